From an optimization exercise on the open Yosys and OpenROAD flow, aimed at small area, a short achievable clock period and few clock cycles per item; shortcuts taken in it are not production practice. Only simulation tests tie the RTL to the original design; equivalence was not proved. The runs stand in the order in which they began. Some may have run side by side, so a run need not build on the results above it, and the first need not be the original design. Some runs may be left out. An edit can pass the tests and still lose a function that they never use.

==> flow/config.mk <==
export PLATFORM = sky130hd
export DESIGN_NAME = bba_top
export DESIGN_NICKNAME = bba_top
export VERILOG_FILES = /design/flow/design.v
export SDC_FILE = /design/flow/constraint.sdc
export NUM_CORES = 4
export LEC_CHECK = 0
export CAP_MARGIN = 20
export CORE_MARGIN = 2
export CORE_UTILIZATION = 40
export SLEW_MARGIN = 20
==> flow/constraint.sdc <==
create_clock -name core_clock -period 10.0 [get_ports {clk}]
set_input_delay 2.0000 -clock core_clock [delete_from_list [all_inputs] [get_ports {clk}]]
set_output_delay 2.0000 -clock core_clock [all_outputs]
set_load 0.01 [all_outputs]
==> flow/design.v <==
package bba_pkg;
    localparam int BLK_W = 14;
    localparam int DEF_NUM_BITS  = 8192;
    localparam int DEF_WORD_BITS = 32;
    localparam logic [BLK_W-1:0] LIMIT_RESET = BLK_W'(8192);
    localparam int LIMIT_MAX = (1 << BLK_W) - 1;
    localparam logic OP_ALLOC = 1'b0;
    localparam logic OP_FREE  = 1'b1;
    typedef enum logic [1:0] {
        ST_DONE    = 2'd0,
        ST_NOSPACE = 2'd1,
        ST_INVALID = 2'd2
    } t_status;
    typedef struct packed {
        logic             op;
        logic [BLK_W-1:0] blk_num;
    } t_req;
    typedef struct packed {
        t_status          status;
        logic [BLK_W-1:0] allocated_block;
        logic [BLK_W-1:0] free_blocks;
    } t_rsp;
    typedef enum logic [2:0] {
        S_CLEAR,
        S_IDLE,
        S_DECIDE,
        S_SCAN,
        S_ALLOC_WR,
        S_FREE_WR
    } t_state;
    typedef struct packed {
        logic    clr_init;
        logic    clr_step;
        logic    scan_init;
        logic    scan_run;
        logic    scan_step;
        logic    free_rd;
        logic    free_wr;
        logic    alloc_wr;
        logic    reply;
        t_status status;
    } t_cmd;
    typedef struct packed {
        logic clr_last;
        logic is_free;
        logic bno_bad;
        logic lim_zero;
        logic chk_vld;
        logic hit;
        logic chk_last;
    } t_stat;
endpackage
module bba_ram #(
    parameter int WIDTH = 32,
    parameter int DEPTH = 256
) (
    input  logic                                  i_clk,
    input  logic                                  i_we,
    input  logic [(DEPTH > 1 ? $clog2(DEPTH) : 1)-1:0] i_waddr,
    input  logic [WIDTH-1:0]                      i_wdata,
    input  logic [(DEPTH > 1 ? $clog2(DEPTH) : 1)-1:0] i_raddr,
    output logic [WIDTH-1:0]                      o_rdata
);
    logic [WIDTH-1:0] r_mem [DEPTH];
    logic [WIDTH-1:0] r_rdata;
    always_ff @(posedge i_clk) begin
        if (i_we) begin
            r_mem[i_waddr] <= i_wdata;
        end
    end
    always_ff @(posedge i_clk) begin
        r_rdata <= r_mem[i_raddr];
    end
    assign o_rdata = r_rdata;
endmodule
module bba_ctrl (
    input  logic           i_clk,
    input  logic           i_rst_n,
    input  logic           i_accept,
    input  logic           i_cfg_we,
    input  bba_pkg::t_stat i_stat,
    output bba_pkg::t_cmd  o_cmd,
    output logic           o_busy
);
    bba_pkg::t_state r_state;
    bba_pkg::t_state n_state;
    always_ff @(posedge i_clk) begin
        if (!i_rst_n) begin
            r_state <= bba_pkg::S_CLEAR;
        end else begin
            r_state <= n_state;
        end
    end
    always_comb begin
        n_state = r_state;
        case (r_state)
            bba_pkg::S_CLEAR: begin
                if (i_stat.clr_last) n_state = bba_pkg::S_IDLE;
            end
            bba_pkg::S_IDLE: begin
                if (i_accept) n_state = bba_pkg::S_DECIDE;
            end
            bba_pkg::S_DECIDE: begin
                if (i_stat.is_free) begin
                    n_state = i_stat.bno_bad ? bba_pkg::S_IDLE : bba_pkg::S_FREE_WR;
                end else begin
                    n_state = i_stat.lim_zero ? bba_pkg::S_IDLE : bba_pkg::S_SCAN;
                end
            end
            bba_pkg::S_SCAN: begin
                if (i_stat.chk_vld && i_stat.hit) begin
                    n_state = bba_pkg::S_ALLOC_WR;
                end else if (i_stat.chk_vld && i_stat.chk_last) begin
                    n_state = bba_pkg::S_IDLE;
                end
            end
            bba_pkg::S_ALLOC_WR: n_state = bba_pkg::S_IDLE;
            bba_pkg::S_FREE_WR:  n_state = bba_pkg::S_IDLE;
            default:    n_state = bba_pkg::S_IDLE;
        endcase
        if (i_cfg_we) n_state = bba_pkg::S_CLEAR;
    end
    always_comb begin
        o_cmd          = '0;
        o_cmd.status   = bba_pkg::ST_DONE;
        o_cmd.clr_init = i_cfg_we;
        case (r_state)
            bba_pkg::S_CLEAR: begin
                o_cmd.clr_step = 1'b1;
            end
            bba_pkg::S_IDLE: begin
            end
            bba_pkg::S_DECIDE: begin
                if (i_stat.is_free) begin
                    if (i_stat.bno_bad) begin
                        o_cmd.reply  = 1'b1;
                        o_cmd.status = bba_pkg::ST_INVALID;
                    end else begin
                        o_cmd.free_rd = 1'b1;
                    end
                end else begin
                    if (i_stat.lim_zero) begin
                        o_cmd.reply  = 1'b1;
                        o_cmd.status = bba_pkg::ST_NOSPACE;
                    end else begin
                        o_cmd.scan_init = 1'b1;
                    end
                end
            end
            bba_pkg::S_SCAN: begin
                o_cmd.scan_run = 1'b1;
                if (i_stat.chk_vld && i_stat.hit) begin
                    o_cmd.scan_step = 1'b0;
                end else if (i_stat.chk_vld && i_stat.chk_last) begin
                    o_cmd.reply  = 1'b1;
                    o_cmd.status = bba_pkg::ST_NOSPACE;
                end else begin
                    o_cmd.scan_step = 1'b1;
                end
            end
            bba_pkg::S_ALLOC_WR: begin
                o_cmd.alloc_wr = 1'b1;
                o_cmd.reply    = 1'b1;
            end
            bba_pkg::S_FREE_WR: begin
                o_cmd.free_wr = 1'b1;
                o_cmd.reply   = 1'b1;
            end
            default: begin
            end
        endcase
    end
    assign o_busy = (r_state != bba_pkg::S_IDLE);
endmodule
module bba_dpath #(
    parameter int NUM_BITS  = bba_pkg::DEF_NUM_BITS,
    parameter int WORD_BITS = bba_pkg::DEF_WORD_BITS
) (
    input  logic                     i_clk,
    input  logic                     i_rst_n,
    input  logic                     i_accept,
    input  bba_pkg::t_req            i_req,
    input  logic                     i_cfg_we,
    input  logic [bba_pkg::BLK_W-1:0] i_cfg_wdata,
    input  bba_pkg::t_cmd            i_cmd,
    output bba_pkg::t_stat           o_stat,
    output logic                     o_done,
    output bba_pkg::t_rsp            o_rsp
);
    localparam int WS        = $clog2(WORD_BITS);
    localparam int MAP_WORDS = (NUM_BITS + WORD_BITS - 1) / WORD_BITS;
    localparam int AW        = (MAP_WORDS > 1) ? $clog2(MAP_WORDS) : 1;
    localparam logic [AW-1:0]    LAST_WORD = AW'(MAP_WORDS - 1);
    localparam logic [bba_pkg::BLK_W-1:0] LIM_CAP   =
        bba_pkg::BLK_W'((NUM_BITS > bba_pkg::LIMIT_MAX) ? bba_pkg::LIMIT_MAX : NUM_BITS);
    logic [bba_pkg::BLK_W-1:0]     r_limit;
    logic [bba_pkg::BLK_W-1:0]     r_free;
    logic [bba_pkg::BLK_W-1:0]     n_free;
    logic                 r_op;
    logic [bba_pkg::BLK_W-1:0]     r_bno;
    logic [AW-1:0]        r_clr_word;
    logic [AW-1:0]        r_rd_word;
    logic [AW-1:0]        r_chk_word;
    logic                 r_chk_vld;
    logic [WORD_BITS-1:0] r_wdata;
    logic [bba_pkg::BLK_W-1:0]     r_alloc_blk;
    logic                 r_done;
    bba_pkg::t_rsp                 r_rsp;
    logic [bba_pkg::BLK_W-1:0]     eff_lim;
    logic [bba_pkg::BLK_W-1:0]     cfg_eff;
    logic [bba_pkg::BLK_W-1:0]     lim_m1;
    logic [AW-1:0]        last_word;
    logic [WS-1:0]        rem;
    logic                 chk_last;
    logic [WORD_BITS-1:0] rd_data;
    logic [WORD_BITS-1:0] mask;
    logic [WORD_BITS-1:0] free_bits;
    logic [WS-1:0]        hit_pos;
    logic                 hit;
    logic [bba_pkg::BLK_W-1:0]     bm1;
    logic [AW-1:0]        free_word;
    logic [WS-1:0]        free_bit;
    logic                 ram_we;
    logic [AW-1:0]        ram_waddr;
    logic [WORD_BITS-1:0] ram_wdata;
    logic [AW-1:0]        ram_raddr;
    assign eff_lim = (r_limit > LIM_CAP) ? LIM_CAP : r_limit;
    assign cfg_eff = (i_cfg_wdata > LIM_CAP) ? LIM_CAP : i_cfg_wdata;
    assign lim_m1    = eff_lim - bba_pkg::BLK_W'(1);
    assign last_word = AW'(lim_m1 >> WS);
    assign rem       = lim_m1[WS-1:0];
    assign chk_last  = (r_chk_word == last_word);
    always_comb begin
        for (int j = 0; j < WORD_BITS; j++) begin
            mask[j] = !chk_last || (WS'(j) <= rem);
        end
    end
    assign free_bits = ~rd_data & mask;
    assign hit       = |free_bits;
    always_comb begin
        hit_pos = '0;
        for (int j = WORD_BITS - 1; j >= 0; j--) begin
            if (free_bits[j]) hit_pos = WS'(j);
        end
    end
    assign bm1       = r_bno - bba_pkg::BLK_W'(1);
    assign free_word = AW'(bm1 >> WS);
    assign free_bit  = bm1[WS-1:0];
    always_ff @(posedge i_clk) begin
        if (i_accept) begin
            r_op  <= i_req.op;
            r_bno <= i_req.blk_num;
        end
    end
    always_ff @(posedge i_clk) begin
        if (!i_rst_n) begin
            r_limit <= bba_pkg::LIMIT_RESET;
        end else if (i_cfg_we) begin
            r_limit <= i_cfg_wdata;
        end
    end
    always_ff @(posedge i_clk) begin
        if (!i_rst_n) begin
            r_clr_word <= '0;
        end else if (i_cmd.clr_init) begin
            r_clr_word <= '0;
        end else if (i_cmd.clr_step && r_clr_word != LAST_WORD) begin
            r_clr_word <= r_clr_word + AW'(1);
        end
    end
    always_ff @(posedge i_clk) begin
        if (!i_rst_n) begin
            r_chk_vld <= 1'b0;
        end else if (i_cmd.scan_init) begin
            r_chk_vld <= 1'b0;
        end else if (i_cmd.scan_step) begin
            r_chk_vld <= 1'b1;
        end
    end
    always_ff @(posedge i_clk) begin
        if (i_cmd.scan_init) begin
            r_rd_word <= '0;
        end else if (i_cmd.scan_step) begin
            r_chk_word <= r_rd_word;
            if (r_rd_word != last_word) r_rd_word <= r_rd_word + AW'(1);
        end
    end
    always_ff @(posedge i_clk) begin
        if (i_cmd.scan_run) begin
            r_wdata     <= rd_data | (WORD_BITS'(1) << hit_pos);
            r_alloc_blk <= bba_pkg::BLK_W'({r_chk_word, hit_pos}) + bba_pkg::BLK_W'(1);
        end
    end
    assign ram_raddr = i_cmd.free_rd ? free_word : r_rd_word;
    assign ram_we    = i_cmd.clr_step | i_cmd.alloc_wr | i_cmd.free_wr;
    always_comb begin
        if (i_cmd.clr_step) begin
            ram_waddr = r_clr_word;
            ram_wdata = '0;
        end else if (i_cmd.alloc_wr) begin
            ram_waddr = r_chk_word;
            ram_wdata = r_wdata;
        end else begin
            ram_waddr = free_word;
            ram_wdata = rd_data & ~(WORD_BITS'(1) << free_bit);
        end
    end
    bba_ram #(
        .WIDTH (WORD_BITS),
        .DEPTH (MAP_WORDS)
    ) u_map (
        .i_clk   (i_clk),
        .i_we    (ram_we),
        .i_waddr (ram_waddr),
        .i_wdata (ram_wdata),
        .i_raddr (ram_raddr),
        .o_rdata (rd_data)
    );
    always_comb begin
        n_free = r_free;
        if (i_cmd.alloc_wr && r_free != '0) begin
            n_free = r_free - bba_pkg::BLK_W'(1);
        end else if (i_cmd.free_wr && r_free < eff_lim) begin
            n_free = r_free + bba_pkg::BLK_W'(1);
        end
    end
    always_ff @(posedge i_clk) begin
        if (!i_rst_n) begin
            r_free <= (bba_pkg::LIMIT_RESET > LIM_CAP) ? LIM_CAP : bba_pkg::LIMIT_RESET;
        end else if (i_cfg_we) begin
            r_free <= cfg_eff;
        end else begin
            r_free <= n_free;
        end
    end
    always_ff @(posedge i_clk) begin
        if (!i_rst_n) begin
            r_done <= 1'b0;
        end else begin
            r_done <= i_cmd.reply;
        end
    end
    always_ff @(posedge i_clk) begin
        if (i_cmd.reply) begin
            r_rsp.status          <= i_cmd.status;
            r_rsp.allocated_block <= i_cmd.alloc_wr ? r_alloc_blk : '0;
            r_rsp.free_blocks     <= n_free;
        end
    end
    always_comb begin
        o_stat          = '0;
        o_stat.clr_last = (r_clr_word == LAST_WORD);
        o_stat.is_free  = (r_op == bba_pkg::OP_FREE);
        o_stat.bno_bad  = (r_bno == '0) || (r_bno > eff_lim);
        o_stat.lim_zero = (eff_lim == '0);
        o_stat.chk_vld  = r_chk_vld;
        o_stat.hit      = hit;
        o_stat.chk_last = chk_last;
    end
    assign o_done = r_done;
    assign o_rsp  = r_rsp;
endmodule
module block_bitmap_allocator_unit #(
    parameter int NUM_BITS  = bba_pkg::DEF_NUM_BITS,
    parameter int WORD_BITS = bba_pkg::DEF_WORD_BITS
) (
    input  logic                      i_clk,
    input  logic                      i_rst_n,
    input  logic                      start,
    input  bba_pkg::t_req             i_req,
    output logic                      busy,
    input  logic                      i_cfg_we,
    input  logic [bba_pkg::BLK_W-1:0] i_cfg_wdata,
    output logic                      o_done,
    output bba_pkg::t_rsp             o_rsp
);
    bba_pkg::t_cmd cmd;
    bba_pkg::t_stat stat;
    logic  accept;
    assign accept = start & ~busy;
    bba_ctrl u_ctrl (
        .i_clk    (i_clk),
        .i_rst_n  (i_rst_n),
        .i_accept (accept),
        .i_cfg_we (i_cfg_we),
        .i_stat   (stat),
        .o_cmd    (cmd),
        .o_busy   (busy)
    );
    bba_dpath #(
        .NUM_BITS  (NUM_BITS),
        .WORD_BITS (WORD_BITS)
    ) u_dpath (
        .i_clk       (i_clk),
        .i_rst_n     (i_rst_n),
        .i_accept    (accept),
        .i_req       (i_req),
        .i_cfg_we    (i_cfg_we),
        .i_cfg_wdata (i_cfg_wdata),
        .i_cmd       (cmd),
        .o_stat      (stat),
        .o_done      (o_done),
        .o_rsp       (o_rsp)
    );
endmodule
module bba_top (
    input  logic        clk,
    input  logic        rst_n,
    input  logic        start,
    input  logic        req_op,
    input  logic [13:0] req_blk,
    output logic        busy,
    input  logic        cfg_we,
    input  logic [13:0] cfg_wdata,
    output logic        done,
    output logic [1:0]  rsp_status,
    output logic [13:0] rsp_block,
    output logic [13:0] rsp_free
);
    bba_pkg::t_req req;
    bba_pkg::t_rsp rsp;
    assign req.op      = req_op;
    assign req.blk_num = req_blk;
    block_bitmap_allocator_unit #(
        .NUM_BITS  (4096),
        .WORD_BITS (32)
    ) u_unit (
        .i_clk       (clk),
        .i_rst_n     (rst_n),
        .start       (start),
        .i_req       (req),
        .busy        (busy),
        .i_cfg_we    (cfg_we),
        .i_cfg_wdata (cfg_wdata),
        .o_done      (done),
        .o_rsp       (rsp)
    );
    assign rsp_status = rsp.status;
    assign rsp_block  = rsp.allocated_block;
    assign rsp_free   = rsp.free_blocks;
endmodule
==> flow/run.sh <==
#!/bin/bash
# synth_recipe.tcl (not shown) runs the flow's synth.tcl, then flattens the netlist and writes it again
# the make line also repeats each setting of config.mk as NAME=value (left out here)
make -C /OpenROAD-flow-scripts/flow DESIGN_CONFIG=/design/flow/config.mk WORK_HOME=/design/flow/orfs CLKGATE_MAP_FILE= SYNTH_SCRIPT=/design/flow/synth_recipe.tcl finish
==> metrics.md, run 1 <==
| Metric | Value |
|---|---|
| Postcts setup bufs | 0 |
| Crit path launch type | flop |
| First-pass DRT Iterations | 8 |
| CTS Buf Count | 427 |
| Rel. slew slack | 18.42% |
| H-tree Lvls | 5 |
| Hold path endpoint | u_unit.u_dpath.r_clr_word[5] |
| #FFs+latches synth | 4271 |
| Unique masters post-synth | 85 |
| Total number of vias | 101300 |
| Final worst path period share | 75.65% |
| Synth area leaders | edfxtp_1 (74%), mux2i_1 (5.1%), nand2_1 (3.9%) |
| Sequential area share after synthesis | 75.11% |
| HP Start | u_unit.u_dpath.r_clr_word[5] |
| Core Util, Final | 45.79% |
| Worst-path maximum fanout | 41 |
| Area share of the largest cell type after synthesis | 74.18% |
| Post-layout min period | 7.565 ns |
| Post-synth top flop | edfxtp_1 |
| Setup CP Type | flop to flop |
| Max incr delay on CP | 0.89 ns |
| Initial antenna violation count | 34 |
| Max Root-Sink Buffers | 4 |
| Max-Cap Viols | 0 |
| Vias in the first global route | 96760 |
| Hold crit path type | flop to flop |
| First-pass GRT wire length | 736.0 mm |
| Root buffer cell | clkbuf_16 |
| Post-Syn Instances | 10790 |
| Die Wd | 655.3 um |
| Reg2Reg Depth | 18 |
| Count of final hold-check violations | 0 |
| Dpl hpwl | 309.8 mm |
| Die Ht | 655.3 um |
| Required @ worst endpoint | 10.82 ns |
| Synth warn | 3 |
| Slowest-stage cell, CP | a2111oi_0 |
| Cell taking the most area after synthesis | edfxtp_1 |
| Grt ovf | 0 |
| Post-synthesis async set-or-reset flop share | 0% |
| Cts repair resizes | 0 |
| Reg2Reg Capture Point | u_unit.u_dpath.u_map.r_rdata[13] |
| CTS tree | built |
| Worst path cell trace | nor2_2 > buf_4 > nand2_1 > ha_1 > and4_1 > nand3_1 > o32a_1 > nor3_1 > a21o_1 > buf_4 > a21o_4 > buf_4 > buf_4 > mux4_2 > a2111oi_0 > nor3_1 > a21oi_1 > nand3_1 |
| Total Neg Setup Slack | 0 ns |
| Final Max Tran Viols | 0 |
| Worst-path clk slew | 0.06 ns |
| Initial cell density of the core | 40.10% |
| Buffers on Ports | 63 |
| Synthesized area per cell | 15.73 um^2 |
| Synthesis-to-layout area growth | 14.18% |
| FMAX | 0.1322 GHz |
| Setup Viol. Count Final | 0 |
| Nets@finish | 11090 |
| RSZ-0062 raised after global routing | no |
| Ports | 65 |
| Post-CTS Hold Fix Bufs | 0 |
| Hold path cells | 2 |
| DR vias/cell | 5.938 |
| Total clock sinks | 4271 |
| CP Capture Type | flop |
| Core ar. | 0.4231 mm^2 |
| Die ar. | 0.4295 mm^2 |
| Outcome | timing/DRC/antenna clean |
| Fillers | 36040 |
| Critical Path Most Common Cell | buf_4 |
| Cell area after synthesis | 0.1697 mm^2 |
| Largest net degree at the start of global routing | 175 |
| Cell Rows | 239 |
| Fraction of layout cells with a size suffix above 1 | 14.54% |
| Worst-Skew Late Latency | 1.03 ns |
| Initial DRC Count | 14850 |
| R2R setup slack | 2.43 ns |
| Reg2Reg Launch Point | u_unit.u_dpath.r_limit[12] |
| Number of flops mapped to enable cells by yosys | 4192 |
| Final wirelength | 528.3 mm |
| DRC | 0 |
| GRT Total Usage | 23.97% |
| Gpl congestion | 0.9075 |
| Worst-margin pin slew | 1.224 ns |
| Skew final | 0.1128 ns |
| Antenna-violating nets left | 0 |
| Drt wl/cell | 30.98 um |
| Worst path arrival time | 8.38 ns |
[synthesized netlist by cell type (all sizes together), types with 19 or more instances]
| master | number |
|---|---|
| a22o | 43 |
| a21o | 45 |
| o211ai | 59 |
| mux2 | 85 |
| xor2 | 25 |
| buf | 218 |
| dfxtp | 79 |
| xnor2 | 28 |
| o22a | 28 |
| edfxtp | 4192 |
| nor2 | 254 |
| a211oi | 42 |
| o21bai | 38 |
| a311oi | 64 |
| and3 | 56 |
| a31o | 31 |
| a32oi | 32 |
| clkbuf | 451 |
| ha | 43 |
| nor4 | 49 |
| o21ai | 153 |
| nand2 | 1773 |
| nand4 | 19 |
| a31oi | 69 |
| a221o | 31 |
| nand3 | 616 |
| a21oi | 450 |
| a2111oi | 36 |
| mux4 | 254 |
| nand2b | 22 |
| nor3 | 102 |
| mux2i | 859 |
| inv | 54 |
| o2111ai | 61 |
| a22oi | 104 |
| a41oi | 32 |
| o22ai | 127 |
| nor2b | 23 |
[metal layers]
layer  vias to the layer above  track usage, %  routed length (um)
met5                         -               0                 282
met4                        10           11.07               27620
met3                       893           5.520               59910
met2                      5815           36.04              233200
met1                     52260           33.14              207300
li1                      42290               -                   -
[cell usage in the layout, fill, tap and decap left out, types with 105 or more instances in the layout]
cell type  count
edfxtp_1    4192
nand2_1     1756
mux2i_1      855
nand3_1      616
a21oi_1      441
clkbuf_16    432
buf_4        371
mux4_2       254
nor2_4       131
o22ai_1      126
nor2_1       114
clkinv_1     105
[state kept, by name (all words and copies together), names as in the netlist, 13 cells and up]
| signal | cells |
|---|---|
| u_unit.u_dpath.r_alloc_blk | 13 |
| u_unit.u_dpath.r_bno | 14 |
| u_unit.u_dpath.r_free | 14 |
| u_unit.u_dpath.r_limit | 14 |
| u_unit.u_dpath.r_rsp | 29 |
| u_unit.u_dpath.r_wdata | 32 |
| u_unit.u_dpath.u_map.r_mem | 4096 |
| u_unit.u_dpath.u_map.r_rdata | 32 |
[worst max-delay path, delay by kind of cell (launching register included)]
kind	cells	cell delay, ns
mux	1	0.60
buf+inv	4	1.79
flops	1	0.39
simple gates	7	1.46
compound gates	5	2.71
fa+ha+maj	1	0.34
[worst max-delay path by stage]
stage | start | slack [ns] | cells past startpoint | end
5_1_grt | u_unit.u_dpath.r_limit[12] | 2.29 | 19 | u_unit.u_dpath.u_map.r_rdata[19]
3_3_place_gp | u_unit.u_dpath.r_limit[12] | 2.40 | 19 | u_unit.u_dpath.u_map.r_rdata[23]
6_report | u_unit.u_dpath.r_limit[12] | 2.43 | 18 | u_unit.u_dpath.u_map.r_rdata[13]
4_1_cts | u_unit.u_dpath.r_limit[12] | 2.32 | 19 | u_unit.u_dpath.u_map.r_rdata[23]
2_1_floorplan | u_unit.u_ctrl.r_state[1] | 2.53 | 6 | u_unit.u_dpath.u_map.r_mem[0][31]
3_5_place_dp | u_unit.u_dpath.r_limit[12] | 2.35 | 19 | u_unit.u_dpath.u_map.r_rdata[23]
[cell families after synthesis]
| group | after synthesis | synth area share, % |
|---|---|---|
| DFF | 4271 | 75.11 |
| and+or+nand+nor | 2987 | 7.591 |
| AOI/OAI and AO/OA | 1509 | 5.996 |
| muxes | 1198 | 9.002 |
| buffers and inverters | 724 | 1.695 |
| xor gates and xnor gates | 53 | 0.2824 |
| adders and majority gates | 43 | 0.3170 |
| other | 2 | 0.004426 |
[final cells by class]
class / count / area (um^2) / area share, %
Sequential cell: 4271 / 127500 / 65.79
Clock buffer: 532 / 11320 / 5.840
Multi-Input combinational cell: 5793 / 41220 / 21.27
Inverter: 55 / 206.4 / 0.1066
Antenna cell: 20 / 50.05 / 0.02583
Tap cell: 5663 / 7086 / 3.657
Clock inverter: 250 / 2291 / 1.182
Timing Repair Buffer: 468 / 4124 / 2.128
[per-stage QoR]
| stage | std cells | hold WS [ns] | setup slack (ns) | instance area, um^2 |
|---|---|---|---|---|
| finish | 17050 | 0.5182 | 2.435 | 193800 |
| global route | 17040 | 0.5659 | 2.288 | 193700 |
| CTS | 17030 | 0.5113 | 2.321 | 193600 |
| detailed placement | 16250 | 0.5029 | 2.346 | 180000 |
| global placement | 16240 | 0.4999 | 2.395 | 179800 |
| floorplan | 10790 | 0.4064 | 2.530 | 169700 |
Testbench counts, summed over its fixed seeds: cycles 318,443, requests 24,000.
Power of run 1 is not shown: the default activity estimate is doubtful for this run.
==> inputs of run 2 (changes only) <==
==> flow/design.v (replaced) <==
module bba_top (
    input  logic        clk,
    input  logic        rst_n,
    input  logic        start,
    input  logic        req_op,
    input  logic [13:0] req_blk,
    output logic        busy,
    input  logic        cfg_we,
    input  logic [13:0] cfg_wdata,
    output logic        done,
    output logic [1:0]  rsp_status,
    output logic [13:0] rsp_block,
    output logic [13:0] rsp_free
);
    localparam int NR = 65;    
    function automatic [NR-1:0] pfx_excl(input [NR-1:0] x);
        reg [NR-1:0] s;
        integer k;
        begin
            s = x;
            for (k = 0; k < 7; k = k + 1) s = s | (s << (1 << k));
            pfx_excl = s << 1;
        end
    endfunction
    function automatic [63:0] pfx64_excl(input [63:0] x);
        reg [63:0] s;
        integer k;
        begin
            s = x;
            for (k = 0; k < 6; k = k + 1) s = s | (s << (1 << k));
            pfx64_excl = s << 1;
        end
    endfunction
    logic        r_v;
    logic        r_op;
    logic [13:0] r_blk;
    logic        clr;
    logic [13:0] cfg_raw;
    assign busy = clr;
    always_ff @(posedge clk) begin
        r_op  <= req_op;
        r_blk <= req_blk;
        r_v   <= rst_n & start & ~clr;
        clr   <= ~rst_n | cfg_we;
        if (!rst_n)      cfg_raw <= 14'd8192;
        else if (cfg_we) cfg_raw <= cfg_wdata;
    end
    logic [12:0] lim;
    logic [12:0] fcnt;
    logic [63:0] z;
    logic [6:0]  cw;
    logic [NR-1:0] nw_oh;
    logic [NR-1:0] a_nw;
    logic [NR-1:0] nf;
    logic [6:0]  nw_bin;
    logic        nw_v;
    logic        y_v;
    logic [6:0]  y_row;
    logic [63:0] y_data;
    logic [63:0] mem [1:63];
    logic        mem64;
    always_ff @(posedge clk) begin
        for (int w = 1; w < 64; w++) begin
            if (clr || (y_v && y_row == 7'(w))) mem[w] <= clr ? 64'd0 : y_data;
        end
        if (clr || (y_v && y_row == 7'd64)) mem64 <= clr ? 1'b0 : y_data[0];
    end
    logic [6:0]    fw;
    logic [5:0]    fb;
    logic [63:0]   fboh;
    logic [NR-1:0] fw_oh;
    logic [NR-1:0] cw_oh;
    logic          inv;
    logic          alloc_ok;
    logic          free_ok;
    assign fw = r_blk[12:6];
    assign fb = r_blk[5:0];
    always_comb begin
        for (int j = 0; j < 64; j++) fboh[j] = (fb == 6'(j));
        for (int w = 0; w < NR; w++) begin
            fw_oh[w] = (fw == 7'(w));
            cw_oh[w] = (cw == 7'(w));
        end
    end
    assign inv      = (r_blk == 14'd0) || (r_blk > {1'b0, lim});
    logic [NR-1:0] sel_oh;
    logic [6:0]    sel_row;
    logic [63:0]   rd_raw;
    logic [63:0]   rd;
    always_comb begin
        sel_oh  = r_op ? fw_oh : nw_oh;
        sel_row = r_op ? fw : nw_bin;
        rd_raw  = '0;
        for (int w = 1; w < 64; w++) rd_raw = rd_raw | (mem[w] & {64{sel_oh[w]}});
        rd_raw = rd_raw | ({{63{1'b1}}, mem64} & {64{sel_oh[64]}});
        rd     = (y_v && y_row == sel_row) ? y_data : rd_raw;
    end
    logic [63:0] zpre;
    logic [63:0] zoh;
    logic [63:0] zr;
    logic [5:0]  zidx;
    logic        zany;
    logic        fill;
    always_comb begin
        zpre = pfx64_excl(z);
        zoh  = z & ~zpre;
        zr   = z & ~zoh;
        zany = |z;
        fill = ~|zr;
        for (int k = 0; k < 6; k++) begin
            zidx[k] = 1'b0;
            for (int j = 0; j < 64; j++) if ((j >> k) & 1) zidx[k] = zidx[k] | zoh[j];
        end
    end
    assign alloc_ok = r_v & ~r_op & zany;
    assign free_ok  = r_v & r_op & ~inv;
    logic [NR-1:0] sx;
    logic [NR-1:0] s_above;
    logic [NR-1:0] s_oh;
    logic [6:0]    s_bin;
    always_comb begin
        sx      = nf & a_nw;
        s_above = pfx_excl(sx);
        s_oh    = sx & ~s_above;
        for (int k = 0; k < 7; k++) begin
            s_bin[k] = 1'b0;
            for (int w = 0; w < NR; w++) if ((w >> k) & 1) s_bin[k] = s_bin[k] | s_oh[w];
        end
    end
    logic [12:0]   lim_c;
    logic [63:0]   z_init;
    logic [NR-1:0] nf_init;
    logic [63:0]   last_init;
    assign lim_c = (cfg_raw > 14'd4096) ? 13'd4096 : cfg_raw[12:0];
    always_comb begin
        for (int j = 0; j < 64; j++) begin
            z_init[j]    = (j != 0) && (13'(j) <= lim_c);
            last_init[j] = (6'(j) > lim_c[5:0]);
        end
        for (int w = 0; w < NR; w++) nf_init[w] = (w != 0) && (7'(w) <= lim_c[12:6]);
    end
    logic [12:0] fcnt_n;
    always_comb begin
        fcnt_n = fcnt;
        if (alloc_ok && fcnt != 13'd0) fcnt_n = fcnt - 13'd1;
        else if (free_ok && fcnt < lim) fcnt_n = fcnt + 13'd1;
    end
    logic fw_eq_cw;
    logic fw_lt_cw;
    logic fw_lt_nw;
    assign fw_eq_cw = zany && (fw == cw);
    assign fw_lt_cw = !zany || (fw < cw);
    assign fw_lt_nw = !nw_v || (fw < nw_bin);
    always_ff @(posedge clk) begin
        y_v <= 1'b0;
        if (clr) begin
            lim    <= lim_c;
            fcnt   <= lim_c;
            z      <= z_init;
            cw     <= 7'd0;
            nf     <= nf_init;
            nw_v   <= (lim_c[12:6] != 7'd0);
            nw_oh  <= (lim_c[12:6] != 7'd0) ? {{(NR-2){1'b0}}, 2'b10} : '0;
            a_nw   <= (lim_c[12:6] != 7'd0) ? {{(NR-2){1'b1}}, 2'b00} : '0;
            nw_bin <= 7'd1;
            y_v    <= 1'b1;
            y_row  <= lim_c[12:6];
            y_data <= last_init;
        end else begin
            fcnt <= fcnt_n;
            if (alloc_ok) begin
                y_v    <= 1'b1;
                y_row  <= cw;
                y_data <= ~zr;
                if (fill) begin
                    cw     <= nw_bin;
                    z      <= nw_v ? ~rd : 64'd0;
                    nf     <= nf & ~cw_oh;
                    nw_oh  <= s_oh;
                    a_nw   <= s_above;
                    nw_bin <= s_bin;
                    nw_v   <= |sx;
                end else begin
                    z <= zr;
                end
            end else if (free_ok) begin
                y_v <= 1'b1;
                nf  <= nf | fw_oh;
                if (fw_eq_cw) begin
                    z      <= z | fboh;
                    y_row  <= cw;
                    y_data <= ~(z | fboh);
                end else if (fw_lt_cw) begin
                    z      <= fboh;
                    cw     <= fw;
                    y_row  <= fw;
                    y_data <= ~fboh;
                    nw_v   <= zany;
                    nw_oh  <= zany ? cw_oh : '0;
                    a_nw   <= zany ? pfx_excl(cw_oh) : '0;
                    nw_bin <= cw;
                end else begin
                    y_row  <= fw;
                    y_data <= rd & ~fboh;
                    if (fw_lt_nw) begin
                        nw_v   <= 1'b1;
                        nw_oh  <= fw_oh;
                        a_nw   <= pfx_excl(fw_oh);
                        nw_bin <= fw;
                    end
                end
            end
        end
    end
    always_ff @(posedge clk) begin
        done       <= rst_n & r_v;
        rsp_status <= r_op ? (inv ? 2'd2 : 2'd0) : (zany ? 2'd0 : 2'd1);
        rsp_block  <= alloc_ok ? {1'b0, cw, zidx} : 14'd0;
        rsp_free   <= {1'b0, fcnt_n};
    end
endmodule
==> metrics.md, run 2 <==
| Metric | Value |
|---|---|
| Final wirelength | 837.0 mm |
| Synthesized area per cell | 15.79 um^2 |
| Gpl congestion | 0.9870 |
| Unique masters post-synth | 101 |
| Die Wd | 665.4 um |
| Post-synthesis xor/xnor area fraction | 0.1101% |
| Worst-Skew Late Latency | 1.03 ns |
| Crit path launch type | flop |
| Fraction of layout cells with a size suffix above 1 | 12.41% |
| Dpl hpwl | 478.4 mm |
| Ports | 65 |
| DR vias/cell | 7.295 |
| Hold crit path type | flop to flop |
| Worst-path clk slew | 0.08 ns |
| Die ar. | 0.4428 mm^2 |
| Synth area leaders | edfxtp_1 (75%), a22oi_1 (4.2%), a22o_1 (2.4%) |
| First-pass GRT wire length | 1090 mm |
| DRC | 0 |
| Largest register FFs | 4032 |
| Cts repair resizes | 0 |
| Initial DRC Count | 27060 |
| Most frequent cells in the layout | edfxtp_1 (4373), a22oi_1 (975), nand2_1 (586) |
| Vias in the first global route | 114900 |
| #FFs+latches synth | 4462 |
| Total clock sinks | 4462 |
| Fillers | 36870 |
| Core ar. | 0.4351 mm^2 |
| Post-layout min period | 6.594 ns |
| GRT Total Usage | 36.63% |
| RSZ-0062 raised after global routing | no |
| CTS tree | built |
| Most common cell after layout, fill and taps aside | edfxtp_1 |
| Post-Syn Instances | 11080 |
| Rel. slew slack | 9.574% |
| Number of flops mapped to enable cells by yosys | 4373 |
| Total number of vias | 127300 |
| Hold path cells | 2 |
| H-tree Lvls | 5 |
| Die Ht | 665.4 um |
| Post-CTS Hold Fix Bufs | 0 |
| Cell Rows | 242 |
| Nets@finish | 11370 |
| PnR worst setup slack | 3.406 ns |
| Antenna-violating nets left | 0 |
| Post-synth top flop | edfxtp_1 |
| Initial antenna violation count | 80 |
| Adder-Cell Fraction of Synth Area | 0.2917% |
| Main combinational cell family by area after synthesis | compound AO/OA/AOI/OAI gates |
| Mux contribution to synthesized area | 0.2602% |
| Largest registers | mem (4032), nw_oh (65) |
| Post-synthesis async set-or-reset flop share | 0% |
| Cell taking the most area after synthesis | edfxtp_1 |
| Outcome | timing/DRC/antenna clean |
| Largest net degree at the start of global routing | 94 |
| Total Neg Setup Slack | 0 ns |
| Setup Viol. Count Final | 0 |
| Synthesis-to-layout area growth | 14.73% |
| Required @ worst endpoint | 10.63 ns |
| Most frequent cell after synthesis | edfxtp_1 |
| CTS Buf Count | 438 |
| CP Capture Type | flop |
| Simple-gate share of the synthesized area | 6.737% |
| FMAX | 0.1517 GHz |
| Max-Cap Viols | 0 |
| Core Util, Final | 46.14% |
| Sequential area share after synthesis | 76.05% |
| Count of final hold-check violations | 0 |
| Initial cell density of the core | 40.22% |
| Cell area after synthesis | 0.1750 mm^2 |
| Buffers on Ports | 62 |
| Postcts setup bufs | 0 |
| Biggest register | mem |
| First-pass DRT Iterations | 10 |
| Final worst path period share | 65.94% |
| Area share of the largest cell type after synthesis | 75.04% |
| Max Root-Sink Buffers | 4 |
| Reg2Reg Depth | 10 |
| Final Max Tran Viols | 0 |
| Grt ovf | 0 |
| Worst-margin pin slew | 1.356 ns |
| Setup CP Type | flop to flop |
| Most instantiated cells after synthesis | edfxtp_1 (4373), a22oi_1 (975), nand2_1 (632) |
| Post-Place Setup Slack | 3.494 ns |
| Synth warn | 2 |
| Complex-gate fraction of the synthesized area | 14.61% |
| Skew final | 0.08330 ns |
| Worst path arrival time | 7.22 ns |
| Worst-path maximum fanout | 68 |
| Root buffer cell | clkbuf_16 |
| Drt wl/cell | 47.97 um |
## run 2: layout make-up
class | instances | area (um^2) | area share (%)
well taps | 5734 | 7174 | 3.573
flip-flops and latches | 4462 | 133100 | 66.30
clock inverters | 250 | 2138 | 1.065
inverters | 93 | 359.1 | 0.1789
multi-input cells | 5746 | 40810 | 20.32
clock buffers | 554 | 11750 | 5.854
repair buffers | 559 | 5310 | 2.645
diodes | 49 | 122.6 | 0.06107
## run 2: critical path, cell delays in order, from the launching register on
cell      delay, ns
edfxtp_1       0.55
nor4_4         0.46
and3_1         0.50
nand3_1        0.56
a221oi_1       0.85
nand4_1        0.16
or3_1          0.47
nor2_1         0.56
a311oi_1       0.32
inv_4          0.77
buf_4          0.89
## run 2: kinds of logic (layout without fill, tap and decap cells)
family	Yosys count	after routing
adder cells (fa/ha/maj)	41	41
AO/OA/AOI/OAI	3344	3344
XOR/XNOR	22	22
buffers and inverters	876	1456
other	1	51
flip-flops	4462	4462
multiplexers	44	44
AND/OR/NAND/NOR	2293	2293
## run 2: final timing paths
path              from        end  slack (ns)
min reg2reg  nw_bin[5]  nw_bin[5]        0.51
max reg2reg       z[1]  nw_oh[22]        3.41
min          nw_bin[5]  nw_bin[5]        0.51
max               z[1]  nw_oh[22]        3.41
## run 2: layer usage
layer  routed length [um]  track usage [%]  share of wire [%]
met1               292400            48.24                 35
met2               345900            51.92                 41
met3               138300            13.28                 17
met4                59950            21.51                7.2
met5                  447                0              0.053
## run 2: metrics by stage
step,instance area (um^2),hold slack (ns),std cells
2_1_floorplan,175000,0.4588,11080
3_3_place_gp,185900,0.4914,16560
3_5_place_dp,186200,0.4890,16570
4_1_cts,200100,0.4995,17380
5_1_grt,200700,0.5179,17400
6_report,200800,0.5060,17450
Testbench counts for the RTL of run 2, summed over its fixed seeds: cycles 24,016, requests 24,000.
Power of run 2 is not shown: the default activity estimate is doubtful for this run.
==> inputs of run 3 (changes only) <==
--- a/flow/design.v
+++ b/flow/design.v
@@ -32,13 +32,34 @@
         end
     endfunction
+    function automatic two64(input [63:0] x);
+        reg [63:0] a;
+        reg [63:0] t;
+        integer n;
+        integer i;
+        begin
+            a = x;
+            t = '0;
+            for (n = 32; n >= 1; n = n / 2) begin
+                for (i = 0; i < n; i = i + 1) begin
+                    t[i] = t[2*i] | t[2*i+1] | (a[2*i] & a[2*i+1]);
+                    a[i] = a[2*i] | a[2*i+1];
+                end
+            end
+            two64 = t[0];
+        end
+    endfunction
     logic        r_v;
     logic        r_op;
     logic [13:0] r_blk;
+    logic        r_inv;
+    logic [64:0] rsel;
     logic        clr;
     logic [13:0] cfg_raw;
+    logic [12:0] lim;
     assign busy = clr;
     always_ff @(posedge clk) begin
         r_op  <= req_op;
         r_blk <= req_blk;
+        r_inv <= (req_blk == 14'd0) || (req_blk > {1'b0, lim});
         r_v   <= rst_n & start & ~clr;
         clr   <= ~rst_n | cfg_we;
@@ -46,9 +67,10 @@
         else if (cfg_we) cfg_raw <= cfg_wdata;
     end
-    logic [12:0] lim;
     logic [12:0] fcnt;
     logic [63:0] z;
     logic [6:0]  cw;
     logic [NR-1:0] nw_oh;
+    logic [NR-1:0] nw_oh_n;
+    logic [NR-1:0] a_nw_n;
     logic [NR-1:0] a_nw;
     logic [NR-1:0] nf;
@@ -79,9 +101,13 @@
         for (int j = 0; j < 64; j++) fboh[j] = (fb == 6'(j));
         for (int w = 0; w < NR; w++) begin
-            fw_oh[w] = (fw == 7'(w));
             cw_oh[w] = (cw == 7'(w));
         end
     end
-    assign inv      = (r_blk == 14'd0) || (r_blk > {1'b0, lim});
+    assign inv      = r_inv;
+    assign fw_oh    = rsel;
+    always_comb begin
+        for (int w = 0; w < NR - 1; w++) nw_oh[w] = a_nw[w + 1] & ~a_nw[w];
+        nw_oh[NR-1] = nw_v & ~a_nw[NR-1];
+    end
     logic [NR-1:0] sel_oh;
     logic [6:0]    sel_row;
@@ -89,5 +115,5 @@
     logic [63:0]   rd;
     always_comb begin
-        sel_oh  = r_op ? fw_oh : nw_oh;
+        sel_oh  = rsel;
         sel_row = r_op ? fw : nw_bin;
         rd_raw  = '0;
@@ -107,5 +133,5 @@
         zr   = z & ~zoh;
         zany = |z;
-        fill = ~|zr;
+        fill = ~two64(z);
         for (int k = 0; k < 6; k++) begin
             zidx[k] = 1'b0;
@@ -161,6 +187,5 @@
             nf     <= nf_init;
             nw_v   <= (lim_c[12:6] != 7'd0);
-            nw_oh  <= (lim_c[12:6] != 7'd0) ? {{(NR-2){1'b0}}, 2'b10} : '0;
-            a_nw   <= (lim_c[12:6] != 7'd0) ? {{(NR-2){1'b1}}, 2'b00} : '0;
+            a_nw   <= a_nw_n;
             nw_bin <= 7'd1;
             y_v    <= 1'b1;
@@ -177,6 +202,5 @@
                     z      <= nw_v ? ~rd : 64'd0;
                     nf     <= nf & ~cw_oh;
-                    nw_oh  <= s_oh;
-                    a_nw   <= s_above;
+                    a_nw   <= a_nw_n;
                     nw_bin <= s_bin;
                     nw_v   <= |sx;
@@ -197,6 +221,5 @@
                     y_data <= ~fboh;
                     nw_v   <= zany;
-                    nw_oh  <= zany ? cw_oh : '0;
-                    a_nw   <= zany ? pfx_excl(cw_oh) : '0;
+                    a_nw   <= a_nw_n;
                     nw_bin <= cw;
                 end else begin
@@ -205,6 +228,5 @@
                     if (fw_lt_nw) begin
                         nw_v   <= 1'b1;
-                        nw_oh  <= fw_oh;
-                        a_nw   <= pfx_excl(fw_oh);
+                        a_nw   <= a_nw_n;
                         nw_bin <= fw;
                     end
@@ -212,4 +234,29 @@
             end
         end
+    end
+    always_comb begin
+        nw_oh_n = nw_oh;
+        a_nw_n  = a_nw;
+        if (clr) begin
+            nw_oh_n = (lim_c[12:6] != 7'd0) ? {{(NR-2){1'b0}}, 2'b10} : '0;
+            a_nw_n  = (lim_c[12:6] != 7'd0) ? {{(NR-2){1'b1}}, 2'b00} : '0;
+        end else if (alloc_ok) begin
+            if (fill) begin
+                nw_oh_n = s_oh;
+                a_nw_n  = s_above;
+            end
+        end else if (free_ok) begin
+            if (fw_eq_cw) begin
+            end else if (fw_lt_cw) begin
+                nw_oh_n = zany ? cw_oh : '0;
+                a_nw_n  = zany ? pfx_excl(cw_oh) : '0;
+            end else if (fw_lt_nw) begin
+                nw_oh_n = fw_oh;
+                a_nw_n  = pfx_excl(fw_oh);
+            end
+        end
+    end
+    always_ff @(posedge clk) begin
+        for (int w = 0; w < NR; w++) rsel[w] <= req_op ? (req_blk[12:6] == 7'(w)) : nw_oh_n[w];
     end
     always_ff @(posedge clk) begin
==> flow/flow/run.sh (new file) <==
#!/bin/bash
# Own flow: the standard layout (standard.sh, unchanged synthesis), with setup repair
# aimed below the clock period so the achieved period shrinks. Each ORFS step keeps its own
# log under orfs/logs; make's output goes to flow_make.log.
set -euo pipefail
cd "$(dirname "$0")/.."
bash standard.sh SETUP_SLACK_MARGIN=6.3 finish > flow_make.log 2>&1
==> flow/standard.sh (new file) <==
#!/bin/bash
# synth_recipe.tcl (not shown) runs the flow's synth.tcl, then flattens the netlist and writes it again
# the make line also repeats each setting of config.mk as NAME=value (left out here)
make -C /OpenROAD-flow-scripts/flow DESIGN_CONFIG=/design/flow/config.mk WORK_HOME=/design/flow/orfs CLKGATE_MAP_FILE= SYNTH_SCRIPT=/design/flow/synth_recipe.tcl "${@:-finish}"
--- a/flow/config.mk
+++ b/flow/config.mk
@@ -6,6 +6,7 @@
 export NUM_CORES = 4
 export LEC_CHECK = 0
+export ABC_CLOCK_PERIOD_IN_PS = 3500
 export CAP_MARGIN = 20
 export CORE_MARGIN = 2
-export CORE_UTILIZATION = 40
+export CORE_UTILIZATION = 45
 export SLEW_MARGIN = 20
removed: flow/run.sh
==> metrics.md, run 3 <==
| Metric | Value |
|---|---|
| Most common cell after layout, fill and taps aside | edfxtp_1 |
| Hold crit path type | flop to flop |
| Fraction of layout cells with a size suffix above 1 | 15.54% |
| Reg2Reg Depth | 12 |
| Critical path depth | 12 |
| Synth area leaders | edfxtp_1 (75%), a22oi_1 (6.1%), a221oi_1 (1.8%) |
| Initial cell density of the core | 45.08% |
| Die Wd | 627.6 um |
| Post-Syn Instances | 11280 |
| Hold WS | 0.5244 ns |
| Dpl hpwl | 494.5 mm |
| PnR worst setup slack | 6.056 ns |
| Max incr delay on CP | 0.42 ns |
| Biggest register | mem |
| Grt ovf | 0 |
| Setup Viol. Count Final | 0 |
| Final worst path period share | 39.44% |
| Buffers on Ports | 62 |
| Ports | 65 |
| Max Root-Sink Buffers | 4 |
| Worst path arrival time | 4.65 ns |
| CTS Buf Count | 447 |
| Largest registers | mem (4032), rsel (65) |
| First-pass GRT wire length | 1161 mm |
| Worst path bufs/invs | 3 |
| Worst-path clk slew | 0.06 ns |
| Worst path top cell family by delay | compound AO/OA/AOI/OAI gates |
| Antenna-violating nets left | 0 |
| Synth warn | 2 |
| DRC | 0 |
| Cell Rows | 229 |
| Final wirelength | 907.8 mm |
| Synthesized area per cell | 15.52 um^2 |
| Skew final | 0.08698 ns |
| Drt wl/cell | 52.29 um |
| Worst-path maximum fanout | 35 |
| H-tree Lvls | 5 |
| Initial antenna violation count | 85 |
| Cell taking the most area after synthesis | edfxtp_1 |
| FMAX | 0.2536 GHz |
| Max-Cap Viols | 0 |
| Post-layout instance area | 0.2054 mm^2 |
| RSZ-0062 raised after global routing | yes |
| Most frequent cells in the layout | edfxtp_1 (4374), a22oi_1 (1402), nand2_1 (543) |
| First-pass DRT Iterations | 9 |
| Synthesis-to-layout area growth | 17.38% |
| Root buffer cell | clkbuf_16 |
| Rel. slew slack | 10.91% |
| Total number of vias | 134000 |
| Post-synth top flop | edfxtp_1 |
| Count of final hold-check violations | 0 |
| Core ar. | 0.3882 mm^2 |
| GRT Total Usage | 44.78% |
| Nets@finish | 11810 |
| Required @ worst endpoint | 10.70 ns |
| Initial DRC Count | 30130 |
| Hold path cells | 2 |
| #FFs+latches synth | 4463 |
| CP Capture Type | flop |
| Placed cell area | 0.1848 mm^2 |
| Unique masters post-synth | 92 |
| Crit path launch type | flop |
| Die Ht | 627.6 um |
| Cell area after synthesis | 0.1750 mm^2 |
| Gpl congestion | 1.050 |
| Die ar. | 0.3939 mm^2 |
| Sequential area share after synthesis | 76.07% |
| Setup CP Type | flop to flop |
| Total clock sinks | 4463 |
| Largest net degree at the start of global routing | 124 |
| Number of flops mapped to enable cells by yosys | 4374 |
| Post-layout min period | 3.944 ns |
| Vias in the first global route | 118800 |
| CTS tree | built |
| DR vias/cell | 7.717 |
| Worst-margin pin slew | 1.335 ns |
| Largest register FFs | 4032 |
| Worst-Skew Late Latency | 1.05 ns |
| Area share of the largest cell type after synthesis | 75.05% |
| Outcome | timing/DRC/antenna clean |
| Critical Path Most Common Cell | buf_12 |
| Total Neg Setup Slack | 0 ns |
| Final Max Tran Viols | 0 |
| Slowest-stage cell, CP | edfxtp_1 |
| Post-Place Setup Slack | 4.502 ns |
| Post-synthesis async set-or-reset flop share | 0% |
| Most instantiated cells after synthesis | edfxtp_1 (4374), a22oi_1 (1415), nand2_1 (641) |
| Most frequent cell after synthesis | edfxtp_1 |
| Worst path cell trace | buf_12 > buf_4 > buf_12 > a22o_1 > a221oi_1 > nand4_1 > nor3_1 > nand2_2 > mux2i_2 > a211oi_1 > a21oi_1 > o21ai_0 |
## run 3: cell count changes in the layout (fill, tap and decap cells not counted), sizes merged, moves of 36 or more
cell,before,now
nor4,59,131
a22oi,975,1415
o31ai,69,19
a222oi,146,9
nand4,309,430
a21oi,270,530
a221oi,456,366
a31o,42,6
a22o,472,341
buf,498,699
mux2i,32,105
nand3,278,194
or4,117,33
## run 3: worst paths after layout
kind | to | startpoint | slack (ns)
max | y_data[54] | rsel[19] | 6.06
min | cw[3] | nw_bin[3] | 0.52
max reg2reg | y_data[54] | rsel[19] | 6.06
min reg2reg | cw[3] | nw_bin[3] | 0.52
## run 3: repair_timing
action,CTS,global route
gates cloned,10,7
pin swaps,31,39
resized for setup,469,221
hold buffers,0,0
endpoints found under the setup margin,1367,999
setup buffers,83,92
## run 3: layout make-up
class                   count  area (um^2)
clock inverters           278         2626
well taps                5197         6502
clock buffers             541        11720
fillers                 31460       182800
flip-flops and latches   4463       133100
multi-input cells        5947        41920
inverters                 106        411.6
repair buffers            772         8949
diodes                     57        142.6
## run 3: logic make-up after synthesis
logic type / Yosys count / share of synthesized area (%)
flip-flops: 4463 / 76.07
AO/OA/AOI/OAI: 3493 / 14.41
AND/OR/NAND/NOR: 2268 / 6.545
buffers and inverters: 873 / 1.901
multiplexers: 114 / 0.6585
adder cells (fa/ha/maj): 42 / 0.2974
XOR/XNOR: 23 / 0.1151
other: 1 / 0.002143
## run 3: metal layers
layer	global-route usage (%)	part of all wire (%)	wire length, um
met5	0.03704	0.040	367
met4	26.01	7.1	64880
met3	16.93	18	159100
met2	62.25	41	370000
met1	59.84	35	313400
## run 3: stage by stage
stage,utilization (%),cells
global placement,47.49,16220
CTS,52.05,17150
finish,52.91,17360
global route,52.87,17310
detailed placement,47.61,16240
floorplan,-,11280
## run 3: worst reg2reg max path: cells and delay by family (launching register included)
family,cells,cell delay (ns)
AOI/OAI and AO/OA,5,1.37
and+or+nand+nor,3,0.61
DFF,1,0.42
buffers and inverters,3,0.86
muxes,1,0.36
Testbench counts for the RTL of run 3, summed over its fixed seeds: cycles 24,016, requests 24,000.
Power of run 3 is not shown: the default activity estimate is doubtful for this run.
==> inputs of run 4 (changes only) <==
--- a/flow/design.v
+++ b/flow/design.v
@@ -79,4 +79,9 @@
     logic        y_v;
     logic [6:0]  y_row;
+    logic        y_v_n;
+    logic [6:0]  y_row_n;
+    logic [7:0]  y_hi;        
+    logic [7:0]  y_lo;        
+    logic        y_64;        
     logic [63:0] y_data;
     logic [63:0] mem [1:63];
@@ -84,7 +89,7 @@
     always_ff @(posedge clk) begin
         for (int w = 1; w < 64; w++) begin
-            if (clr || (y_v && y_row == 7'(w))) mem[w] <= clr ? 64'd0 : y_data;
-        end
-        if (clr || (y_v && y_row == 7'd64)) mem64 <= clr ? 1'b0 : y_data[0];
+            if (clr || (y_hi[w >> 3] && y_lo[w & 7])) mem[w] <= clr ? 64'd0 : y_data;
+        end
+        if (clr || y_64) mem64 <= clr ? 1'b0 : y_data[0];
     end
     logic [6:0]    fw;
@@ -179,5 +184,4 @@
     assign fw_lt_nw = !nw_v || (fw < nw_bin);
     always_ff @(posedge clk) begin
-        y_v <= 1'b0;
         if (clr) begin
             lim    <= lim_c;
@@ -189,12 +193,8 @@
             a_nw   <= a_nw_n;
             nw_bin <= 7'd1;
-            y_v    <= 1'b1;
-            y_row  <= lim_c[12:6];
             y_data <= last_init;
         end else begin
             fcnt <= fcnt_n;
             if (alloc_ok) begin
-                y_v    <= 1'b1;
-                y_row  <= cw;
                 y_data <= ~zr;
                 if (fill) begin
@@ -209,14 +209,11 @@
                 end
             end else if (free_ok) begin
-                y_v <= 1'b1;
                 nf  <= nf | fw_oh;
                 if (fw_eq_cw) begin
                     z      <= z | fboh;
-                    y_row  <= cw;
                     y_data <= ~(z | fboh);
                 end else if (fw_lt_cw) begin
                     z      <= fboh;
                     cw     <= fw;
-                    y_row  <= fw;
                     y_data <= ~fboh;
                     nw_v   <= zany;
@@ -224,5 +221,4 @@
                     nw_bin <= cw;
                 end else begin
-                    y_row  <= fw;
                     y_data <= rd & ~fboh;
                     if (fw_lt_nw) begin
@@ -260,4 +256,20 @@
         for (int w = 0; w < NR; w++) rsel[w] <= req_op ? (req_blk[12:6] == 7'(w)) : nw_oh_n[w];
     end
+    always_comb begin
+        y_v_n   = clr | alloc_ok | free_ok;
+        y_row_n = fw;
+        if (clr)           y_row_n = lim_c[12:6];
+        else if (alloc_ok) y_row_n = cw;
+        else if (fw_eq_cw) y_row_n = cw;
+    end
+    always_ff @(posedge clk) begin
+        y_v  <= y_v_n;
+        y_row <= y_row_n;
+        y_64 <= y_v_n && y_row_n[6];
+        for (int i = 0; i < 8; i++) begin
+            y_hi[i] <= y_v_n && !y_row_n[6] && (y_row_n[5:3] == 3'(i));
+            y_lo[i] <= (y_row_n[2:0] == 3'(i));
+        end
+    end
     always_ff @(posedge clk) begin
         done       <= rst_n & r_v;
--- a/flow/flow/run.sh
+++ b/flow/flow/run.sh
@@ -5,3 +5,3 @@
 set -euo pipefail
 cd "$(dirname "$0")/.."
-bash standard.sh SETUP_SLACK_MARGIN=6.3 finish > flow_make.log 2>&1
+bash standard.sh SETUP_SLACK_MARGIN=6.5 finish > flow_make.log 2>&1
==> metrics.md, run 4 <==
| Metric | Value |
|---|---|
| Outcome | timing/DRC/antenna clean |
| H-tree Lvls | 5 |
| Worst Setup EP | rsel[55] |
| Total Neg Setup Slack | 0 ns |
| Nets@finish | 12390 |
| Number of flops mapped to enable cells by yosys | 4367 |
| Final worst path period share | 38.21% |
| Antenna-violating nets left | 0 |
| Most frequent cell after synthesis | edfxtp_1 |
| FMAX | 0.2617 GHz |
| Max incr delay on CP | 0.55 ns |
| Placed cell area | 0.1872 mm^2 |
| Fillers | 30460 |
| Largest register FFs | 4032 |
| Max Root-Sink Buffers | 4 |
| R2R setup slack | 6.18 ns |
| Critical Path Most Common Cell | buf_12 |
| Buffers on Ports | 62 |
| Die Wd | 630.8 um |
| Worst path arrival time | 4.58 ns |
| Multi-input gate area | 0.04650 mm^2 |
| Post-synthesis async set-or-reset flop share | 0% |
| DR vias/cell | 7.984 |
| Worst-margin pin slew | 1.348 ns |
| Hold crit path type | flop to flop |
| Post-layout min period | 3.821 ns |
| Count of final hold-check violations | 0 |
| Die ar. | 0.3979 mm^2 |
| Grt ovf | 0 |
| Synthesis-to-layout area growth | 23.60% |
| Slowest-stage cell, CP | or4_1 |
| Crit path launch type | flop |
| Setup CP Type | flop to flop |
| Setup Viol. Count Final | 0 |
| Biggest register | mem |
| Rel. slew slack | 9.473% |
| Largest net degree at the start of global routing | 66 |
| Worst path cell trace | buf_4 > or4_1 > nor2_2 > nand2_1 > maj3_2 > or3_4 > buf_12 > nor2_4 > buf_12 > buf_12 > buf_12 > buf_12 > o211ai_1 > a31o_2 |
| Most instantiated cells after synthesis | edfxtp_1 (4367), a22oi_1 (994), nand2_1 (579) |
| Reg2Reg Capture Point | rsel[55] |
| First-pass GRT wire length | 1261 mm |
| DRC | 0 |
| CTS Buf Count | 449 |
| Core Util, Final | 55.79% |
| Area share of the largest cell type after synthesis | 74.18% |
| Core ar. | 0.3917 mm^2 |
| Post-CTS Hold Fix Bufs | 0 |
| Initial antenna violation count | 90 |
| Synth area leaders | edfxtp_1 (74%), a22oi_1 (4.2%), a221oi_1 (2.9%) |
| Vias in the first global route | 124000 |
| RSZ-0062 raised after global routing | yes |
| Hold WS | 0.5139 ns |
| Most frequent cells in the layout | edfxtp_1 (4367), a22oi_1 (983), buf_4 (627) |
| Cell Rows | 230 |
| Sequential area share after synthesis | 75.46% |
| Total number of vias | 144400 |
| Total clock sinks | 4480 |
| Final Max Tran Viols | 0 |
| Fraction of layout cells with a size suffix above 1 | 21.82% |
| Die Ht | 630.8 um |
| Initial DRC Count | 32410 |
| Root buffer cell | clkbuf_16 |
| CP Capture Type | flop |
| Worst-Skew Late Latency | 1.07 ns |
| First-pass DRT Iterations | 13 |
| Post-synth top flop | edfxtp_1 |
| Critical path depth | 14 |
| Synth warn | 2 |
| CTS tree | built |
| Cell taking the most area after synthesis | edfxtp_1 |
| Worst path bufs/invs | 6 |
| Final wirelength | 1022 mm |
| GRT Total Usage | 48.56% |
| Cell area after synthesis | 0.1768 mm^2 |
| Most common cell after layout, fill and taps aside | edfxtp_1 |
| Max-Cap Viols | 0 |
| Initial cell density of the core | 45.14% |
| Reg2Reg Launch Point | z[47] |
| Synthesized area per cell | 15.54 um^2 |
| Gpl congestion | 1.036 |
| #FFs+latches synth | 4480 |
| Ports | 65 |
| Reg area | 0.1334 mm^2 |
| Crit path from | z[47] |
| Required @ worst endpoint | 10.76 ns |
| Reg2Reg Depth | 14 |
| Skew final | 0.06998 ns |
| Dpl hpwl | 529.2 mm |
| Largest registers | mem (4032), rsel (65) |
| Unique masters post-synth | 93 |
| Post-layout instance area | 0.2185 mm^2 |
| Post-Syn Instances | 11380 |
| Worst-path maximum fanout | 4 |
| Worst path top cell family by delay | simple AND/OR/NAND/NOR gates |
| Worst-path clk slew | 0.06 ns |
| Drt wl/cell | 56.53 um |
-- run 4: changes by cell type after synthesis, sizes merged, moves of 30 or more --
cell / before / now
a221oi: 366 / 578
o22ai: 74 / 44
o21ai: 285 / 190
a22oi: 1415 / 994
a21oi: 530 / 498
and4: 6 / 49
nand4: 430 / 397
a22o: 341 / 542
nor2: 361 / 434
nand2b: 53 / 84
nand2: 641 / 579
-- run 4: worst min-delay path by stage --
stage	depth (start not counted)	slack (ns)	from	to
global placement	1	0.52	y_64	mem64
global route	1	0.54	y_64	mem64
floorplan	1	0.45	r_inv	rsp_status[1]
CTS	1	0.52	y_64	mem64
detailed placement	1	0.50	y_64	mem64
finish	1	0.51	y_64	mem64
-- run 4: worst reg2reg max path, delay by kind of cell (launching register included) --
family          cells  cell delay, ns
fa+ha+maj           1            0.36
compound gates      2            0.36
simple gates        5            1.42
flops               1            0.49
buf+inv             6            0.91
-- run 4: cell type report --
cell class | instances | share of cell area (%)
sequential | 4480 | 61.07
multi-input combinational | 6034 | 21.28
timing repair buffer | 1269 | 7.658
clock buffer | 541 | 5.450
tap | 5220 | 2.989
clock inverter | 298 | 1.224
antenna | 158 | 0.1810
inverter | 81 | 0.1512
-- run 4: layer usage --
metal  routed length [um]  vias to the layer above  global-route usage [%]
met3               193400                     4541                   22.20
met5                 1759                        -                  0.7367
li1                     -                    49480                       -
met1               336300                    72850                   61.94
met4                90690                       62                   31.22
met2               399900                    17420                   66.46
-- run 4: cells by family after synthesis --
logic type,synth area share [%]
AOI/OAI and AO/OA,14.60
xor gates and xnor gates,0.1090
adders and majority gates,0.3065
buffers and inverters,1.943
DFF,75.46
muxes,0.5995
other,0.002121
and+or+nand+nor,6.987
-- run 4: stage by stage --
step	setup WS (ns)	cells
after floorplan	6.249	11380
after global placement	4.083	16330
after detailed placement	4.153	16340
after CTS	6.336	17610
after global routing	6.168	17940
final	6.179	18080
-- run 4: timing repair --
action,in CTS,in global routing
gates cloned,70,66
endpoints found under the setup margin,4068,815
pin swaps,177,213
setup buffers,361,199
resized for setup,1114,552
Testbench counts for the RTL of run 4, summed over its fixed seeds: cycles 24,016, requests 24,000.
Power of run 4 is not shown: the default activity estimate is doubtful for this run.
==> inputs of run 5 (changes only) <==
--- a/flow/design.v
+++ b/flow/design.v
@@ -55,7 +55,8 @@
     logic [64:0] rsel;
     logic        clr;
-    logic [13:0] cfg_raw;
     logic [12:0] lim;
     assign busy = clr;
+    logic clr_d;
+    assign clr_d = ~rst_n | cfg_we;
     always_ff @(posedge clk) begin
         r_op  <= req_op;
@@ -63,7 +64,7 @@
         r_inv <= (req_blk == 14'd0) || (req_blk > {1'b0, lim});
         r_v   <= rst_n & start & ~clr;
-        clr   <= ~rst_n | cfg_we;
-        if (!rst_n)      cfg_raw <= 14'd8192;
-        else if (cfg_we) cfg_raw <= cfg_wdata;
+        clr   <= clr_d;
+        if (!rst_n)      lim <= 13'd4096;
+        else if (cfg_we) lim <= (cfg_wdata > 14'd4096) ? 13'd4096 : cfg_wdata[12:0];
     end
     logic [12:0] fcnt;
@@ -72,7 +73,5 @@
     logic [NR-1:0] nw_oh;
     logic [NR-1:0] nw_oh_n;
-    logic [NR-1:0] a_nw_n;
-    logic [NR-1:0] a_nw;
-    logic [NR-1:0] nf;
+    logic [NR-1:0] nfa;
     logic [6:0]  nw_bin;
     logic        nw_v;
@@ -89,7 +88,7 @@
     always_ff @(posedge clk) begin
         for (int w = 1; w < 64; w++) begin
-            if (clr || (y_hi[w >> 3] && y_lo[w & 7])) mem[w] <= clr ? 64'd0 : y_data;
-        end
-        if (clr || y_64) mem64 <= clr ? 1'b0 : y_data[0];
+            if (y_hi[w >> 3] && y_lo[w & 7]) mem[w] <= y_data;
+        end
+        if (y_64) mem64 <= y_data[0];
     end
     logic [6:0]    fw;
@@ -112,6 +111,5 @@
     assign fw_oh    = rsel;
     always_comb begin
-        for (int w = 0; w < NR - 1; w++) nw_oh[w] = a_nw[w + 1] & ~a_nw[w];
-        nw_oh[NR-1] = nw_v & ~a_nw[NR-1];
+        for (int w = 0; w < NR; w++) nw_oh[w] = nw_v && (nw_bin == 7'(w));
     end
     logic [NR-1:0] sel_oh;
@@ -146,12 +144,10 @@
     assign alloc_ok = r_v & ~r_op & zany;
     assign free_ok  = r_v & r_op & ~inv;
-    logic [NR-1:0] sx;
     logic [NR-1:0] s_above;
     logic [NR-1:0] s_oh;
     logic [6:0]    s_bin;
     always_comb begin
-        sx      = nf & a_nw;
-        s_above = pfx_excl(sx);
-        s_oh    = sx & ~s_above;
+        s_above = pfx_excl(nfa);
+        s_oh    = nfa & ~s_above;
         for (int k = 0; k < 7; k++) begin
             s_bin[k] = 1'b0;
@@ -161,7 +157,7 @@
     logic [12:0]   lim_c;
     logic [63:0]   z_init;
-    logic [NR-1:0] nf_init;
+    logic [NR-1:0] nfa_init;
     logic [63:0]   last_init;
-    assign lim_c = (cfg_raw > 14'd4096) ? 13'd4096 : cfg_raw[12:0];
+    assign lim_c = lim;
     always_comb begin
         for (int j = 0; j < 64; j++) begin
@@ -169,5 +165,5 @@
             last_init[j] = (6'(j) > lim_c[5:0]);
         end
-        for (int w = 0; w < NR; w++) nf_init[w] = (w != 0) && (7'(w) <= lim_c[12:6]);
+        for (int w = 0; w < NR; w++) nfa_init[w] = (w >= 2) && (7'(w) <= lim_c[12:6]);
     end
     logic [12:0] fcnt_n;
@@ -180,16 +176,17 @@
     logic fw_lt_cw;
     logic fw_lt_nw;
+    logic fw_gt_nw;
     assign fw_eq_cw = zany && (fw == cw);
     assign fw_lt_cw = !zany || (fw < cw);
     assign fw_lt_nw = !nw_v || (fw < nw_bin);
-    always_ff @(posedge clk) begin
+    assign fw_gt_nw = nw_v && (fw > nw_bin);
+    always_ff @(posedge clk) begin
+        y_data <= ~zr;
         if (clr) begin
-            lim    <= lim_c;
             fcnt   <= lim_c;
             z      <= z_init;
             cw     <= 7'd0;
-            nf     <= nf_init;
+            nfa    <= nfa_init;
             nw_v   <= (lim_c[12:6] != 7'd0);
-            a_nw   <= a_nw_n;
             nw_bin <= 7'd1;
             y_data <= last_init;
@@ -201,13 +198,11 @@
                     cw     <= nw_bin;
                     z      <= nw_v ? ~rd : 64'd0;
-                    nf     <= nf & ~cw_oh;
-                    a_nw   <= a_nw_n;
+                    nfa    <= nfa & ~s_oh;
                     nw_bin <= s_bin;
-                    nw_v   <= |sx;
+                    nw_v   <= |nfa;
                 end else begin
                     z <= zr;
                 end
             end else if (free_ok) begin
-                nf  <= nf | fw_oh;
                 if (fw_eq_cw) begin
                     z      <= z | fboh;
@@ -218,5 +213,5 @@
                     y_data <= ~fboh;
                     nw_v   <= zany;
-                    a_nw   <= a_nw_n;
+                    nfa    <= zany ? (nfa | nw_oh) : '0;
                     nw_bin <= cw;
                 end else begin
@@ -224,30 +219,26 @@
                     if (fw_lt_nw) begin
                         nw_v   <= 1'b1;
-                        a_nw   <= a_nw_n;
+                        nfa    <= nfa | nw_oh;
                         nw_bin <= fw;
+                    end else if (fw_gt_nw) begin
+                        nfa    <= nfa | fw_oh;
                     end
                 end
             end
         end
+        if (clr_d) y_data <= 64'd0;
     end
     always_comb begin
         nw_oh_n = nw_oh;
-        a_nw_n  = a_nw;
         if (clr) begin
             nw_oh_n = (lim_c[12:6] != 7'd0) ? {{(NR-2){1'b0}}, 2'b10} : '0;
-            a_nw_n  = (lim_c[12:6] != 7'd0) ? {{(NR-2){1'b1}}, 2'b00} : '0;
         end else if (alloc_ok) begin
-            if (fill) begin
-                nw_oh_n = s_oh;
-                a_nw_n  = s_above;
-            end
+            if (fill) nw_oh_n = s_oh;
         end else if (free_ok) begin
             if (fw_eq_cw) begin
             end else if (fw_lt_cw) begin
                 nw_oh_n = zany ? cw_oh : '0;
-                a_nw_n  = zany ? pfx_excl(cw_oh) : '0;
             end else if (fw_lt_nw) begin
                 nw_oh_n = fw_oh;
-                a_nw_n  = pfx_excl(fw_oh);
             end
         end
@@ -266,8 +257,8 @@
         y_v  <= y_v_n;
         y_row <= y_row_n;
-        y_64 <= y_v_n && y_row_n[6];
+        y_64 <= clr_d || (y_v_n && y_row_n[6]);
         for (int i = 0; i < 8; i++) begin
-            y_hi[i] <= y_v_n && !y_row_n[6] && (y_row_n[5:3] == 3'(i));
-            y_lo[i] <= (y_row_n[2:0] == 3'(i));
+            y_hi[i] <= clr_d || (y_v_n && !y_row_n[6] && (y_row_n[5:3] == 3'(i)));
+            y_lo[i] <= clr_d || (y_row_n[2:0] == 3'(i));
         end
     end
==> flow/flow/run.sh (replaced) <==
#!/bin/bash
# Own flow: the standard layout (standard.sh, unchanged synthesis), with setup repair
# aimed below the clock period so the achieved period shrinks, and buf_4 as the port buffer
# (the default pick is a slow delay cell that repair never resizes). Each ORFS step keeps its own
# log under orfs/logs; make's output goes to flow_make.log.
set -euo pipefail
cd "$(dirname "$0")/.."
bash standard.sh SETUP_SLACK_MARGIN=6.4 "BUFFER_PORTS_ARGS=-buffer_cell sky130_fd_sc_hd__buf_4" finish > flow_make.log 2>&1
--- a/flow/config.mk
+++ b/flow/config.mk
@@ -11,2 +11,3 @@
 export CORE_UTILIZATION = 45
 export SLEW_MARGIN = 20
+export TNS_END_PERCENT = 10
==> metrics.md, run 5 <==
| Metric | Value |
|---|---|
| RSZ-0062 raised after global routing | yes |
| FMAX | 0.2410 GHz |
| Final Max Tran Viols | 0 |
| Die Ht | 619.9 um |
| Cell Rows | 226 |
| Drt wl/cell | 53.14 um |
| Buffers on Ports | 62 |
| Post-layout instance area | 0.1987 mm^2 |
| CP Capture Type | flop |
| Cell area after synthesis | 0.1707 mm^2 |
| Reg area | 0.1306 mm^2 |
| Root buffer cell | clkbuf_16 |
| Worst-path maximum fanout | 42 |
| Skew final | 0.05160 ns |
| Hold path cells | 1 |
| H-tree Lvls | 5 |
| Required @ worst endpoint | 10.80 ns |
| Dpl hpwl | 478.1 mm |
| Hold WS | 0.5603 ns |
| Vias in the first global route | 113800 |
| Largest registers | mem (4032), nfa (65), rsel (65) |
| Synth area leaders | edfxtp_1 (74%), a221oi_1 (3.5%), a22oi_1 (3.5%) |
| DRC | 0 |
| Final worst path period share | 41.49% |
| Sequential area share after synthesis | 76.41% |
| Post-synth top flop | edfxtp_1 |
| Area share of the largest cell type after synthesis | 74.32% |
| Largest net degree at the start of global routing | 78 |
| Synthesis-to-layout area growth | 16.41% |
| CTS Buf Count | 436 |
| Placed cell area | 0.1791 mm^2 |
| Hold path endpoint | rsp_free[8] |
| GRT Total Usage | 44.10% |
| Synth warn | 2 |
| DR vias/cell | 7.786 |
| Nets@finish | 11130 |
| Cell taking the most area after synthesis | edfxtp_1 |
| First-pass GRT wire length | 1115 mm |
| Final non-filler cell total | 16520 |
| Core ar. | 0.3783 mm^2 |
| Worst-path clk slew | 0.06 ns |
| Initial cell density of the core | 45.12% |
| Rel. slew slack | 11.80% |
| Initial antenna violation count | 66 |
| Setup Viol. Count Final | 0 |
| Post-synthesis async set-or-reset flop share | 0% |
| R2R setup slack | 5.85 ns |
| Worst path arrival time | 4.95 ns |
| Post-Syn Instances | 10570 |
| Worst-margin pin slew | 1.318 ns |
| HP Start | fcnt[8] |
| Reg2Reg Capture Point | z[6] |
| Total Neg Setup Slack | 0 ns |
| Ports | 65 |
| Setup CP Type | flop to flop |
| Worst-Skew Late Latency | 1.04 ns |
| Synthesized area per cell | 16.15 um^2 |
| Largest register FFs | 4032 |
| Reg2Reg Depth | 11 |
| Grt ovf | 0 |
| Die Wd | 619.9 um |
| Max Root-Sink Buffers | 4 |
| Most frequent cells in the layout | edfxtp_1 (4225), a22oi_1 (774), a22o_1 (669) |
| Max-Cap Viols | 0 |
| Most instantiated cells after synthesis | edfxtp_1 (4225), a22oi_1 (785), a221oi_1 (686) |
| Most frequent cell after synthesis | edfxtp_1 |
| Multi-input gate area | 0.03895 mm^2 |
| #FFs+latches synth | 4403 |
| Fraction of layout cells with a size suffix above 1 | 16.48% |
| First-pass DRT Iterations | 7 |
| Unique masters post-synth | 100 |
| Crit path launch type | flop |
| Total number of vias | 128600 |
| Total clock sinks | 4403 |
| Most common cell after layout, fill and taps aside | edfxtp_1 |
| Final wirelength | 877.7 mm |
| CTS tree | built |
| Inst Count DP | 15370 |
| Post-layout min period | 4.149 ns |
| Outcome | timing/DRC/antenna clean |
| Initial DRC Count | 29310 |
| Antenna-violating nets left | 0 |
| Die ar. | 0.3843 mm^2 |
| Gpl congestion | 1.005 |
| Biggest register | mem |
| Hold crit path type | flop to flop |
| Reg2Reg Launch Point | rsel[41] |
| Number of flops mapped to enable cells by yosys | 4225 |
| Post-CTS Hold Fix Bufs | 0 |
| Fillers | 30480 |
| Count of final hold-check violations | 0 |
==> run 5: cell types whose count changed in the layout (fill, tap and decap cells not counted), sizes merged, moves of 65 or more <==
cell,change
a22oi,-209
buf,-377
a311oi,+70
a21oi,-172
a221oi,+108
nor2b,-81
a22o,+128
edfxtp,-142
dfxtp,+65
nand2,-162
diode,-86
==> run 5: worst max-delay path: stages (launching register included) <==
cell	delay [ns]
edfxtp_1	0.36
buf_4	0.19
buf_12	0.19
buf_4	0.56
a22o_1	0.28
a221oi_1	0.28
nand3_1	0.13
nor4_1	0.40
nand2_1	0.38
mux2i_1	0.34
a21oi_1	0.11
a31oi_1	0.32
==> run 5: layout make-up <==
cell class	instances	area share, %
well taps	5016	3.158
multi-input cells	5333	19.60
inverters	78	0.1555
diodes	72	0.09067
clock inverters	249	1.242
flip-flops and latches	4403	65.73
repair buffers	808	4.145
clock buffers	558	5.878
==> run 5: repair_timing <==
item,CTS,global route
pin swaps,28,38
gates cloned,14,16
setup endpoints to repair,529,461
setup buffers,147,88
endpoints found under the hold margin,0,0
gates resized for setup,273,251
==> run 5: how the worst max path moves through the flow <==
stage	startpoint	to	slack [ns]	cells past startpoint
finish	rsel[41]	z[6]	5.85	11
global route	rsel[41]	z[6]	6.05	11
floorplan	req_op	rsel[0]	4.77	4
global placement	z[4]	nfa[52]	4.04	11
detailed placement	z[4]	nfa[43]	4.03	11
CTS	cw[6]	rsel[24]	6.20	10
==> run 5: logic make-up after synthesis <==
| kind of cell | share of synthesized area [%] |
|---|---|
| buffers and inverters | 1.917 |
| and+or+nand+nor | 5.845 |
| adders and majority gates | 0.3005 |
| muxes | 0.6377 |
| DFF | 76.41 |
| other | 0.002197 |
| AOI/OAI and AO/OA | 14.80 |
| xor gates and xnor gates | 0.09235 |
==> run 5: stage by stage <==
stage / worst slack, ns / utilization (%)
after CTS: 6.205 / 51.87
after global placement: 4.041 / 47.31
after global routing: 6.053 / 52.47
after floorplan: 4.772 / -
final: 5.851 / 52.52
after detailed placement: 4.034 / 47.33
==> run 5: per-layer routing <==
layer	track usage [%]	vias up	wire [um]
li1	-	45470	-
met1	60.01	65540	306900
met2	61.93	14410	359600
met3	15.41	3143	150900
met4	23.73	40	59830
met5	0	-	398
Testbench counts for the RTL of run 5, summed over its fixed seeds: cycles 24,016, requests 24,000.
Power of run 5 is not shown: the default activity estimate is doubtful for this run.
==> inputs of run 6 (changes only) <==
--- a/flow/design.v
+++ b/flow/design.v
@@ -54,4 +54,5 @@
     logic        r_inv;
     logic [64:0] rsel;
+    logic [64:0] rsel_n;      
     logic        clr;
     logic [12:0] lim;
@@ -120,7 +121,11 @@
         sel_oh  = rsel;
         sel_row = r_op ? fw : nw_bin;
-        rd_raw  = '0;
-        for (int w = 1; w < 64; w++) rd_raw = rd_raw | (mem[w] & {64{sel_oh[w]}});
-        rd_raw = rd_raw | ({{63{1'b1}}, mem64} & {64{sel_oh[64]}});
+        rd_raw[31:0]  = {31'd0, mem64 & sel_oh[64]};
+        rd_raw[63:32] = '1;
+        for (int w = 1; w < 64; w++) begin
+            rd_raw[31:0]  = rd_raw[31:0] | (mem[w][31:0] & {32{sel_oh[w]}});
+            rd_raw[63:32] = rd_raw[63:32] & (mem[w][63:32] | {32{rsel_n[w]}});
+        end
+        rd_raw[31:1] = rd_raw[31:1] | {31{sel_oh[64]}};
         rd     = (y_v && y_row == sel_row) ? y_data : rd_raw;
     end
@@ -245,5 +250,8 @@
     end
     always_ff @(posedge clk) begin
-        for (int w = 0; w < NR; w++) rsel[w] <= req_op ? (req_blk[12:6] == 7'(w)) : nw_oh_n[w];
+        for (int w = 0; w < NR; w++) begin
+            rsel[w]   <= req_op ? (req_blk[12:6] == 7'(w)) : nw_oh_n[w];
+            rsel_n[w] <= ~(req_op ? (req_blk[12:6] == 7'(w)) : nw_oh_n[w]);
+        end
     end
     always_comb begin
==> metrics.md, run 6 <==
| Metric | Value |
|---|---|
| Multi-input gate area | 0.03848 mm^2 |
| Critical Path Most Common Cell | buf_4 |
| Number of flops mapped to enable cells by yosys | 4161 |
| Die ar. | 0.3856 mm^2 |
| Worst path arrival time | 4.86 ns |
| Sequential area share after synthesis | 76.51% |
| Total Neg Setup Slack | 0 ns |
| Max Root-Sink Buffers | 4 |
| Required @ worst endpoint | 10.89 ns |
| Cell Rows | 226 |
| Rel. slew slack | 10.49% |
| Gpl congestion | 1.014 |
| Adder-Cell Fraction of Synth Area | 0.2995% |
| R2R setup slack | 6.03 ns |
| First-pass GRT wire length | 1123 mm |
| Total number of vias | 131200 |
| HP Start | y_64 |
| Hold crit path type | flop to flop |
| Drt wl/cell | 51.42 um |
| Die Ht | 621.0 um |
| Crit path launch type | flop |
| Main combinational cell family by area after synthesis | compound AO/OA/AOI/OAI gates |
| Ports | 65 |
| Vias in the first global route | 116800 |
| Worst-path maximum fanout | 16 |
| Initial DRC Count | 29610 |
| Reg2Reg Launch Point | rsel[12] |
| Nets@finish | 11660 |
| Grt ovf | 0 |
| Buffers on Ports | 62 |
| Setup CP Type | flop to flop |
| Worst path top cell family by delay | simple AND/OR/NAND/NOR gates |
| Reg area | 0.1314 mm^2 |
| Area share of the largest cell type after synthesis | 72.94% |
| Skew final | 0.1005 ns |
| Post-synth top flop | edfxtp_1 |
| Post-synthesis xor/xnor area fraction | 0.09714% |
| Cell taking the most area after synthesis | edfxtp_1 |
| Antenna-violating nets left | 0 |
| CTS Buf Count | 444 |
| Most frequent cell after synthesis | edfxtp_1 |
| Most frequent cells in the layout | edfxtp_1 (4161), o22ai_1 (981), a22oi_1 (605) |
| Dpl hpwl | 504.6 mm |
| Fraction of layout cells with a size suffix above 1 | 15.88% |
| Total clock sinks | 4466 |
| Max-Cap Viols | 0 |
| Die Wd | 621.0 um |
| Complex-gate fraction of the synthesized area | 13.72% |
| Post-CTS Hold Fix Bufs | 0 |
| Root buffer cell | clkbuf_16 |
| Slowest-stage cell, CP | mux2i_2 |
| Worst-margin pin slew | 1.332 ns |
| First-pass DRT Iterations | 8 |
| Cell area after synthesis | 0.1713 mm^2 |
| Biggest register | mem |
| H-tree Lvls | 5 |
| DR vias/cell | 7.705 |
| Worst path cell trace | buf_4 > buf_4 > a22oi_1 > nand4_1 > nor4_1 > nand2_1 > mux2i_2 > a21oi_1 > a21o_1 |
| Hold path endpoint | mem64 |
| Worst path bufs/invs | 2 |
| Count of final hold-check violations | 0 |
| DRC | 0 |
| Max incr delay on CP | 0.72 ns |
| GRT Total Usage | 44.21% |
| Synth warn | 2 |
| Most common cell after layout, fill and taps aside | edfxtp_1 |
| Post-synthesis async set-or-reset flop share | 0% |
| Largest register FFs | 4032 |
| Synth area leaders | edfxtp_1 (73%), o22ai_1 (3.6%), dfxtp_1 (3.6%) |
| Worst-path clk slew | 0.07 ns |
| Synthesis-to-layout area growth | 15.23% |
| Simple-gate share of the synthesized area | 6.826% |
| Core ar. | 0.3789 mm^2 |
| Post-layout min period | 3.972 ns |
| Post-Syn Instances | 11170 |
| Mux contribution to synthesized area | 0.6333% |
| Critical path depth | 9 |
| RSZ-0062 raised after global routing | yes |
| Worst-Skew Late Latency | 1.08 ns |
| #FFs+latches synth | 4466 |
| Hold path cells | 0 |
| Unique masters post-synth | 99 |
| Synthesized area per cell | 15.34 um^2 |
| CTS tree | built |
| Outcome | timing/DRC/antenna clean |
| Fillers | 30880 |
| Final worst path period share | 39.72% |
| CP Capture Type | flop |
| Final Max Tran Viols | 0 |
| Largest registers | mem (4032), nfa (65), rsel (65) |
| FMAX | 0.2518 GHz |
| Reg2Reg Capture Point | y_data[1] |
| Initial antenna violation count | 66 |
| Initial cell density of the core | 45.21% |
| Largest net degree at the start of global routing | 71 |
| Setup Viol. Count Final | 0 |
| Reg2Reg Depth | 9 |
| Most instantiated cells after synthesis | edfxtp_1 (4161), o22ai_1 (983), a22oi_1 (613) |
| Final wirelength | 875.5 mm |
run 6: cell types whose count changed after synthesis, moves of 136 or more:
cell	delta
a221oi_1	-432
a22oi_1	-172
a22o_1	-415
nor2_1	+173
o22ai_1	+944
nor4_1	+136
run 6: worst max-delay path by stage:
stage | endpoint | slack (ns) | from
after floorplan | nfa[10] | 6.28 | z[56]
after global placement | nfa[54] | 4.58 | z[42]
after detailed placement | nfa[57] | 4.57 | z[42]
after CTS | z[40] | 6.17 | rsel_n[40]
after global routing | z[23] | 6.14 | rsel[31]
final | y_data[1] | 6.03 | rsel[12]
run 6: logic make-up after synthesis:
logic type      count (synthesis)
compound gates               3364
xor+xnor                       19
fa+ha+maj                      41
buf+inv                       846
flops                        4466
mux                           107
other cells                     1
simple gates                 2325
run 6: cell type report:
class                      count  area share, %
clock buffer                 551          5.951
antenna                       53        0.06719
tap                         5016          3.179
clock inverter               265          1.259
sequential                  4466          66.58
timing repair buffer         739          3.329
inverter                      71         0.1375
multi-input combinational   5865          19.50
run 6: layer usage:
metal / share of wire, % / global-route usage [%]
met4: 7.4 / 25.76
met5: 0.040 / 0
met2: 41 / 62.71
met3: 18 / 16.85
met1: 34 / 57.85
run 6: repair_timing:
action	in CTS	in global routing
setup buffers	70	66
cloned	11	8
resized for setup	172	207
pin swaps	25	22
endpoints found under the setup margin	524	430
run 6: per-stage QoR:
step           util (%)  cell area (um^2)  instances  setup WS (ns)  hold slack [ns]
2_1_floorplan         -            171300      11170          6.276           0.4128
3_3_place_gp      47.42            179700      15990          4.582           0.4275
3_5_place_dp      47.48            179900      16000          4.566           0.4358
4_1_cts           51.64            195700      16900          6.166           0.4586
5_1_grt           52.06            197300      16980          6.136           0.4615
6_report          52.09            197400      17030          6.028           0.4594
Testbench counts for the RTL of run 6, summed over its fixed seeds: cycles 24,016, requests 24,000.
Power of run 6 is not shown: the default activity estimate is doubtful for this run.

separate check: timing with driven ports:
How much do the figures lean on ideal ports? The routed layouts below were timed once more, with nothing changed but the port constraints.
Step 1 sets driving cells, clkbuf_16 on the clock port and buf_2 on the other inputs (assumed; they add their load-dependent delay and slew).
Step 2 times the ports against the registers' clock, not the clock port: input delays grow and output delays shrink by t, the midpoint of the rising clock arrivals with the driver on.
Three values: no drivers, after step 1, after step 2; two values: the first two.
run | t, ns | setup WS [ns] | hold slack, ns | worst register clock-pin slew, ns | worst slew at a driven data input, ns
run 1 | 1.093 | 2.435 / 2.435 / 2.435 | 0.518 / 0.518 / 0.518 | 0.07 / 0.07 | 0.05
run 2 | 1.122 | 3.406 / 3.406 / 3.406 | 0.506 / 0.506 / 0.506 | 0.08 / 0.08 | 0.07
run 3 | 1.115 | 6.056 / 6.056 / 5.134 | 0.524 / 0.524 / 0.524 | 0.07 / 0.07 | 0.08
run 4 | 1.169 | 6.179 / 6.179 / 5.226 | 0.514 / 0.514 / 0.514 | 0.07 / 0.07 | 0.06
run 5 | 1.123 | 5.851 / 5.851 / 5.245 | 0.560 / 0.560 / 0.560 | 0.07 / 0.07 | 0.07
run 6 | 1.150 | 6.028 / 6.028 / 5.581 | 0.459 / 0.459 / 0.459 | 0.08 / 0.08 | 0.05
After both steps setup and hold are still met in every run listed. The setup slack of run 4, which loses most, moves by 0.000 ns with the drivers and by -0.953 ns with both steps.
